What follows belongs to an exercise in optimizing a design on an open flow for a short achievable clock period and few clock cycles; a production flow would make more cautious choices. Only simulation tests tie the RTL to the original design; equivalence was not proved. The runs stand in the order in which they began. Some may have run side by side, so a run need not build on the results above it, and the first need not be the original design. Not every run is shown, and edits may drop behaviour that the tests do not exercise. No activity file was given, so power comes from the tool's default toggle rates.

==> flow/run.sh <==
#!/bin/bash
# synth_recipe.tcl (not shown) runs the flow's synth.tcl, then flattens the netlist and writes it again
# the make line also repeats each setting of config.mk as NAME=value (left out here)
make -C /OpenROAD-flow-scripts/flow DESIGN_CONFIG=/design/flow/config.mk WORK_HOME=/design/flow/orfs CLKGATE_MAP_FILE= SYNTH_SCRIPT=/design/flow/synth_recipe.tcl finish
==> flow/config.mk <==
export PLATFORM = sky130hd
export DESIGN_NAME = cache
export DESIGN_NICKNAME = cache
export VERILOG_FILES = /design/flow/design.v
export SDC_FILE = /design/flow/constraint.sdc
export NUM_CORES = 4
export LEC_CHECK = 0
export CAP_MARGIN = 20
export CORE_MARGIN = 2
export CORE_UTILIZATION = 40
export SETUP_SLACK_MARGIN = 0.3
export SLEW_MARGIN = 20
==> flow/constraint.sdc <==
create_clock -name core_clock -period 7.0 [get_ports {clk}]
set_input_delay 1.4000 -clock core_clock [delete_from_list [all_inputs] [get_ports {clk}]]
set_output_delay 1.4000 -clock core_clock [all_outputs]
set_load 0.01 [all_outputs]
==> flow/design.v <==
module cache #(
    parameter int INDEX_BITS = 5
) (
    input  logic        clk,
    input  logic        rst,
    input  logic        cpu_req,
    input  logic        cpu_we,
    input  logic [31:0] cpu_addr,
    input  logic [31:0] cpu_wdata,
    output logic [31:0] cpu_rdata,
    output logic        cpu_ready,
    output logic        mem_req,
    output logic        mem_we,
    output logic [31:0] mem_addr,
    output logic [31:0] mem_wdata,
    input  logic [31:0] mem_rdata,
    input  logic        mem_ready
);
    localparam int LINES    = 1 << INDEX_BITS;
    localparam int TAG_BITS = 28 - INDEX_BITS;
    typedef enum logic [1:0] {
        IDLE   = 2'd0,
        REFILL = 2'd1,
        WRITE  = 2'd2
    } state_t;
    state_t               state_q, state_d;
    logic [1:0]           beat_q, beat_d;
    logic [LINES-1:0]     valid_q, valid_d;
    logic [TAG_BITS-1:0]  tag_mem  [LINES];
    logic [31:0]          data_mem [LINES*4];
    logic [TAG_BITS-1:0]  addr_tag;
    logic [INDEX_BITS-1:0] addr_index;
    logic [1:0]           addr_word;
    logic                 hit;
    logic                 data_we;
    logic [INDEX_BITS+1:0] data_waddr;
    logic [31:0]          data_wval;
    logic                 tag_we;
    logic                 unused_addr_bits;
    assign addr_tag         = cpu_addr[31:4+INDEX_BITS];
    assign addr_index       = cpu_addr[3+INDEX_BITS:4];
    assign addr_word        = cpu_addr[3:2];
    assign hit              = valid_q[addr_index] && (tag_mem[addr_index] == addr_tag);
    assign unused_addr_bits = ^cpu_addr[1:0];
    always_comb begin
        state_d    = state_q;
        beat_d     = beat_q;
        valid_d    = valid_q;
        cpu_ready  = 1'b0;
        cpu_rdata  = 32'h0;
        mem_req    = 1'b0;
        mem_we     = 1'b0;
        mem_addr   = 32'h0;
        mem_wdata  = 32'h0;
        data_we    = 1'b0;
        data_waddr = {addr_index, addr_word};
        data_wval  = cpu_wdata;
        tag_we     = 1'b0;
        case (state_q)
            IDLE: begin
                if (cpu_req) begin
                    if (cpu_we) begin
                        state_d = WRITE;
                    end else if (hit) begin
                        cpu_ready = 1'b1;
                        cpu_rdata = data_mem[{addr_index, addr_word}];
                    end else begin
                        state_d             = REFILL;
                        beat_d              = 2'd0;
                        valid_d[addr_index] = 1'b0;
                    end
                end
            end
            REFILL: begin
                mem_req  = 1'b1;
                mem_addr = {cpu_addr[31:4], beat_q, 2'b00};
                if (mem_ready) begin
                    data_we    = 1'b1;
                    data_waddr = {addr_index, beat_q};
                    data_wval  = mem_rdata;
                    beat_d     = beat_q + 2'd1;
                    if (beat_q == 2'd3) begin
                        valid_d[addr_index] = 1'b1;
                        tag_we              = 1'b1;
                        state_d             = IDLE;
                    end
                end
            end
            WRITE: begin
                mem_req   = 1'b1;
                mem_we    = 1'b1;
                mem_addr  = {cpu_addr[31:2], 2'b00};
                mem_wdata = cpu_wdata;
                if (mem_ready) begin
                    cpu_ready = 1'b1;
                    data_we   = hit;
                    state_d   = IDLE;
                end
            end
            default: state_d = IDLE;
        endcase
    end
    always_ff @(posedge clk or posedge rst) begin
        if (rst) begin
            state_q <= IDLE;
            beat_q  <= 2'd0;
            valid_q <= '0;
        end else begin
            state_q <= state_d;
            beat_q  <= beat_d;
            valid_q <= valid_d;
        end
    end
    always_ff @(posedge clk) begin
        if (data_we) data_mem[data_waddr] <= data_wval;
        if (tag_we) tag_mem[addr_index] <= addr_tag;
    end
endmodule
==> impl_metrics.yaml, run 1 <==
run_status:
  outcome: "no timing/DRC/antenna violations"
timing:
  finalHoldViolations: 0
  finalCritPeriodShare: 0.964
  period_needed_ps: 6750
  fmax_mhz: 148
  slew_headroom: 0.0302
  setup_violations: 0
  tns_ps: 0
  tightestPinTransition_ps: 1450
  report.final.slew_viol_count: 0
  layout_setup_ws_ps: 251
  rsz0062_at_grt: "yes"
  hold_slack_ps: 487
  fin_worst_skew_ps: 118
routing:
  viasPerCell: 5.91
  wl_per_cell_um: 32.7
  drtPass1Iterations: 7
  drtIter0Drc: 12500
  via_count: 96900
  remaining_drc_errors: 0
  antenna_left: 0
  totalWireLength_mm: 536
floorplan:
  die_area_mm2: 0.477
  initial_core_util: 0.401
  die_w_um: 691
  core_area_mm2: 0.470
  rows: 252
  pin_count: 200
  die_h_um: 691
hold_path:
  hp-class: "flip-flop to flip-flop"
  hold_depth: 1
power_and_ir_drop:
  powerDensity_mw_per_mm2: 299
  power.leakage_nw: 71.2
  total_power_w: 0.0663
  peakVddDrop_mv: 0.328
finish:
  n_fill_cell: 38300
  drive_gt1_frac: 0.270
  final_cell_area_mm2: 0.222
  area_growth_pct: 17.7
  final_common_cell: "edfxtp_1"
  multi_input_area_mm2: 0.0417
  seqCellArea_mm2: 0.146
  mostFrequentLayoutCells: "edfxtp_1, mux4_2, nand2_1"
  final_nets: 9841
setup_path:
  cp_num_buf_inv: 6
  path_common_cell: "buf_4"
  worstPathCellList: "clkbuf_16 > buf_12 > inv_12 > buf_4 > mux2i_1 > a32oi_1 > nand2_1 > buf_4 > o21ai_0 > o211a_1 > clkdlybuf4s50_1"
  path_max_fanout: 54
  worstReg2RegStart: "tag_mem[13][11]"
  cp-start-kind: "input pin"
  slowest_delay_ps: 850
  r2r_cells: 13
  critPathCaptureType: "primary output"
  crit_slowest_cell: "o21ai_0"
  r2r_slack_ps: 2350
  critPathRequiredTime_ps: 5600
  reg2reg_to: "data_mem[105][0]"
  crit_type: "input pin to primary output"
  worstPathArrival_ps: 5350
  cpLargestDelayFamily: "buffers and inverters"
cts:
  cts_tree: "done"
  htreeDepth: 5
  clk_pin_slew_ps: 60
  cts_hold_buf: 0
  numCtsBuffers: 473
  cts_buffer_depth: 4
  cts.sinks: 4868
  clock_latency_ps: 1060
  cts_root_buffer: "clkbuf_16"
global_routing:
  grt_use_total: 0.219
  grt_max_degree: 130
  grt_pass1_vias: 96400
  antenna_found_initial: 25
  grt-ovfl-total: 0
  grt_first_pass_wirelength_mm: 743
synth:
  syn_area_mm2: 0.189
  syn_avg_cell_area_um2: 21.2
  synth_top_area_cell: "edfxtp_1"
  synthArstFlopShare: 0.00740
  synthTopCellsByArea: "edfxtp_1, mux4_2, mux2i_1, nand2_1, a32oi_1"
  synth_seq_cells: 4868
  synth.top_cell.area_share: 0.769
  yosysWarnings: 1
  syn_inst: 8880
  synth-seq-area-share: 0.774
  synth_edf_count: 4832
  ys.flop_type: "edfxtp_1"
  ys_types: 57
placement:
  place_worst_setup_slack_ps: -135
  placed_cell_area_mm2: 0.206
  dpl.hpwl_mm: 310
  port_buffers: 195
  globalplace.congestion: 0.841
run:
  maxCapViolations: 0
## registers in the layout, summed over array words and instances (netlist names), named ones only
name,flops
beat_q,2
tag_mem,736
state_q,2
data_mem,4096
## how the worst max path moves through the flow
stage	slack, ps	startpoint	end	depth (start not counted)
CTS	290	cpu_addr[6]	cpu_rdata[8]	15
detailed placement	-140	cpu_addr[4]	cpu_rdata[13]	15
floorplan	-1050	cpu_addr[4]	data_mem[127][0]	19
global placement	-300	cpu_addr[4]	cpu_rdata[13]	15
global route	230	cpu_addr[4]	cpu_rdata[0]	17
finish	250	cpu_addr[4]	cpu_rdata[17]	11
## through the flow
stage | std cells | util
finish | 16400 | 0.472
CTS | 16300 | 0.471
global route | 16400 | 0.472
floorplan | 8881 | -
global placement | 15400 | 0.438
detailed placement | 15400 | 0.438
## synthesized netlist by cell type (3+ instances only)
cell	n
edfxtp_1	4832
mux4_2	1069
nand2_1	720
mux2i_1	556
clkbuf_1	437
a32oi_1	256
nand3_1	125
nor3_1	109
o22ai_1	99
nor4_1	97
and2_1	68
a22oi_1	54
buf_1	49
o21ai_0	39
dfrtp_1	36
nor2_1	34
o211a_1	32
o211ai_1	32
mux2_1	28
buf_2	25
buf_6	25
a21oi_1	20
xnor2_1	14
buf_4	11
nor2b_1	10
and3_1	9
ha_1	8
inv_1	7
mux2_2	7
mux4_1	7
or2_2	7
xor2_1	7
nand4_1	5
o21a_1	5
a31oi_1	4
buf_8	4
nand2b_1	4
o2111ai_1	3
o31ai_1	3
or3_1	3
## layout make-up
class / count / area share
flip-flops and latches: 4868 / 0.658
multi-input cells: 3453 / 0.188
clock buffers: 568 / 0.0555
repair buffers: 926 / 0.0503
well taps: 6223 / 0.0351
clock inverters: 313 / 0.0128
inverters: 10 / 0.000226
diodes: 18 / 0.000203
## routing by layer
metal | global-route usage | part of all wire | up-vias
li1 | - | - | 39000
met1 | 0.300 | 0.39 | 52200
met2 | 0.348 | 0.47 | 4845
met3 | 0.0546 | 0.11 | 793
met4 | 0.0655 | 0.032 | 10
met5 | 0 | 0.00011 | -
## kinds of logic after synthesis
| group | synth area share |
|---|---|
| muxes | 0.160 |
| DFF | 0.774 |
| adders and majority gates | 0.000531 |
| other | 0.0000199 |
| and+or+nand+nor | 0.0282 |
| buffers and inverters | 0.0128 |
| xor gates and xnor gates | 0.000975 |
| AOI/OAI and AO/OA | 0.0229 |
## report_power, final
group | internal (W) | total [W] | switching, W
Clock | 0.0142 | 0.0251 | 0.0109
Combinational | 0.00188 | 0.00720 | 0.00532
Sequential | 0.0339 | 0.0340 | 0.0000787
Total | 0.0500 | 0.0663 | 0.0163
## what timing repair did
action,4_1_cts,5_1_grt
gates cloned,7,5
gates resized for setup,22,42
setup endpoints to repair,32,32
setup buffers,0,22
pin swaps,5,10
Testbench counts, summed over its fixed seeds: cycles 116,547.
==> run 2: changes to the inputs <==
==> flow/design.v (replaced) <==
module cache #(
    parameter int INDEX_BITS = 5
) (
    input  logic        clk,
    input  logic        rst,
    input  logic        cpu_req,
    input  logic        cpu_we,
    input  logic [31:0] cpu_addr,
    input  logic [31:0] cpu_wdata,
    output logic [31:0] cpu_rdata,
    output logic        cpu_ready,
    output logic        mem_req,
    output logic        mem_we,
    output logic [31:0] mem_addr,
    output logic [31:0] mem_wdata,
    input  logic [31:0] mem_rdata,
    input  logic        mem_ready
);
    localparam int LINES    = 1 << INDEX_BITS;
    localparam int TAG_BITS = 28 - INDEX_BITS;
    localparam int LO_BITS  = INDEX_BITS - 2;    
    localparam int NCAND    = 4;                 
    logic                  idle_q, chk_q, refill_q;
    logic [1:0]            beat_q, cnt_q;
    logic [LINES-1:0]      valid_q;
    logic [TAG_BITS-1:0]   tag_q  [LINES];
    logic [31:0]           data_q [LINES][4];
    logic [LINES-1:0]      selm_q;       
    logic [LINES-1:0]      idx_oh_q;     
    logic [NCAND-1:0]      hi_oh_q;      
    logic [31:0]           cand_q [NCAND];
    logic                  outsel_q;     
    logic [31:0]           rdata_q;
    logic                  pend_rf_q, pend_wr_q;
    logic [1:0]            pend_word_q;
    logic [31:0]           pend_data_q;
    logic [TAG_BITS-1:0]   addr_tag;
    logic [INDEX_BITS-1:0] addr_index;
    logic [1:0]            addr_word;
    logic                  unused_addr_bits;
    assign addr_tag         = cpu_addr[31:4+INDEX_BITS];
    assign addr_index       = cpu_addr[3+INDEX_BITS:4];
    assign addr_word        = cpu_addr[3:2];
    assign unused_addr_bits = ^cpu_addr[1:0];
    logic hit2, miss_go, xfer, last, pend_applies, fwd;
    logic [LINES-1:0] selm_d;
    always_comb begin
        for (int i = 0; i < LINES; i++)
            selm_d[i] = valid_q[i] && (tag_q[i] == addr_tag) && (addr_index == INDEX_BITS'(i));
    end
    assign hit2    = |selm_q;
    assign miss_go = chk_q & ~hit2;
    assign last    = cnt_q == 2'd3;
    assign mem_req   = refill_q | miss_go | (idle_q & cpu_req & cpu_we);
    assign mem_we    = idle_q;
    assign mem_addr  = {cpu_addr[31:4], idle_q ? addr_word : beat_q, 2'b00};
    assign mem_wdata = cpu_wdata;
    assign cpu_ready = (chk_q & hit2) | (mem_ready & ((refill_q & last) | (idle_q & cpu_we)));
    logic [31:0] cand_sel;
    always_comb begin
        cand_sel = '0;
        for (int k = 0; k < NCAND; k++)
            cand_sel |= cand_q[k] & {32{hi_oh_q[k]}};
    end
    assign cpu_rdata = outsel_q ? cand_sel : rdata_q;
    assign xfer         = mem_req & mem_ready;
    assign pend_applies = pend_rf_q | (pend_wr_q & (|selm_q));
    assign fwd          = pend_applies && (idx_oh_q[addr_index]) && (pend_word_q == addr_word);
    always_ff @(posedge clk or posedge rst) begin
        if (rst) begin
            idle_q    <= 1'b1;
            chk_q     <= 1'b0;
            refill_q  <= 1'b0;
            valid_q   <= '0;
            pend_rf_q <= 1'b0;
            pend_wr_q <= 1'b0;
        end else begin
            idle_q    <= (idle_q & ~(cpu_req & ~cpu_we)) | (chk_q & hit2) | (refill_q & last & mem_ready);
            chk_q     <= idle_q & cpu_req & ~cpu_we;
            refill_q  <= miss_go | (refill_q & ~(last & mem_ready));
            pend_rf_q <= xfer & ~idle_q;
            pend_wr_q <= xfer & idle_q;
            for (int i = 0; i < LINES; i++) begin
                if (miss_go && idx_oh_q[i]) valid_q[i] <= 1'b0;
                if (refill_q && last && mem_ready && idx_oh_q[i]) valid_q[i] <= 1'b1;
            end
        end
    end
    always_ff @(posedge clk) begin
        selm_q   <= selm_d;
        idx_oh_q <= LINES'(1) << addr_index;
        hi_oh_q  <= NCAND'(1) << addr_index[INDEX_BITS-1:LO_BITS];
        for (int k = 0; k < NCAND; k++)
            cand_q[k] <= data_q[{k[INDEX_BITS-LO_BITS-1:0], addr_index[LO_BITS-1:0]}][addr_word];
        outsel_q <= idle_q & ~fwd;
        if (idle_q) begin
            beat_q  <= addr_word;
            cnt_q   <= 2'd0;
            rdata_q <= pend_data_q;
        end else if (xfer) begin
            beat_q <= beat_q + 2'd1;
            cnt_q  <= cnt_q + 2'd1;
            if (cnt_q == 2'd0) rdata_q <= mem_rdata;
        end
        if (xfer) begin
            pend_word_q <= mem_addr[3:2];
            pend_data_q <= idle_q ? cpu_wdata : mem_rdata;
        end
        for (int i = 0; i < LINES; i++) begin
            if (miss_go && idx_oh_q[i]) tag_q[i] <= addr_tag;
            if ((pend_rf_q && idx_oh_q[i]) || (pend_wr_q && selm_q[i]))
                data_q[i][pend_word_q] <= pend_data_q;
        end
    end
endmodule
--- a/flow/config.mk
+++ b/flow/config.mk
@@ -6,7 +6,9 @@
 export NUM_CORES = 4
 export LEC_CHECK = 0
+export ABC_CLOCK_PERIOD_IN_PS = 3000
 export CAP_MARGIN = 20
 export CORE_MARGIN = 2
-export CORE_UTILIZATION = 40
-export SETUP_SLACK_MARGIN = 0.3
+export CORE_UTILIZATION = 50
+export SETUP_SLACK_MARGIN = 3.7
 export SLEW_MARGIN = 20
+export TNS_END_PERCENT = 100
==> run 2 against run 1 <==
Register-to-register slack gained 1400 ps. Critical path type is now flip-flop to primary output. Sequential share of layout area is 1.6 points higher. Wire length is 0.72% lower. Critical path depth down 5. Clock-buffer cell count grew 177. Largest power group unchanged. Synthesized area is 4.1% higher. Final cell count is 5.9% lower. Largest cell class unchanged. Die area decreased by 17%. Highest routed layer is now met4. Via count fell by 1.4%. Combinational power shrank 65%. Setup slack improved by 2400 ps. Power down 4.0%.
==> impl_metrics.yaml, run 2 <==
cts:
  cts_tree: "done"
  clock_latency_ps: 1080
  cts_hold_buf: 0
  cts_root_buffer: "clkbuf_16"
  htreeDepth: 6
  numCtsBuffers: 533
  cts_buffer_depth: 4
  cts.sinks: 5136
  clk_pin_slew_ps: 60
hold_path:
  hold_end: "valid_q[12]"
  hp-class: "flip-flop to flip-flop"
  hold_depth: 2
  hold_start: "idx_oh_q[12]"
finish:
  drive_gt1_frac: 0.274
  mostFrequentLayoutCells: "edfxtp_1, mux4_2, clkbuf_16"
  regMostFlops: "data_q"
  largest_reg_flops: 4096
  top_regs: "data_q x4096, tag_q x736, cand_q x128"
  area_growth_pct: 15.0
  final_cell_area_mm2: 0.226
  final_nets: 9847
  final_common_cell: "edfxtp_1"
synth:
  syn_area_mm2: 0.196
  yosysWarnings: 3
  synthArstFlopShare: 0.00720
  synth-seq-area-share: 0.775
  synth_top_area_cell: "edfxtp_1"
  synth.top_cell.area_share: 0.749
  ys.flop_type: "edfxtp_1"
  syn_avg_cell_area_um2: 21.6
  synth-adder-area-share: 0.000127
  synth_edf_count: 4900
  synthMuxAreaShare: 0.143
  synth-xor-area-share: 0.0330
  synth_seq_cells: 5136
  netlist_top_cells_count: "edfxtp_1, mux4_2, nand2_1"
  synth_compound_area_frac: 0.0106
  syn_inst: 9110
  ys_types: 43
  synth_comb_area_leader: "multiplexers"
  synth-simple-area-share: 0.0252
  synthTopCellsByArea: "edfxtp_1, mux4_2, dfxtp_1, xnor2_1, xor2_1"
  synth_most_common_cell: "edfxtp_1"
floorplan:
  initial_core_util: 0.501
  rows: 230
  die_w_um: 631
  pin_count: 200
  core_area_mm2: 0.392
  die_area_mm2: 0.398
  die_h_um: 631
global_routing:
  grt-ovfl-total: 0
  grt_max_degree: 130
  grt_first_pass_wirelength_mm: 743
  grt_use_total: 0.267
  grt_pass1_vias: 97600
  antenna_found_initial: 13
routing:
  viasPerCell: 6.20
  drtIter0Drc: 11900
  via_count: 95500
  totalWireLength_mm: 532
  antenna_left: 0
  wl_per_cell_um: 34.5
  drtPass1Iterations: 8
  remaining_drc_errors: 0
timing:
  period_needed_ps: 4340
  tns_ps: 0
  finalCritPeriodShare: 0.619
  finalHoldViolations: 0
  slew_headroom: 0.226
  rsz0062_at_grt: "yes"
  fin_worst_skew_ps: 55.0
  setup_violations: 0
  report.final.slew_viol_count: 0
  fmax_mhz: 231
  tightestPinTransition_ps: 1160
setup_path:
  critPathCaptureType: "primary output"
  crit_type: "flip-flop to primary output"
  worstReg2RegStart: "selm_q[7]"
  reg2reg_to: "tag_q[30][13]"
  cp-start-kind: "flip-flop"
  r2r_slack_ps: 3750
  worstPathArrival_ps: 2940
  critPathRequiredTime_ps: 5600
  path_max_fanout: 4
  r2r_cells: 6
power_and_ir_drop:
  peakVddDrop_mv: 0.262
  total_power_w: 0.0637
  powerDensity_mw_per_mm2: 282
  power.leakage_nw: 71.4
run:
  maxCapViolations: 0
placement:
  globalplace.congestion: 0.824
  port_buffers: 195
  dpl.hpwl_mm: 287
  placed_cell_area_mm2: 0.206
run_status:
  outcome: "no timing/DRC/antenna violations"
-- run 2: cell count changes after synthesis, sizes merged, moves of 133 or more --
cell    before   now
mux2i      556    29
xnor2       14   402
xor2         7   337
a32oi      256     0
nand2      720   508
clkbuf     437   236
dfxtp        0   199
buf        114   301
nor2        34   207
mux4      1076  1229
nand4        5   138
-- run 2: repair_timing --
item | in CTS | in global routing
resized for setup | 610 | 58
endpoints found under the setup margin | 936 | 449
pin swaps | 67 | 58
cloned | 18 | 0
setup buffers | 44 | 20
-- run 2: stage by stage --
stage | utilization | instances | setup slack [ps] | hold slack [ps]
floorplan | - | 9111 | 3260 | 458
global placement | 0.527 | 14300 | 2150 | 479
detailed placement | 0.527 | 14300 | 2150 | 485
CTS | 0.575 | 15400 | 2610 | 493
global route | 0.576 | 15400 | 2590 | 515
finish | 0.576 | 15400 | 2660 | 490
-- run 2: cell type report --
| cell class | instances | area, um2 |
|---|---|---|
| tap | 5220 | 6530 |
| timing repair buffer | 635 | 6440 |
| inverter | 45 | 181 |
| multi-input combinational | 3393 | 43400 |
| antenna | 15 | 37.5 |
| sequential | 5136 | 152000 |
| clock buffer | 745 | 14900 |
| clock inverter | 220 | 2090 |
| fill | 28300 | 166000 |
-- run 2: metal layers --
| metal | vias to the layer above | share of wire | global-route usage | wire (um) |
|---|---|---|---|---|
| met5 | - | 0 | 0 | 0 |
| met4 | 0 | 0.041 | 0.0986 | 22000 |
| met3 | 849 | 0.079 | 0.0426 | 42000 |
| met2 | 4239 | 0.49 | 0.441 | 263000 |
| met1 | 51900 | 0.39 | 0.362 | 205000 |
| li1 | 38500 | - | - | - |
-- run 2: power breakdown --
group | internal (W) | total, W | switching (W)
sequential | 0.0333 | 0.0335 | 0.000161
clock | 0.0160 | 0.0277 | 0.0116
combinational | 0.00111 | 0.00254 | 0.00143
total | 0.0505 | 0.0637 | 0.0132
-- run 2: critical path: stages (launching register included) --
cell	delay [ps]
dfxtp_4	450
buf_12	200
buf_12	140
buf_12	120
a22oi_2	540
a31oi_4	200
buf_2	190
-- run 2: worst max-delay path by stage --
stage	from	endpoint	slack (ps)
6_report	hi_oh_q[3]	cpu_rdata[6]	2660
5_1_grt	selm_q[4]	cpu_ready	2590
4_1_cts	selm_q[4]	cpu_ready	2610
3_5_place_dp	mem_ready	cpu_ready	2150
3_3_place_gp	mem_ready	cpu_ready	2150
2_1_floorplan	cpu_addr[2]	mem_addr[2]	3260
-- run 2: cells by family after synthesis --
logic type / count (synthesis)
buffers and inverters: 582
other: 1
xor gates and xnor gates: 739
DFF: 5136
and+or+nand+nor: 1081
AOI/OAI and AO/OA: 300
muxes: 1269
adders and majority gates: 2
Testbench counts for the RTL of run 2, summed over its fixed seeds: cycles 108,713.
==> run 3: changes to the inputs <==
==> flow/design.v (replaced) <==
module cache #(
    parameter int INDEX_BITS = 5
) (
    input  logic        clk,
    input  logic        rst,
    input  logic        cpu_req,
    input  logic        cpu_we,
    input  logic [31:0] cpu_addr,
    input  logic [31:0] cpu_wdata,
    output logic [31:0] cpu_rdata,
    output logic        cpu_ready,
    output logic        mem_req,
    output logic        mem_we,
    output logic [31:0] mem_addr,
    output logic [31:0] mem_wdata,
    input  logic [31:0] mem_rdata,
    input  logic        mem_ready
);
    localparam int LINES    = 1 << INDEX_BITS;
    localparam int TAG_BITS = 28 - INDEX_BITS;
    logic                  idle_q;       
    logic                  hitdone_q;    
    logic                  rf_q;         
    logic                  rlast_q;      
    logic [1:0]            off_q;        
    logic [LINES-1:0]      valid_q;
    logic [TAG_BITS-1:0]   tag_q  [LINES];
    logic [31:0]           data_q [LINES][4];
    logic [LINES-1:0]      idx_oh_q;     
    logic [31:0]           rdo_q;        
    logic [LINES-1:0]      pend_line_q;  
    logic [3:0]            pend_wo_q;    
    logic [31:0]           pend_data_q;
    logic [TAG_BITS-1:0]   addr_tag;
    logic [INDEX_BITS-1:0] addr_index;
    logic [1:0]            addr_word;
    logic                  unused_addr_bits;
    assign addr_tag         = cpu_addr[31:4+INDEX_BITS];
    assign addr_index       = cpu_addr[3+INDEX_BITS:4];
    assign addr_word        = cpu_addr[3:2];
    assign unused_addr_bits = ^cpu_addr[1:0];
    logic hit, rd_start, xfer, conflict;
    logic [LINES-1:0] line_oh, match;
    logic [3:0]       word_oh;
    always_comb begin
        for (int i = 0; i < LINES; i++) begin
            line_oh[i] = addr_index == INDEX_BITS'(i);
            match[i]   = valid_q[i] && (tag_q[i] == addr_tag);
        end
        for (int w = 0; w < 4; w++) word_oh[w] = addr_word == 2'(w);
    end
    assign hit = |(line_oh & match);
    logic [4*LINES-1:0] sel;
    logic [31:0]        lvl1 [2*LINES];
    logic [31:0]        lvl2 [LINES/2];
    logic [31:0]        lvl3 [LINES/4];
    logic [31:0]        lvl4 [LINES/8];
    logic [31:0]        lvl5 [LINES/16];
    logic [31:0]        arr_word;
    cache_word_dec #(.INDEX_BITS(INDEX_BITS)) u_dec (
        .index(addr_index), .word(addr_word), .sel(sel)
    );
    for (genvar k = 0; k < 2 * LINES; k++) begin : g_l1
        cache_ao22n u_ao (
            .a0(data_q[(2*k)/4][(2*k)%4]), .s0(sel[2*k]),
            .a1(data_q[(2*k+1)/4][(2*k+1)%4]), .s1(sel[2*k+1]),
            .y(lvl1[k])
        );
    end
    for (genvar k = 0; k < LINES / 2; k++) begin : g_l2
        cache_nand4 u_nd (
            .a(lvl1[4*k]), .b(lvl1[4*k+1]), .c(lvl1[4*k+2]), .d(lvl1[4*k+3]), .y(lvl2[k])
        );
    end
    for (genvar k = 0; k < LINES / 4; k++) begin : g_l3
        cache_nor2 u_nr (.a(lvl2[2*k]), .b(lvl2[2*k+1]), .y(lvl3[k]));
    end
    for (genvar k = 0; k < LINES / 8; k++) begin : g_l4
        cache_nand2 u_nd (.a(lvl3[2*k]), .b(lvl3[2*k+1]), .y(lvl4[k]));
    end
    for (genvar k = 0; k < LINES / 16; k++) begin : g_l5
        cache_nor2 u_nr (.a(lvl4[2*k]), .b(lvl4[2*k+1]), .y(lvl5[k]));
    end
    cache_nand2 u_l6 (.a(lvl5[0]), .b(lvl5[1]), .y(arr_word));
    assign conflict = (|(pend_line_q & line_oh)) && (|(pend_wo_q & word_oh));
    assign rd_start = idle_q & cpu_req & ~cpu_we & ~conflict;
    assign mem_req   = rf_q | (cpu_req & cpu_we);
    assign mem_we    = cpu_we;
    assign mem_addr  = {cpu_addr[31:4], addr_word ^ off_q, 2'b00};
    assign mem_wdata = cpu_wdata;
    assign cpu_ready = hitdone_q | (mem_ready & (rlast_q | cpu_we));
    assign cpu_rdata = rdo_q;
    assign xfer = mem_req & mem_ready;
    always_ff @(posedge clk or posedge rst) begin
        if (rst) begin
            idle_q    <= 1'b1;
            hitdone_q <= 1'b0;
            rf_q      <= 1'b0;
            rlast_q   <= 1'b0;
            off_q     <= 2'd0;
            valid_q   <= '0;
            pend_line_q <= '0;
        end else begin
            idle_q    <= (idle_q & ~rd_start) | hitdone_q | (rlast_q & mem_ready);
            hitdone_q <= rd_start & hit;
            rf_q      <= (rd_start & ~hit) | (rf_q & ~(rlast_q & mem_ready));
            if (rf_q && mem_ready) begin
                off_q   <= {off_q[0], ~off_q[1]};
                rlast_q <= off_q == 2'd3;
            end
            pend_line_q <= line_oh & {LINES{xfer & (rf_q | hit)}};
            for (int i = 0; i < LINES; i++)
                if (rf_q && idx_oh_q[i]) valid_q[i] <= rlast_q & mem_ready;
        end
    end
    always_ff @(posedge clk) begin
        idx_oh_q <= LINES'(1) << addr_index;
        rdo_q <= arr_word;
        if (xfer) begin
            for (int w = 0; w < 4; w++) pend_wo_q[w] <= mem_addr[3:2] == 2'(w);
            pend_data_q <= cpu_we ? cpu_wdata : mem_rdata;
        end
        for (int i = 0; i < LINES; i++) begin
            if (rf_q && idx_oh_q[i]) tag_q[i] <= addr_tag;
            for (int w = 0; w < 4; w++)
                if (pend_line_q[i] && pend_wo_q[w])
                    data_q[i][w] <= pend_data_q;
        end
    end
endmodule
module cache_word_dec #(
    parameter int INDEX_BITS = 5
) (
    input  logic [INDEX_BITS-1:0]          index,
    input  logic [1:0]                     word,
    output logic [4*(1<<INDEX_BITS)-1:0]   sel
);
    always_comb
        for (int k = 0; k < 4 * (1 << INDEX_BITS); k++)
            sel[k] = {index, word} == (INDEX_BITS+2)'(k);
endmodule
module cache_ao22n (
    input  logic [31:0] a0,
    input  logic        s0,
    input  logic [31:0] a1,
    input  logic        s1,
    output logic [31:0] y
);
    assign y = ~((a0 & {32{s0}}) | (a1 & {32{s1}}));
endmodule
module cache_nand4 (
    input  logic [31:0] a, b, c, d,
    output logic [31:0] y
);
    assign y = ~(a & b & c & d);
endmodule
module cache_nor2 (
    input  logic [31:0] a, b,
    output logic [31:0] y
);
    assign y = ~(a | b);
endmodule
module cache_nand2 (
    input  logic [31:0] a, b,
    output logic [31:0] y
);
    assign y = ~(a & b);
endmodule
--- a/flow/config.mk
+++ b/flow/config.mk
@@ -10,5 +10,7 @@
 export CORE_MARGIN = 2
 export CORE_UTILIZATION = 50
-export SETUP_SLACK_MARGIN = 3.7
+export SETUP_SLACK_MARGIN = 3.8
 export SLEW_MARGIN = 20
+export SYNTH_HIERARCHICAL = 1
+export SYNTH_MINIMUM_KEEP_SIZE = 0
 export TNS_END_PERCENT = 100
==> run 3 against run 2 <==
Core utilization down 0.064 points. Final area down 5.7%. Sequential power up 2%. Worst hold slack gained 11 ps. First-iteration DRC count is 19% higher. Fmax rose by 21%. Critical endpoint is now rdo_q[28]. Via count grew 7.6%. Flip-flop and latch count shrank 134. Clock skew rose by 8.3 ps. Wire length grew 3.3%. Largest cell class unchanged.
==> impl_metrics.yaml, run 3 <==
timing:
  fmax_mhz: 279
  layout_setup_ws_ps: 3410
  fin_worst_skew_ps: 63.2
  period_needed_ps: 3590
  finalHoldViolations: 0
  rsz0062_at_grt: "yes"
  finalCritPeriodShare: 0.513
  slew_headroom: 0.210
  report.final.slew_viol_count: 0
  tns_ps: 0
  tightestPinTransition_ps: 1180
  hold_slack_ps: 501
  setup_violations: 0
run:
  maxCapViolations: 0
global_routing:
  grt_pass1_vias: 98600
  grt-ovfl-total: 0
  grt_use_total: 0.286
  antenna_found_initial: 24
  grt_first_pass_wirelength_mm: 759
  grt_max_degree: 129
cts:
  numCtsBuffers: 479
  cts.sinks: 5002
  htreeDepth: 5
  cts_buffer_depth: 4
  cts_tree: "done"
  cts_root_buffer: "clkbuf_16"
  clk_pin_slew_ps: 60
  clock_latency_ps: 1020
  cts_hold_buf: 0
floorplan:
  core_area_mm2: 0.370
  initial_core_util: 0.503
  die_h_um: 614
  die_w_um: 614
  pin_count: 200
  rows: 223
  die_area_mm2: 0.377
placement:
  place_worst_setup_slack_ps: 1040
  port_buffers: 195
  dpl.hpwl_mm: 290
  globalplace.congestion: 0.845
finish:
  n_fill_cell: 27500
  final_common_cell: "edfxtp_1"
  regMostFlops: "data_q"
  final_nets: 11000
  area_growth_pct: 14.4
  drive_gt1_frac: 0.161
  largest_reg_flops: 4096
  top_regs: "data_q x4096, tag_q x736"
  mostFrequentLayoutCells: "edfxtp_1, a22oi_1, nand4_1"
  fin_util: 0.576
  seqCellArea_mm2: 0.149
  multi_input_area_mm2: 0.0334
power_and_ir_drop:
  power_frac_clock: 0.406
  power_frac_seq: 0.539
  p_switching_w: 0.0141
  power.leakage_nw: 67.5
  switching_share: 0.222
  peakVddDrop_mv: 0.230
  p_int_w: 0.0495
  combPwrFrac: 0.056
  powerDensity_mw_per_mm2: 299
run_status:
  outcome: "no timing/DRC/antenna violations"
setup_path:
  cp-start-kind: "input pin"
  worstPathArrival_ps: 4460
  critPathCaptureType: "flip-flop"
  path_max_fanout: 32
  critPathRequiredTime_ps: 7870
  crit_type: "input pin to flip-flop"
routing:
  wl_per_cell_um: 33.8
  drtIter0Drc: 14200
  antenna_left: 0
  drtPass1Iterations: 6
  viasPerCell: 6.32
  wl_met1_mm: 210
  totalWireLength_mm: 550
  remaining_drc_errors: 0
  via_count: 103000
  wl_met3_mm: 49.7
  highest_layer: "met5"
  met2_length_mm: 263
synth:
  synth_seq_cells: 5002
  yosysWarnings: 17
  syn_inst: 10200
  ys.flop_type: "edfxtp_1"
  synth_most_common_cell: "edfxtp_1"
  syn_avg_cell_area_um2: 18.2
  netlist_top_cells_count: "edfxtp_1, a22oi_1, nand4_1"
  synth_edf_count: 4868
  syn_area_mm2: 0.186
  synth_top_area_cell: "edfxtp_1"
  synthArstFlopShare: 0.0140
  synth.top_cell.area_share: 0.786
  synth-seq-area-share: 0.802
  ys_types: 55
  synthTopCellsByArea: "edfxtp_1, a22oi_1, xor2_1, nand4_1, buf_6"
hold_path:
  hp-class: "flip-flop to flip-flop"
run 3: power by group through the flow:
stage	clock network (W)	logic, W	registers, W
4_1_cts	0.0260	0.00346	0.0342
3_3_place_gp	0	0.00301	0.0348
2_1_floorplan	0	0.000910	0.0353
6_report	0.0258	0.00353	0.0343
3_5_place_dp	0	0.00311	0.0349
5_1_grt	0.0272	0.00364	0.0343
run 3: cells by family (layout without fill, tap and decap cells):
logic type | count (synthesis) | after routing | share of synthesized area
flip-flops | 5002 | 5002 | 0.802
AND/OR/NAND/NOR | 1691 | 1709 | 0.0485
XOR/XNOR | 738 | 738 | 0.0348
AO/OA/AOI/OAI | 2111 | 2111 | 0.0847
multiplexers | 69 | 69 | 0.00422
other | 1 | 20 | 0.0000202
buffers and inverters | 622 | 1668 | 0.0255
run 3: through the flow:
stage	instance area (um2)	power (W)	std cells
final	213000	0.0636	16300
after global routing	213000	0.0651	16300
after CTS	212000	0.0637	16200
after detailed placement	193000	0.0380	15100
after global placement	193000	0.0379	15100
after floorplan	186000	0.0362	10200
run 3: layout make-up:
class,count,area share
Sequential cell,5002,0.701
Antenna cell,18,0.000212
Multi-Input combinational cell,4629,0.157
Timing Repair inverter,1,0.0000412
Clock inverter,287,0.0136
Timing Repair Buffer,752,0.0382
Clock buffer,614,0.0602
Inverter,14,0.000341
Tap cell,4950,0.0291
run 3: Yosys stat by module, one instance, submodules excluded, a selection:
module       cells inside  copies in the design  flops+latches
cache_nand2            32                     5              0
cache_nor2             32                    10              0
cache_nand4            32                    16              0
cache                6628                     1           5002
cache_ao22n            38                    64              0
run 3: timing repair:
| item | CTS | global route |
|---|---|---|
| gates resized for setup | 643 | 65 |
| setup buffers | 123 | 29 |
| pin swaps | 19 | 13 |
| cloned | 58 | 5 |
| endpoints found under the setup margin | 164 | 79 |
run 3: worst paths after layout:
check	from	to	slack (ps)	cells after the start
min in group asynchronous	rst	valid_q[2]	1080	2
hold reg to reg	valid_q[1]	valid_q[1]	500	1
setup reg to reg	pend_wo_q[1]	data_q[33][28]	3900	2
setup / recovery	cpu_addr[4]	rdo_q[28]	3410	11
hold / removal	valid_q[1]	valid_q[1]	500	1
max in group asynchronous	rst	rf_q	4690	3
run 3: critical path, stage by stage:
cell and delay, ps:
buf_16 180, or4b_1 480, buf_4 340, nor2_2 80, buf_12 190, a22oi_1 230
nand4_1 120, nor2_1 380, nand2_1 470, nor2_2 380, nand2_1 90
run 3: layer usage:
layer  vias up  global-route usage
met5         -                   0
met4         6               0.127
met3       947              0.0507
met2      5266               0.461
met1     53700               0.384
li1      42900                   -
Testbench counts for the RTL of run 3, summed over its fixed seeds: cycles 108,744.
==> run 4: changes to the inputs <==
--- a/flow/design.v
+++ b/flow/design.v
@@ -24,4 +24,6 @@
     logic                  rlast_q;      
     logic [1:0]            off_q;        
+    logic                  hitdone_o_q, rf_o_q, rlast_o_q;
+    logic [1:0]            off_o_q;
     logic [LINES-1:0]      valid_q;
     logic [TAG_BITS-1:0]   tag_q  [LINES];
@@ -85,11 +87,24 @@
     assign conflict = (|(pend_line_q & line_oh)) && (|(pend_wo_q & word_oh));
     assign rd_start = idle_q & cpu_req & ~cpu_we & ~conflict;
-    assign mem_req   = rf_q | (cpu_req & cpu_we);
+    assign mem_req   = rf_o_q | (cpu_req & cpu_we);
     assign mem_we    = cpu_we;
-    assign mem_addr  = {cpu_addr[31:4], addr_word ^ off_q, 2'b00};
+    assign mem_addr  = {cpu_addr[31:4], addr_word ^ off_o_q, 2'b00};
     assign mem_wdata = cpu_wdata;
-    assign cpu_ready = hitdone_q | (mem_ready & (rlast_q | cpu_we));
+    assign cpu_ready = hitdone_o_q | (mem_ready & (rlast_o_q | cpu_we));
     assign cpu_rdata = rdo_q;
     assign xfer = mem_req & mem_ready;
+    logic       idle_d, hitdone_d, rf_d, rlast_d;
+    logic [1:0] off_d;
+    assign idle_d    = (idle_q & ~rd_start) | hitdone_q | (rlast_q & mem_ready);
+    assign hitdone_d = rd_start & hit;
+    assign rf_d      = (rd_start & ~hit) | (rf_q & ~(rlast_q & mem_ready));
+    assign off_d     = (rf_q & mem_ready) ? {off_q[0], ~off_q[1]} : off_q;
+    assign rlast_d   = (rf_q & mem_ready) ? (off_q == 2'd3) : rlast_q;
+    always_ff @(posedge clk) begin
+        hitdone_o_q <= ~rst & hitdone_d;
+        rf_o_q      <= ~rst & rf_d;
+        rlast_o_q   <= ~rst & rlast_d;
+        off_o_q     <= rst ? 2'd0 : off_d;
+    end
     always_ff @(posedge clk or posedge rst) begin
         if (rst) begin
@@ -102,11 +117,9 @@
             pend_line_q <= '0;
         end else begin
-            idle_q    <= (idle_q & ~rd_start) | hitdone_q | (rlast_q & mem_ready);
-            hitdone_q <= rd_start & hit;
-            rf_q      <= (rd_start & ~hit) | (rf_q & ~(rlast_q & mem_ready));
-            if (rf_q && mem_ready) begin
-                off_q   <= {off_q[0], ~off_q[1]};
-                rlast_q <= off_q == 2'd3;
-            end
+            idle_q    <= idle_d;
+            hitdone_q <= hitdone_d;
+            rf_q      <= rf_d;
+            off_q     <= off_d;
+            rlast_q   <= rlast_d;
             pend_line_q <= line_oh & {LINES{xfer & (rf_q | hit)}};
             for (int i = 0; i < LINES; i++)
==> run 4 against run 3 <==
Still clean. Synthesized cell count increased by 3.0%. Fmax increased by 2.8%. Flip-flop and latch count increased by 5. Setup slack improved by 97 ps. Final cell count increased by 2.8%. Non-clock buffer count increased by 52. Wire length increased by 9.3%. Critical endpoint is now rdo_q[8]. Largest power group unchanged. Highest routed layer unchanged.
==> impl_metrics.yaml, run 4 <==
synth:
  synth-seq-area-share: 0.794
  synth_top_area_cell: "edfxtp_1"
  syn_avg_cell_area_um2: 17.8
  syn_area_mm2: 0.188
  synthArstFlopShare: 0.0140
  synth.top_cell.area_share: 0.777
  synth_seq_cells: 5007
  yosysWarnings: 17
  synthTopCellsByArea: "edfxtp_1, a22oi_1, xnor2_1, nand4_1, buf_6"
  netlist_top_cells_count: "edfxtp_1, a22oi_1, nand4_1"
  synth_most_common_cell: "edfxtp_1"
  ys.flop_type: "edfxtp_1"
  ys_types: 49
  syn_inst: 10500
  synth_edf_count: 4868
finish:
  final_nets: 11400
  n_fill_cell: 28000
  drive_gt1_frac: 0.171
  fin_util: 0.580
  regMostFlops: "data_q"
  area_growth_pct: 15.5
  top_regs: "data_q x4096, tag_q x736"
  mostFrequentLayoutCells: "edfxtp_1, a22oi_1, nand4_1"
  final_common_cell: "edfxtp_1"
  largest_reg_flops: 4096
routing:
  via_count: 109000
  totalWireLength_mm: 601
  viasPerCell: 6.55
  remaining_drc_errors: 0
  wl_per_cell_um: 35.9
  drtPass1Iterations: 6
  drtIter0Drc: 16900
  antenna_left: 0
setup_path:
  cpLargestDelayFamily: "simple AND/OR/NAND/NOR gates"
  worstPathArrival_ps: 4390
  cp_num_buf_inv: 3
  cp-start-kind: "input pin"
  path_max_fanout: 31
  worstPathCellList: "buf_6 > or3_1 > clkbuf_16 > nor2_4 > buf_4 > a22oi_1 > nand4_1 > nor2_1 > nand2_1 > nor2_2 > nand2_1"
  worstReg2RegStart: "pend_wo_q[0]"
  critPathCaptureType: "flip-flop"
  path_common_cell: "nand2_1"
  startpoint: "cpu_addr[6]"
  crit_slowest_cell: "nor2_2"
  critPathRequiredTime_ps: 7900
  slowest_delay_ps: 440
  crit_type: "input pin to flip-flop"
timing:
  fmax_mhz: 286
  slew_headroom: 0.197
  fin_worst_skew_ps: 61.9
  period_needed_ps: 3490
  setup_violations: 0
  rsz0062_at_grt: "yes"
  finalHoldViolations: 0
  tightestPinTransition_ps: 1200
  report.final.slew_viol_count: 0
  finalCritPeriodShare: 0.499
  tns_ps: 0
global_routing:
  grt_first_pass_wirelength_mm: 818
  grt-ovfl-total: 0
  antenna_found_initial: 41
  grt_max_degree: 129
  grt_use_total: 0.307
  grt_pass1_vias: 104000
floorplan:
  initial_core_util: 0.502
  pin_count: 200
  core_area_mm2: 0.375
  die_h_um: 617
  rows: 225
  die_area_mm2: 0.381
  die_w_um: 617
power_and_ir_drop:
  peakVddDrop_mv: 0.269
  power.leakage_nw: 67.7
  powerDensity_mw_per_mm2: 295
  total_power_w: 0.0641
cts:
  numCtsBuffers: 519
  cts_buffer_depth: 4
  cts_root_buffer: "clkbuf_16"
  htreeDepth: 6
  clock_latency_ps: 1040
  cts_hold_buf: 0
  clk_pin_slew_ps: 60
  cts.sinks: 5007
  cts_tree: "done"
run_status:
  outcome: "no timing/DRC/antenna violations"
placement:
  port_buffers: 195
  globalplace.congestion: 0.855
  dpl.hpwl_mm: 313
hold_path:
  hp-class: "flip-flop to flip-flop"
  hold_start: "hitdone_q"
run:
  maxCapViolations: 0
==> run 4: changes by cell type after synthesis, moves of 28 or more <==
cell	change
nor3_1	+57
a21oi_1	-34
nand4_1	+327
a22oi_1	+28
xnor2_1	+504
buf_6	+30
a211oi_1	+31
xor2_1	-504
nor4_1	-67
==> run 4: power by group <==
part / switching (W) / internal, W / total [W]
logic: 0.00266 / 0.000880 / 0.00354
registers: 0.000228 / 0.0336 / 0.0339
clock network: 0.0114 / 0.0153 / 0.0267
==> run 4: per-layer routing <==
layer  vias up  GRT usage  part of all wire
met4        10      0.142             0.050
met3      1113     0.0606              0.11
met1     56800      0.431              0.38
met2      6959      0.467              0.46
li1      44600          -                 -
met5         -          0           0.00011
==> run 4: worst paths after layout <==
check                      depth (start not counted)       endpoint  slack (ps)
max                                               11       rdo_q[8]        3510
max in group asynchronous                          3    valid_q[16]        4740
min in group asynchronous                          2           rf_q         920
min                                                2         idle_q         490
min reg2reg                                        2         idle_q         490
max reg2reg                                        2  data_q[4][22]        3890
==> run 4: final cells by class <==
class | instances | area, um2 | share of cell area
diodes | 27 | 67.6 | 0.000311
clock buffers | 698 | 14200 | 0.0653
clock inverters | 232 | 2060 | 0.00949
inverters | 38 | 153 | 0.000702
multi-input cells | 4919 | 35900 | 0.165
flip-flops and latches | 5007 | 149000 | 0.687
well taps | 4994 | 6250 | 0.0287
repair buffers | 804 | 9340 | 0.0430
==> run 4: per-module statistics from Yosys, one instance, submodules excluded, excerpt <==
module       times used  flip-flops and latches  cells
cache                 1                    5007   6940
cache_ao22n          64                       0     38
cache_nand4          16                       0     32
cache_nand2           5                       0     32
cache_nor2           10                       0     32
==> run 4: what timing repair did <==
item                                    4_1_cts  5_1_grt
setup buffers                               148       72
gates cloned                                 78       13
pin swaps                                    26       69
gates resized for setup                     777      203
endpoints found under the setup margin      166       92
==> run 4: logic make-up after synthesis <==
group | Yosys count | share of synthesized area
AND/OR/NAND/NOR | 1952 | 0.0561
multiplexers | 68 | 0.00413
AO/OA/AOI/OAI | 2125 | 0.0849
buffers and inverters | 655 | 0.0267
other | 1 | 0.0000199
XOR/XNOR | 738 | 0.0344
flip-flops | 5007 | 0.794
==> run 4: worst min-delay path: cells and delay by family, from the launching register on <==
family	cells	cell delay, ps
and+or+nand+nor	1	40
AOI/OAI and AO/OA	1	80
DFF	1	320
==> run 4: per-stage QoR <==
stage          setup WS (ps)  hold WS [ps]  instance area (um2)  instances
3_3_place_gp             515           444               195000      15400
5_1_grt                 3530           511               217000      16700
6_report                3510           488               217000      16700
3_5_place_dp             755           470               195000      15400
2_1_floorplan           3800           427               188000      10500
4_1_cts                 3520           484               216000      16600
Testbench counts for the RTL of run 4, summed over its fixed seeds: cycles 108,744.
==> run 5: changes to the inputs <==
--- a/flow/design.v
+++ b/flow/design.v
@@ -131,5 +131,5 @@
         rdo_q <= arr_word;
         if (xfer) begin
-            for (int w = 0; w < 4; w++) pend_wo_q[w] <= mem_addr[3:2] == 2'(w);
+            for (int w = 0; w < 4; w++) pend_wo_q[w] <= (addr_word ^ off_q) == 2'(w);
             pend_data_q <= cpu_we ? cpu_wdata : mem_rdata;
         end
==> flow/flow/run.sh (new file) <==
#!/bin/bash
# Own layout flow: the standard ORFS flow (standard.sh, unchanged synthesis,
# floorplan, power grid, placement, CTS and routing), with one addition: the
# control ports and the word-select address bits are pinned side by side
# (flow/io.tcl), so the short input-to-output paths between them stay short.
set -uo pipefail
if bash standard.sh IO_CONSTRAINTS="$PWD/flow/io.tcl" finish > flow_pinned.log 2>&1; then
  exit 0
fi
# place_pins can fail to fit a pin group; then lay out without the pin groups.
rm -rf orfs
rm -f out/final.def
bash standard.sh finish > flow_plain.log 2>&1
==> flow/flow/io.tcl (new file) <==
# Pin groups: ports joined by a short input-to-output path sit side by side.
set_io_pin_constraint -group -order -pin_names {cpu_req mem_req cpu_we mem_we mem_ready cpu_ready}
set_io_pin_constraint -group -order -pin_names {cpu_addr[2] mem_addr[2]}
set_io_pin_constraint -group -order -pin_names {cpu_addr[3] mem_addr[3]}
==> flow/standard.sh (new file) <==
#!/bin/bash
# synth_recipe.tcl (not shown) runs the flow's synth.tcl, then flattens the netlist and writes it again
# the make line also repeats each setting of config.mk as NAME=value (left out here)
make -C /OpenROAD-flow-scripts/flow DESIGN_CONFIG=/design/flow/config.mk WORK_HOME=/design/flow/orfs CLKGATE_MAP_FILE= SYNTH_SCRIPT=/design/flow/synth_recipe.tcl "${@:-finish}"
removed: flow/run.sh
==> run 5 against run 4 <==
Still clean. Wire length decreased by 5.1%. Power decreased by 0.22%. Flip-flop and latch count unchanged. Register-to-register slack improved by 100 ps. Final cell count decreased by 0.31%. Fmax increased by 3.6%. Clock skew decreased by 15 ps. Final area decreased by 0.32%. Clock power about the same. Combinational power decreased by 4%. Largest cell class unchanged.
==> impl_metrics.yaml, run 5 <==
setup_path:
  crit_end: "mem_addr[3]"
  startpoint: "cpu_addr[3]"
  cp_num_cells: 4
  cp_num_buf_inv: 3
  r2r_slack_ps: 3990
  critPathCaptureType: "primary output"
  path_max_fanout: 5
  worstPathCellList: "buf_16 > buf_12 > xor2_4 > buf_6"
  crit_type: "input pin to primary output"
  worstPathArrival_ps: 1970
  r2r_cells: 7
  cpLargestDelayFamily: "buffers and inverters"
  reg2reg_to: "hitdone_o_q"
  worstReg2RegStart: "pend_line_q[19]"
  crit_slowest_cell: "xor2_4"
  slowest_delay_ps: 180
  cp-start-kind: "input pin"
  critPathRequiredTime_ps: 5600
global_routing:
  grt-ovfl-total: 0
  grt_pass1_vias: 103000
  grt_first_pass_wirelength_mm: 789
  antenna_found_initial: 41
  grt_use_total: 0.293
  grt_max_degree: 129
timing:
  report.final.slew_viol_count: 0
  hold_slack_ps: 482
  slew_headroom: 0.148
  period_needed_ps: 3370
  fmax_mhz: 297
  finalHoldViolations: 0
  tightestPinTransition_ps: 1280
  rsz0062_at_grt: "yes"
  fin_worst_skew_ps: 47.1
  setup_violations: 0
  tns_ps: 0
  finalCritPeriodShare: 0.482
routing:
  drtIter0Drc: 15700
  antenna_left: 0
  via_count: 107000
  remaining_drc_errors: 0
  wl_per_cell_um: 34.2
  viasPerCell: 6.43
  drtPass1Iterations: 6
  totalWireLength_mm: 570
run_status:
  outcome: "no timing/DRC/antenna violations"
synth:
  yosysWarnings: 17
  synth_top_area_cell: "edfxtp_1"
  synth.top_cell.area_share: 0.779
  netlist_top_cells_count: "edfxtp_1, a22oi_1, nand4_1"
  synth_seq_cells: 5007
  synth_edf_count: 4868
  syn_avg_cell_area_um2: 17.8
  syn_area_mm2: 0.188
  synthTopCellsByArea: "edfxtp_1, a22oi_1, xnor2_1, nand4_1, buf_6"
  ys_types: 61
  synth-seq-area-share: 0.795
  ys.flop_type: "edfxtp_1"
  synthArstFlopShare: 0.0140
  synth_most_common_cell: "edfxtp_1"
  syn_inst: 10500
placement:
  dpl.hpwl_mm: 304
  placed_cell_area_mm2: 0.195
  port_buffers: 195
  globalplace.congestion: 0.840
  dp.cells: 15500
finish:
  final_cell_area_mm2: 0.217
  final_nets: 11300
  final_common_cell: "edfxtp_1"
  mostFrequentLayoutCells: "edfxtp_1, a22oi_1, nand4_1"
  n_fill_cell: 27900
  largest_reg_flops: 4096
  area_growth_pct: 15.4
  top_regs: "data_q x4096, tag_q x736"
  final_cells: 16700
  regMostFlops: "data_q"
  drive_gt1_frac: 0.163
floorplan:
  rows: 225
  pin_count: 200
  initial_core_util: 0.501
  core_area_mm2: 0.375
  die_area_mm2: 0.380
  die_w_um: 617
  die_h_um: 617
cts:
  cts_buffer_depth: 4
  clk_pin_slew_ps: 60
  clock_latency_ps: 1050
  cts.sinks: 5007
  numCtsBuffers: 518
  htreeDepth: 6
  cts_root_buffer: "clkbuf_16"
  cts_hold_buf: 0
  cts_tree: "done"
power_and_ir_drop:
  power.leakage_nw: 67.3
  peakVddDrop_mv: 0.266
  powerDensity_mw_per_mm2: 295
hold_path:
  hp-class: "flip-flop to flip-flop"
run:
  maxCapViolations: 0
## run 5: repair_timing
| action | 4_1_cts | 5_1_grt |
|---|---|---|
| cloned | 59 | 2 |
| endpoints found under the hold margin | 0 | 0 |
| pin swaps | 52 | 56 |
| setup endpoints to repair | 166 | 81 |
| gates resized for setup | 820 | 125 |
| setup buffers | 112 | 50 |
## run 5: stage by stage
| stage | worst slack [ps] | util | power (W) |
|---|---|---|---|
| global route | 3630 | 0.578 | 0.0655 |
| global placement | 911 | 0.520 | 0.0375 |
| floorplan | 3670 | - | 0.0359 |
| detailed placement | 982 | 0.520 | 0.0376 |
| finish | 3630 | 0.578 | 0.0640 |
| CTS | 3550 | 0.575 | 0.0641 |
## run 5: how the worst min path moves through the flow
stage	from	to	slack [ps]	depth (start not counted)
detailed placement	hitdone_q	idle_q	460	2
global route	hitdone_q	idle_q	490	2
global placement	hitdone_q	idle_q	440	2
CTS	hitdone_q	idle_q	470	2
floorplan	hitdone_q	idle_q	430	2
finish	hitdone_q	idle_q	480	2
## run 5: worst min-delay path, cell delays in order, from the launching register on
cell	delay [ps]
dfrtp_1	340
nor2_1	40
o21ai_0	60
## run 5: modules after synthesis (local to each module, per instance), a selection
module	times used	flops+latches
cache	1	5007
cache_ao22n	64	0
cache_nand4	16	0
cache_nand2	5	0
cache_nor2	10	0
## run 5: logic make-up after synthesis
logic type,after synthesis,share of synthesized area
simple gates,1948,0.0563
flops,5007,0.795
compound gates,2125,0.0850
buf+inv,658,0.0245
xor+xnor,742,0.0346
mux,68,0.00413
other cells,1,0.0000200
## run 5: routing by layer
metal,up-vias,track usage,part of all wire
li1,44600,-,-
met2,6212,0.467,0.47
met3,1084,0.0483,0.099
met5,-,0,0.00010
met1,55400,0.401,0.38
met4,10,0.127,0.051
## run 5: report_power, final
part | leakage [nW] | internal [W] | switching [W] | total, W
Combinational | 14.1 | 0.000841 | 0.00254 | 0.00339
Clock | 7.92 | 0.0152 | 0.0114 | 0.0266
Sequential | 45.3 | 0.0337 | 0.000274 | 0.0340
Total | 67.3 | 0.0498 | 0.0142 | 0.0640
## run 5: area by class of cell
cell class                      instances  area, um2  area share
Tap cell                             4994       6250      0.0288
Antenna cell                           32       80.1    0.000370
Clock inverter                        226       2080     0.00958
Sequential cell                      5007     149000       0.689
Clock buffer                          696      14200      0.0655
Inverter                               41        161    0.000745
Timing Repair Buffer                  770       8990      0.0415
Multi-Input combinational cell       4901      35500       0.164
Testbench counts for the RTL of run 5, summed over its fixed seeds: cycles 108,744.
==> run 6: changes to the inputs <==
--- a/flow/design.v
+++ b/flow/design.v
@@ -149,7 +149,31 @@
     output logic [4*(1<<INDEX_BITS)-1:0]   sel
 );
+    localparam int HI = INDEX_BITS - 2;
+    logic [(1<<HI)-1:0] hi_n;
+    logic [15:0]        lo_n;
+    cache_predec_n #(.BITS(HI)) u_hi (.a(index[INDEX_BITS-1:2]), .y_n(hi_n));
+    cache_predec_n #(.BITS(4))  u_lo (.a({index[1:0], word}), .y_n(lo_n));
+    cache_sel_nor  #(.HI(HI))   u_sel (.hi_n(hi_n), .lo_n(lo_n), .sel(sel));
+endmodule
+module cache_predec_n #(
+    parameter int BITS = 3
+) (
+    input  logic [BITS-1:0]       a,
+    output logic [(1<<BITS)-1:0]  y_n
+);
     always_comb
-        for (int k = 0; k < 4 * (1 << INDEX_BITS); k++)
-            sel[k] = {index, word} == (INDEX_BITS+2)'(k);
+        for (int k = 0; k < (1 << BITS); k++)
+            y_n[k] = a != BITS'(k);
+endmodule
+module cache_sel_nor #(
+    parameter int HI = 3
+) (
+    input  logic [(1<<HI)-1:0]     hi_n,
+    input  logic [15:0]            lo_n,
+    output logic [16*(1<<HI)-1:0]  sel
+);
+    always_comb
+        for (int k = 0; k < 16 * (1 << HI); k++)
+            sel[k] = ~(hi_n[k / 16] | lo_n[k % 16]);
 endmodule
 module cache_ao22n (
--- a/flow/config.mk
+++ b/flow/config.mk
@@ -10,5 +10,5 @@
 export CORE_MARGIN = 2
 export CORE_UTILIZATION = 50
-export SETUP_SLACK_MARGIN = 3.8
+export SETUP_SLACK_MARGIN = 4.3
 export SLEW_MARGIN = 20
 export SYNTH_HIERARCHICAL = 1
==> run 6 against run 5 <==
Sequential share of layout area is 2.9 points lower. Register-to-register slack better by 200 ps. Critical path depth stayed put. Largest power group unchanged. Synthesized area hardly changed. Setup slack better by 17 ps. Still clean on timing, DRC and antenna.
==> impl_metrics.yaml, run 6 <==
run_status:
  outcome: "no timing/DRC/antenna violations"
timing:
  setup_violations: 0
  fmax_mhz: 298
  finalCritPeriodShare: 0.479
  report.final.slew_viol_count: 0
  rsz0062_at_grt: "yes"
  tightestPinTransition_ps: 1360
  period_needed_ps: 3350
  finalHoldViolations: 0
  slew_headroom: 0.0870
  tns_ps: 0
  fin_worst_skew_ps: 53.0
synth:
  synth_most_common_cell: "edfxtp_1"
  syn_inst: 10600
  ys.flop_type: "edfxtp_1"
  syn_area_mm2: 0.188
  ys_types: 62
  netlist_top_cells_count: "edfxtp_1, a22oi_1, nand4_1"
  synth_edf_count: 4868
  synth.top_cell.area_share: 0.778
  synth-seq-area-share: 0.795
  synth_top_area_cell: "edfxtp_1"
  synthTopCellsByArea: "edfxtp_1, a22oi_1, xnor2_1, nand4_1, buf_6"
  yosysWarnings: 19
  synth_seq_cells: 5007
  synthArstFlopShare: 0.0140
  syn_avg_cell_area_um2: 17.8
run:
  maxCapViolations: 0
routing:
  drtPass1Iterations: 6
  drtIter0Drc: 16100
  viasPerCell: 6.48
  remaining_drc_errors: 0
  totalWireLength_mm: 606
  via_count: 110000
  antenna_left: 0
  wl_per_cell_um: 35.6
placement:
  dpl.hpwl_mm: 316
  placed_cell_area_mm2: 0.197
  globalplace.congestion: 0.860
  port_buffers: 195
power_and_ir_drop:
  combPwrFrac: 0.060
  peakVddDrop_mv: 0.219
  power_frac_seq: 0.528
  p_int_w: 0.0498
  p_switching_w: 0.0145
  powerDensity_mw_per_mm2: 284
  power.leakage_nw: 71.2
  switching_share: 0.225
  power_frac_clock: 0.412
setup_path:
  critPathRequiredTime_ps: 5600
  worstPathArrival_ps: 1950
  r2r_cells: 11
  critPathCaptureType: "primary output"
  crit_type: "input pin to primary output"
  cp-start-kind: "input pin"
  path_max_fanout: 2
cts:
  clock_latency_ps: 1050
  cts.sinks: 5007
  clk_pin_slew_ps: 60
  numCtsBuffers: 520
  cts_tree: "done"
  cts_root_buffer: "clkbuf_16"
  htreeDepth: 6
  cts_hold_buf: 0
  cts_buffer_depth: 4
floorplan:
  die_w_um: 617
  die_area_mm2: 0.381
  die_h_um: 617
  rows: 225
  core_area_mm2: 0.375
  initial_core_util: 0.501
  pin_count: 200
finish:
  final_nets: 11700
  final_cell_area_mm2: 0.226
  top_regs: "data_q x4096, tag_q x736"
  mostFrequentLayoutCells: "edfxtp_1, a22oi_1, nand4_1"
  final_common_cell: "edfxtp_1"
  largest_reg_flops: 4096
  regMostFlops: "data_q"
  area_growth_pct: 20.6
  drive_gt1_frac: 0.250
global_routing:
  grt_max_degree: 129
  grt-ovfl-total: 0
  grt_pass1_vias: 106000
  grt_first_pass_wirelength_mm: 821
  grt_use_total: 0.308
  antenna_found_initial: 42
hold_path:
  hp-class: "flip-flop to flip-flop"
  hold_depth: 2
==> run 6: area by class of cell <==
class | instances | area (um2)
Antenna cell | 16 | 40.0
Clock buffer | 693 | 14100
Clock inverter | 233 | 2020
Fill cell | 26800 | 148000
Inverter | 41 | 164
Multi-Input combinational cell | 4900 | 39600
Sequential cell | 5007 | 149000
Tap cell | 4994 | 6250
Timing Repair Buffer | 1147 | 14800
Timing Repair inverter | 1 | 7.51
==> run 6: what timing repair did <==
item,in CTS,in global routing
cloned,78,25
setup buffers,377,95
gates resized for setup,1757,486
setup endpoints to repair,211,184
pin swaps,257,338
endpoints found under the hold margin,0,0
==> run 6: path summary, 6_finish.rpt <==
kind,slack [ps],to,from
setup reg to reg,4190,pend_line_q[21],tag_q[10][19]
hold / removal,490,idle_q,idle_q
hold reg to reg,490,idle_q,idle_q
max in group asynchronous,4710,pend_line_q[25],rst
setup / recovery,3650,mem_addr[3],cpu_addr[3]
min in group asynchronous,990,valid_q[16],rst
==> run 6: cells by family after synthesis <==
logic type,after synthesis,share of synthesized area
compound gates,2125,0.0850
xor+xnor,742,0.0346
buf+inv,664,0.0251
flops,5007,0.795
mux,68,0.00413
other cells,1,0.0000200
simple gates,1948,0.0561
==> run 6: layer usage <==
metal	routed length, um	up-vias	global-route usage
li1	-	45300	-
met1	225000	57100	0.416
met2	283000	6684	0.484
met3	63200	1209	0.0568
met4	35300	16	0.154
met5	100	-	0
==> run 6: per-module statistics from Yosys (local to each module, per instance), excerpt <==
module / flip-flops and latches / area, um2 / copies in the design
cache_nand2: 0 / 120 / 5
cache_nor2: 0 / 120 / 10
cache_ao22n: 0 / 289 / 64
cache_nand4: 0 / 200 / 16
cache: 5007 / 163000 / 1
==> run 6: critical path, stage by stage <==
cell and delay, ps:
buf_16 110, buf_8 120, xor2_4 190, buf_6 130
==> run 6: power groups by stage <==
stage	registers [W]	clock network, W	logic (W)
2_1_floorplan	0.0349	0	0.00105
3_3_place_gp	0.0345	0	0.00299
3_5_place_dp	0.0345	0	0.00307
4_1_cts	0.0339	0.0266	0.00361
5_1_grt	0.0339	0.0278	0.00395
6_report	0.0339	0.0265	0.00387
==> run 6: per-stage QoR <==
stage          total power (W)   util  cells  setup WS, ps  hold WS [ps]
6_report                0.0643  0.604  17000          3650           491
5_1_grt                 0.0657  0.604  17000          3630           504
3_3_place_gp            0.0375  0.525  15500          1170           450
2_1_floorplan           0.0359      -  10600          3670           427
4_1_cts                 0.0642  0.594  16900          3640           475
3_5_place_dp            0.0376  0.525  15500          1140           453
Testbench counts for the RTL of run 6, summed over its fixed seeds: cycles 108,744.
==> run 7: changes to the inputs <==
--- a/flow/design.v
+++ b/flow/design.v
@@ -25,5 +25,6 @@
     logic [1:0]            off_q;        
     logic                  hitdone_o_q, rf_o_q, rlast_o_q;
-    logic [1:0]            off_o_q;
+    logic                  norf_o_q;     
+    logic [1:0]            beat_o_q;     
     logic [LINES-1:0]      valid_q;
     logic [TAG_BITS-1:0]   tag_q  [LINES];
@@ -89,5 +90,5 @@
     assign mem_req   = rf_o_q | (cpu_req & cpu_we);
     assign mem_we    = cpu_we;
-    assign mem_addr  = {cpu_addr[31:4], addr_word ^ off_o_q, 2'b00};
+    assign mem_addr  = {cpu_addr[31:4], (addr_word & {2{norf_o_q}}) | beat_o_q, 2'b00};
     assign mem_wdata = cpu_wdata;
     assign cpu_ready = hitdone_o_q | (mem_ready & (rlast_o_q | cpu_we));
@@ -105,5 +106,6 @@
         rf_o_q      <= ~rst & rf_d;
         rlast_o_q   <= ~rst & rlast_d;
-        off_o_q     <= rst ? 2'd0 : off_d;
+        norf_o_q    <= rst | ~rf_d;
+        beat_o_q    <= (rst | ~rf_d) ? 2'd0 : addr_word ^ off_d;
     end
     always_ff @(posedge clk or posedge rst) begin
==> run 7 against run 6 <==
Die area rose by 0.11%. Critical endpoint is now cpu_ready. Synthesized cell count increased by 0.15%. Final area up 0.60%. Non-clock buffer count grew 109. Clock power is 3% higher. Flip-flop and latch count up 1. Synthesized area is 0.11% higher. Global-route usage about the same. Fmax down 4.6%. Register-to-register slack better by 300 ps.
==> impl_metrics.yaml, run 7 <==
run_status:
  outcome: "no timing/DRC/antenna violations"
finish:
  drive_gt1_frac: 0.260
  n_fill_cell: 26800
  final_cell_area_mm2: 0.228
  final_nets: 11900
  final_common_cell: "edfxtp_1"
  top_regs: "data_q x4096, tag_q x736"
  area_growth_pct: 21.1
  regMostFlops: "data_q"
  mostFrequentLayoutCells: "edfxtp_1, a22oi_1, nand4_1"
  largest_reg_flops: 4096
power_and_ir_drop:
  p_switching_w: 0.0132
  power_frac_clock: 0.435
  combPwrFrac: 0.039
  power.leakage_nw: 71.8
  peakVddDrop_mv: 0.260
  power_frac_seq: 0.526
  switching_share: 0.211
  total_power_w: 0.0625
  powerDensity_mw_per_mm2: 274
  p_int_w: 0.0493
cts:
  cts_hold_buf: 0
  cts_root_buffer: "clkbuf_16"
  cts_tree: "done"
  numCtsBuffers: 522
  clock_latency_ps: 1050
  clk_pin_slew_ps: 60
  htreeDepth: 6
  cts_buffer_depth: 4
  cts.sinks: 5008
synth:
  synth-seq-area-share: 0.794
  ys_types: 58
  syn_area_mm2: 0.188
  netlist_top_cells_count: "edfxtp_1, a22oi_1, nand4_1"
  yosysWarnings: 19
  synthTopCellsByArea: "edfxtp_1, a22oi_1, xnor2_1, nand4_1, buf_6"
  syn_inst: 10600
  syn_avg_cell_area_um2: 17.8
  synth_edf_count: 4868
  synth_most_common_cell: "edfxtp_1"
  synth_seq_cells: 5008
  ys.flop_type: "edfxtp_1"
  synth.top_cell.area_share: 0.778
  synthArstFlopShare: 0.0140
  synth_top_area_cell: "edfxtp_1"
timing:
  fmax_mhz: 284
  setup_violations: 0
  rsz0062_at_grt: "yes"
  fin_worst_skew_ps: 47.6
  slew_headroom: 0.175
  tns_ps: 0
  tightestPinTransition_ps: 1240
  report.final.slew_viol_count: 0
  hold_slack_ps: 435
  finalHoldViolations: 0
  period_needed_ps: 3520
  finalCritPeriodShare: 0.502
setup_path:
  crit_type: "input pin to primary output"
  slowest_delay_ps: 230
  cp-start-kind: "input pin"
  crit_slowest_cell: "buf_2"
  critPathRequiredTime_ps: 5600
  path_max_fanout: 4
  cpLargestDelayFamily: "buffers and inverters"
  cp_num_buf_inv: 2
  path_common_cell: "buf_2"
  worstPathCellList: "buf_2 > o21ai_2 > nand2b_1 > buf_2"
  critPathCaptureType: "primary output"
  worstPathArrival_ps: 2120
routing:
  remaining_drc_errors: 0
  drtIter0Drc: 15700
  drtPass1Iterations: 6
  totalWireLength_mm: 603
  via_count: 111000
  wl_per_cell_um: 35.0
  antenna_left: 0
  viasPerCell: 6.44
global_routing:
  grt_pass1_vias: 105000
  met2_usage: 0.481
  grt_busiest_layer: "met2"
  grt_first_pass_wirelength_mm: 822
  grt_max_degree: 129
  grt_use_total: 0.308
  gr-usage-met3: 0.0544
  grt-ovfl-total: 0
  antenna_found_initial: 27
  met1_usage: 0.423
floorplan:
  initial_core_util: 0.501
  pin_count: 200
  rows: 225
  die_area_mm2: 0.381
  die_w_um: 617
  die_h_um: 617
  core_area_mm2: 0.375
run:
  maxCapViolations: 0
placement:
  dpl.hpwl_mm: 310
  globalplace.congestion: 0.831
  placed_cell_area_mm2: 0.196
  port_buffers: 195
hold_path:
  hp-class: "flip-flop to flip-flop"
==> run 7: cell types whose count changed in the layout (fill, tap and decap cells not counted), sizes merged, moves of 11 or more <==
| cell | before | now |
|---|---|---|
| buf | 1054 | 1187 |
| clkbuf | 714 | 679 |
| nor2 | 470 | 502 |
| nor3 | 48 | 66 |
| bufinv | 23 | 38 |
| or4 | 19 | 4 |
| bufbuf | 39 | 27 |
| diode | 16 | 27 |
==> run 7: power groups by stage <==
| stage | combinational (W) | clock, W | sequential [W] |
|---|---|---|---|
| 4_1_cts | 0.00231 | 0.0273 | 0.0328 |
| 5_1_grt | 0.00250 | 0.0285 | 0.0328 |
| 3_3_place_gp | 0.00175 | 0 | 0.0335 |
| 2_1_floorplan | 0.000763 | 0 | 0.0335 |
| 3_5_place_dp | 0.00177 | 0 | 0.0335 |
| 6_report | 0.00245 | 0.0272 | 0.0328 |
==> run 7: timing repair <==
| item | in CTS | in global routing |
|---|---|---|
| setup buffers | 540 | 113 |
| gates cloned | 96 | 12 |
| gates resized for setup | 1793 | 384 |
| pin swaps | 241 | 335 |
| endpoints found under the setup margin | 236 | 211 |
==> run 7: per-layer routing <==
layer  routed length [um]  vias up
met2               281000     6523
met4                32500        6
met5                   47        -
met3                61500     1114
li1                     -    45700
met1               228000    57400
==> run 7: final timing paths <==
path	start	end	slack [ps]	cells after the start
worst max-delay path	mem_ready	cpu_ready	3480	4
worst min-delay path	hitdone_q	idle_q	440	1
worst max register to register	pend_line_q[11]	norf_o_q	4490	7
worst min register to register	hitdone_q	idle_q	440	1
max in group asynchronous	rst	pend_line_q[21]	4440	4
min in group asynchronous	rst	valid_q[6]	1260	2
==> run 7: final cells by class <==
type / instances / area, um2 / area share
flip-flops and latches: 5008 / 149000 / 0.656
multi-input cells: 4947 / 39900 / 0.175
repair buffers: 1256 / 15400 / 0.0674
clock buffers: 670 / 14100 / 0.0620
well taps: 4994 / 6250 / 0.0274
clock inverters: 256 / 2510 / 0.0110
inverters: 36 / 153 / 0.000670
diodes: 27 / 67.6 / 0.000297
repair inverters: 1 / 7.51 / 0.0000330
==> run 7: cells by family after synthesis <==
family	synth area share
flip-flops	0.794
AND/OR/NAND/NOR	0.0559
multiplexers	0.00424
buffers and inverters	0.0259
XOR/XNOR	0.0346
AO/OA/AOI/OAI	0.0851
other	0.0000199
==> run 7: per-stage QoR <==
step	util	setup WS, ps	cells
floorplan	-	3690	10600
global placement	0.523	875	15500
detailed placement	0.523	823	15500
CTS	0.599	3530	17000
global route	0.607	3510	17200
finish	0.607	3480	17200
==> run 7: modules after synthesis, one instance, submodules excluded, excerpt <==
module / cell area (um2) / times used
cache_nand4: 200 / 16
cache_nor2: 120 / 10
cache_nand2: 120 / 5
cache_ao22n: 289 / 64
cache: 164000 / 1
Testbench counts for the RTL of run 7, summed over its fixed seeds: cycles 108,744.
==> run 8: changes to the inputs <==
--- a/flow/design.v
+++ b/flow/design.v
@@ -25,6 +25,5 @@
     logic [1:0]            off_q;        
     logic                  hitdone_o_q, rf_o_q, rlast_o_q;
-    logic                  norf_o_q;     
-    logic [1:0]            beat_o_q;     
+    logic [1:0]            off_o_q;
     logic [LINES-1:0]      valid_q;
     logic [TAG_BITS-1:0]   tag_q  [LINES];
@@ -90,5 +89,5 @@
     assign mem_req   = rf_o_q | (cpu_req & cpu_we);
     assign mem_we    = cpu_we;
-    assign mem_addr  = {cpu_addr[31:4], (addr_word & {2{norf_o_q}}) | beat_o_q, 2'b00};
+    assign mem_addr  = {cpu_addr[31:4], addr_word ^ off_o_q, 2'b00};
     assign mem_wdata = cpu_wdata;
     assign cpu_ready = hitdone_o_q | (mem_ready & (rlast_o_q | cpu_we));
@@ -106,6 +105,5 @@
         rf_o_q      <= ~rst & rf_d;
         rlast_o_q   <= ~rst & rlast_d;
-        norf_o_q    <= rst | ~rf_d;
-        beat_o_q    <= (rst | ~rf_d) ? 2'd0 : addr_word ^ off_d;
+        off_o_q     <= rst ? 2'd0 : off_d;
     end
     always_ff @(posedge clk or posedge rst) begin
--- a/flow/config.mk
+++ b/flow/config.mk
@@ -10,5 +10,5 @@
 export CORE_MARGIN = 2
 export CORE_UTILIZATION = 50
-export SETUP_SLACK_MARGIN = 4.3
+export SETUP_SLACK_MARGIN = 4.8
 export SLEW_MARGIN = 20
 export SYNTH_HIERARCHICAL = 1
==> run 8 against run 7 <==
The layout now fails its checks (slew limit). Setup slack improved by 83 ps. Sequential power increased by 3%. Largest cell class unchanged. Combinational power increased by 62%. Fmax increased by 2.4%. First-iteration DRC count increased by 4.0%.
==> impl_metrics.yaml, run 8 <==
finish:
  final_nets: 11900
  top_regs: "data_q x4096, tag_q x736"
  mostFrequentLayoutCells: "edfxtp_1, a22oi_1, nand4_1"
  area_growth_pct: 21.2
  regMostFlops: "data_q"
  final_common_cell: "edfxtp_1"
  final_cell_area_mm2: 0.228
  drive_gt1_frac: 0.255
  largest_reg_flops: 4096
global_routing:
  grt_max_degree: 129
  grt_pass1_vias: 107000
  antenna_found_initial: 22
  grt_use_total: 0.315
  grt-ovfl-total: 0
  grt_first_pass_wirelength_mm: 838
synth:
  ys_types: 62
  synth_top_area_cell: "edfxtp_1"
  synth_most_common_cell: "edfxtp_1"
  synth_seq_cells: 5007
  synth-seq-area-share: 0.795
  synth.top_cell.area_share: 0.778
  syn_avg_cell_area_um2: 17.8
  synthArstFlopShare: 0.0140
  netlist_top_cells_count: "edfxtp_1, a22oi_1, nand4_1"
  syn_area_mm2: 0.188
  synth_edf_count: 4868
  ys.flop_type: "edfxtp_1"
  synthTopCellsByArea: "edfxtp_1, a22oi_1, xnor2_1, nand4_1, buf_6"
  syn_inst: 10600
  yosysWarnings: 19
routing:
  drtIter0Drc: 16300
  antenna_left: 0
  via_count: 111000
  totalWireLength_mm: 615
  drtPass1Iterations: 8
  viasPerCell: 6.48
  wl_per_cell_um: 35.8
  remaining_drc_errors: 0
timing:
  fmax_mhz: 291
  tns_ps: 0
  finalHoldViolations: 0
  finalCritPeriodShare: 0.490
  hold_slack_ps: 461
  slew_headroom: -0.0273
  setup_violations: 0
  period_needed_ps: 3430
  rsz0062_at_grt: "yes"
  fin_worst_skew_ps: 53.5
  report.final.slew_viol_count: 24
  tightestPinTransition_ps: 1540
placement:
  placed_cell_area_mm2: 0.197
  dpl.hpwl_mm: 319
  port_buffers: 195
  globalplace.congestion: 0.869
run_status:
  failed_checks: "slew limit"
  outcome: "complete, but fails checks"
cts:
  clk_pin_slew_ps: 60
  cts_hold_buf: 0
  cts_root_buffer: "clkbuf_16"
  cts_buffer_depth: 4
  clock_latency_ps: 1040
  numCtsBuffers: 524
  cts_tree: "done"
  htreeDepth: 6
  cts.sinks: 5007
power_and_ir_drop:
  power.leakage_nw: 72.0
  powerDensity_mw_per_mm2: 284
  power_frac_seq: 0.525
  p_int_w: 0.0500
  peakVddDrop_mv: 0.370
  switching_share: 0.227
  combPwrFrac: 0.061
  p_switching_w: 0.0147
  power_frac_clock: 0.414
setup_path:
  worstPathArrival_ps: 2030
  path_max_fanout: 4
  critPathCaptureType: "primary output"
  critPathRequiredTime_ps: 5600
  cp-start-kind: "input pin"
  crit_type: "input pin to primary output"
floorplan:
  core_area_mm2: 0.375
  die_w_um: 617
  die_area_mm2: 0.381
  initial_core_util: 0.501
  pin_count: 200
  die_h_um: 617
  rows: 225
run:
  maxCapViolations: 0
hold_path:
  hp-class: "flip-flop to flip-flop"
run 8: logic make-up (layout without fill, tap and decap cells):
family	count (synthesis)	in the layout	share of synthesized area
flip-flops	5007	5007	0.795
AO/OA/AOI/OAI	2125	2125	0.0850
AND/OR/NAND/NOR	1948	1973	0.0561
XOR/XNOR	742	742	0.0346
buffers and inverters	664	2251	0.0251
multiplexers	68	68	0.00413
other	1	11	0.0000200
run 8: power groups by stage:
stage	Clock, W	Combinational (W)	Sequential, W
floorplan	0	0.00106	0.0349
global route	0.0281	0.00405	0.0339
detailed placement	0	0.00308	0.0346
finish	0.0268	0.00398	0.0339
CTS	0.0269	0.00379	0.0339
global placement	0	0.00300	0.0346
run 8: area by class of cell:
cell class | count | area (um2)
Timing Repair inverter | 2 | 12.5
Timing Repair Buffer | 1277 | 15800
Fill cell | 26700 | 147000
Tap cell | 4994 | 6250
Antenna cell | 9 | 22.5
Inverter | 41 | 166
Clock buffer | 689 | 14200
Sequential cell | 5007 | 149000
Clock inverter | 242 | 2160
Multi-Input combinational cell | 4910 | 39500
run 8: modules after synthesis, one instance, submodules excluded, excerpt:
module	flip-flops and latches	cells inside
cache	5007	6943
cache_ao22n	0	38
cache_nand2	0	32
cache_nand4	0	32
cache_nor2	0	32
run 8: layer usage:
| layer | GRT usage | share of wire |
|---|---|---|
| met1 | 0.420 | 0.37 |
| met2 | 0.493 | 0.46 |
| met3 | 0.0685 | 0.11 |
| met4 | 0.158 | 0.060 |
| met5 | 0 | 0.000096 |
run 8: what timing repair did:
action,CTS,global route
setup buffers,512,89
pin swaps,366,294
cloned,93,8
endpoints found under the setup margin,5568,1010
gates resized for setup,2002,362
hold endpoints to repair,0,0
run 8: path summary, 6_finish.rpt:
path	from	slack, ps	endpoint	cells after the start
max	mem_ready	3570	cpu_ready	4
min reg2reg	hitdone_q	460	idle_q	2
min	hitdone_q	460	idle_q	2
max in group asynchronous	rst	5000	idle_q	4
min in group asynchronous	rst	1040	rlast_q	2
max reg2reg	pend_line_q[17]	4190	rf_o_q	8
run 8: worst max-delay path: stages:
cell	delay, ps
buf_2	270
o21ai_4	100
nand2b_4	130
buf_6	120
run 8: stage by stage:
step / utilization / cells / power (W) / worst slack, ps
final: 0.607 / 17200 / 0.0647 / 3570
after detailed placement: 0.525 / 15500 / 0.0377 / 635
after floorplan: - / 10600 / 0.0359 / 3670
after CTS: 0.601 / 17100 / 0.0646 / 3560
after global placement: 0.525 / 15500 / 0.0376 / 656
after global routing: 0.607 / 17200 / 0.0661 / 3580
Testbench counts for the RTL of run 8, summed over its fixed seeds: cycles 108,744.

-- afterwards: timing with drivers on the ports --
How much do the figures lean on ideal ports? The routed layouts below were timed once more, with nothing changed but the port constraints. Step 1: set_driving_cell puts a clkbuf_16 on clk and a buf_2 on each other input, an assumption about the parent block. Step 2 times the ports against the registers' clock, not the clock port: input delays grow and output delays shrink by t, the midpoint of the rising clock arrivals with the driver on. Slacks: ideal ports / drivers / drivers and shift; pairs: ideal ports / drivers.
run	shift t [ns]	setup slack, ns	hold WS [ns]	slew at the worst register clock pin (ns)
run 1	1.114	0.251 / -0.028 / -0.028	0.487 / 0.487 / 0.487	0.07 / 0.07
run 2	1.159	2.664 / 2.555 / 2.522	0.490 / 0.490 / 0.490	0.07 / 0.07
run 3	1.105	3.411 / 3.306 / 2.261	0.501 / 0.501 / 0.501	0.07 / 0.07
run 4	1.127	3.508 / 3.431 / 2.440	0.488 / 0.488 / 0.488	0.07 / 0.07
run 5	1.150	3.628 / 3.559 / 2.409	0.482 / 0.482 / 0.482	0.06 / 0.06
run 6	1.135	3.646 / 3.484 / 2.540	0.491 / 0.491 / 0.491	0.07 / 0.07
run 7	1.150	3.485 / 3.443 / 2.556	0.435 / 0.435 / 0.435	0.06 / 0.06
run 8	1.136	3.568 / 3.421 / 2.531	0.461 / 0.461 / 0.461	0.07 / 0.07
With both steps, setup timing fails in run 1, where it was met with ideal ports. For run 5, which loses most, drivers alone change the setup slack by -0.069 ns; drivers and shift together by -1.219 ns.
